This is an optimization exercise on Yosys and OpenROAD, whose aim is small area and a short achievable clock period, not a production implementation.
The RTL was checked by simulation tests, not by an equivalence proof against the original design.
Runs are listed by start time; runs that overlapped did not see each other's results, and the first one shown may already differ from the original design.
Not every run is shown, and edits may drop behaviour that the tests do not exercise.
Power figures rest on the tool's default switching activity, not on a simulated workload.

**flow/design.v**
```verilog
module mem_wb_stage_param #(
    parameter int DATA_W   = 32,
    parameter int ADDR_W   = 7,
    parameter int REG_W    = 5,
    parameter int READ_LAT = 3
) (
    input  logic              clk,
    input  logic              reset,
    input  logic              valid_MEM,
    input  logic              MemRead_MEM,
    input  logic              MemWrite_MEM,
    input  logic              ByteOp_MEM,
    input  logic              Unsigned_MEM,
    input  logic              ResultSrc_MEM,
    input  logic              RegWrite_MEM,
    input  logic [REG_W-1:0]  rd_MEM,
    input  logic [DATA_W-1:0] alu_result_MEM,
    input  logic [DATA_W-1:0] write_data_MEM,
    output logic              stall_MEM,
    output logic [DATA_W-1:0] mem_data_WB,
    output logic [DATA_W-1:0] alu_result_WB,
    output logic              ResultSrc_WB,
    output logic              RegWrite_WB,
    output logic              valid_WB,
    output logic [REG_W-1:0]  rd_WB
);
    typedef enum logic {IDLE, WAIT} state_t;
    localparam int              DEPTH     = 1 << ADDR_W;
    localparam logic [1:0]      CNT_INIT  = (READ_LAT > 1) ? 2'(READ_LAT - 2) : 2'd0;
    localparam logic [DATA_W-1:0] BYTE_MASK = DATA_W'(8'hFF);
    logic [DATA_W-1:0] mem [DEPTH];
    logic [ADDR_W-1:0] addr;
    logic              is_store, is_load;
    logic [DATA_W-1:0] rdata, wdata, load_data;
    state_t            state, state_nxt;
    logic [1:0]        cnt, cnt_nxt;
    assign addr     = alu_result_MEM[ADDR_W-1:0];
    assign is_store = valid_MEM & MemWrite_MEM;
    assign is_load  = valid_MEM & MemRead_MEM & ~MemWrite_MEM;
    assign rdata    = mem[addr];
    assign wdata = ByteOp_MEM ? ((rdata & ~BYTE_MASK) | (write_data_MEM & BYTE_MASK))
                              : write_data_MEM;
    always_comb begin
        load_data = rdata;
        if (ByteOp_MEM)
            load_data = Unsigned_MEM ? DATA_W'(rdata[7:0]) : DATA_W'($signed(rdata[7:0]));
    end
    always_ff @(posedge clk) begin
        if (is_store)
            mem[addr] <= wdata;
    end
    always_ff @(posedge clk) begin
        if (reset) begin
            state <= IDLE;
            cnt   <= 2'd0;
        end else begin
            state <= state_nxt;
            cnt   <= cnt_nxt;
        end
    end
    always_comb begin
        state_nxt = state;
        cnt_nxt   = cnt;
        stall_MEM = 1'b0;
        case (state)
            IDLE: begin
                if (is_load && READ_LAT > 1) begin
                    state_nxt = WAIT;
                    cnt_nxt   = CNT_INIT;
                    stall_MEM = 1'b1;
                end
            end
            WAIT: begin
                if (cnt == 2'd0) begin
                    state_nxt = IDLE;
                end else begin
                    cnt_nxt   = cnt - 2'd1;
                    stall_MEM = 1'b1;
                end
            end
            default: state_nxt = IDLE;
        endcase
    end
    always_ff @(posedge clk) begin
        if (reset) begin
            mem_data_WB   <= '0;
            alu_result_WB <= '0;
            ResultSrc_WB  <= 1'b0;
            RegWrite_WB   <= 1'b0;
            valid_WB      <= 1'b0;
            rd_WB         <= '0;
        end else if (stall_MEM) begin
            valid_WB    <= 1'b0;
            RegWrite_WB <= 1'b0;
        end else begin
            valid_WB      <= valid_MEM;
            RegWrite_WB   <= valid_MEM & RegWrite_MEM;
            ResultSrc_WB  <= ResultSrc_MEM;
            rd_WB         <= rd_MEM;
            alu_result_WB <= alu_result_MEM;
            if (is_load)
                mem_data_WB <= load_data;
        end
    end
endmodule
```
**flow/run.sh**
```bash
#!/bin/bash
# synth_recipe.tcl (not shown) runs the flow's synth.tcl, then flattens the netlist and writes it again
# the make line also repeats each setting of config.mk as NAME=value (left out here)
make -C /OpenROAD-flow-scripts/flow DESIGN_CONFIG=/design/flow/config.mk WORK_HOME=/design/flow/orfs CLKGATE_MAP_FILE= SYNTH_SCRIPT=/design/flow/synth_recipe.tcl finish
```
**flow/config.mk**
```make
export PLATFORM = sky130hd
export DESIGN_NAME = mem_wb_stage_param
export DESIGN_NICKNAME = mem_wb_stage_param
export VERILOG_FILES = /design/flow/design.v
export SDC_FILE = /design/flow/constraint.sdc
export NUM_CORES = 4
export LEC_CHECK = 0
export CAP_MARGIN = 20
export CORE_MARGIN = 2
export CORE_UTILIZATION = 40
export SLEW_MARGIN = 20
```
**flow/constraint.sdc**
```tcl
create_clock -name core_clock -period 5.6 [get_ports {clk}]
set_input_delay 1.1200 -clock core_clock [delete_from_list [all_inputs] [get_ports {clk}]]
set_output_delay 1.1200 -clock core_clock [all_outputs]
set_load 0.01 [all_outputs]
```
==> flow_summary.ini, run 1 <==
[status]
outcome = complete, no violations

[timing]
min_period_over_period = 0.9684
fin_skew_ns = 0.06989
setup_viol = 0
relSlewSlack = 0.07740
worstMarginPinSlew_ns = 1.384
max_freq_ghz = 0.1844
period_needed_ns = 5.423
hold_viol_final = 0
whs_ns = 0.3785
maxSlewViolCount = 0
layout_setup_ws_ns = 0.1772
rsz0062_at_grt = no
fin_tns_setup_ns = 0

[drt]
vias = 99520
drt_iter0_drc = 18100
drt-vias-per-instance = 6.530
ant_nets = 0
remaining_drc_errors = 0
finalWirelength_um = 621700
wl_per_cell_um = 40.79
firstDrtPassIters = 7

[synth]
synth_fp_nets = 8873
synth_area_mm2 = 0.1582
syn_inst = 8794
yosysMostFrequentCell = edfxtp_1
synth_edf_count = 4096
ys.flop_type = edfxtp_1
yosysWarnings = 1
yosysUniqueCellTypes = 84
syn_avg_cell_area_um2 = 17.99
yosysTopAreaCellShare = 0.7776
synth_area_leaders = edfxtp_1, a22oi_1, mux2i_1
ys_seq_area_frac = 0.7871
synth_area_leader_cell = edfxtp_1
async_flop_share = 0
yosys-top-cells-count = edfxtp_1, a22oi_1, nor2_1, a221oi_1, nand2_1
ys_seq_elements = 4171

[die]
die_h_um = 632.9
num_rows = 230
core_area_mm2 = 0.3931
dieWidth_um = 632.9
num_io_pins = 151
dieArea_mm2 = 0.4005
initial_core_util = 0.4024

[clock_network]
clock_latency_ns = 1.02
clock_path_buffers = 4
hold_buffers = 0
cts_sinks = 4171
tritoncts = done
clk_pin_slew_worst_paths_ns = 0.06
postCtsSetupBuffers = 0
root_buffer = clkbuf_16
htree_levels = 5
cts_resized = 0
cts_inserted_buffers = 413

[worst_setup_path]
worst-endpoint-arrival_ns = 6.03
worst-path-buf-inv = 6
cp_common_cell = buf_12
worst_path_max_delay_cell = a2111oi_1
crit_path_cell_trace = buf_8 -> buf_12 -> nor2b_4 -> buf_12 -> a221oi_1 -> nor2_1 -> a2111oi_1 -> o41ai_2 -> a31oi_1 -> buf_4 -> nor4b_1 -> buf_4 -> mux2_4 -> buf_12
criticalPathCategory = in -> reg
path_delay_family = compound AO/OA/AOI/OAI gates
crit_fanout = 64
slowest_delay_ns = 0.94
worstSetupStartpointType = primary input
worstPathRequired_ns = 6.21
end_kind = flip-flop

[global_route]
grt_pass1_vias = 92180
antenna_found_initial = 57
groute.usage.overall = 0.3038
grt-ovfl-total = 0
grt_pass1_wl_um = 828000
grt_max_degree = 129

[place]
dpl_cell_area_mm2 = 0.1741
place_hpwl_um = 386300
place_inst = 14450
place_congestion = 0.9827
dpl_worst_slack_ns = -0.6061
io_buffers = 150

[power_and_ir_drop]
irDropWorstVdd_uv = 286.5
p_per_area_mw_per_mm2 = 358.4
total_leakage_power_nw = 59.23
p_total_mw = 67.04

[flow_run]
drv_cap = 0

[cells_and_area]
drive_gt1_frac = 0.2117
nNetsFinal = 9730
nFillCells = 32780
finalNonFillerCells = 15240
area_growth_pct = 18.27
final_core_util = 0.4759
finalInstanceArea_mm2 = 0.1871

[hold_path]
hold_class = in -> reg
[routing by layer]
layer	global-route usage	vias to the layer above	routed length, µm
li1	-	38180	-
met1	0.4009	51780	222200
met2	0.4463	8051	270400
met3	0.09179	1489	87290
met4	0.1738	22	41680
met5	0	-	161
[cell type report]
type,instances,area [µm²],area share
Multi-Input combinational cell,3993,31760,0.1697
Clock inverter,222,1803,0.009637
Sequential cell,4171,124500,0.6655
Inverter,12,62.56,0.0003344
Clock buffer,531,11040,0.05899
Tap cell,5220,6531,0.03491
Antenna cell,31,77.57,0.0004146
Timing Repair Buffer,1060,11320,0.06050
[final timing paths]
path | start | end | slack, ns | cells past startpoint
max | alu_result_MEM[0] | mem[3][20] | 0.18 | 14
min | write_data_MEM[1] | mem[116][1] | 0.38 | 1
max reg2reg | mem[69][20] | mem[3][20] | 0.97 | 11
min reg2reg | alu_result_WB[0] | alu_result_WB[0] | 0.45 | 2
[where the power goes]
group	total [mW]	switching, mW	internal, mW	leakage, nW
Combinational	5.27	3.81	1.46	15.5
Clock	26.9	11.9	15.0	6.29
Sequential	34.9	0.0253	34.9	37.4
Total	67.0	15.8	51.3	59.2
[sequential cells by signal, indices dropped and copies added, names as in the netlist]
name,count
mem,4096
alu_result_WB,32
mem_data_WB,32
rd_WB,5
cnt,2
RegWrite_WB,1
ResultSrc_WB,1
state,1
valid_WB,1
[logic make-up (layout without fill, tap and decap cells)]
logic type | after synthesis | count (layout) | share of synthesized area
adders and majority gates | 1 | 1 | 0.00007909
muxes | 770 | 770 | 0.06087
buffers and inverters | 630 | 1825 | 0.02106
and+or+nand+nor | 975 | 975 | 0.02653
AOI/OAI and AO/OA | 2247 | 2247 | 0.1044
DFF | 4171 | 4171 | 0.7871
other | 0 | 31 | 0
[cells in the final DEF, fill, tap and decap left out, drive strengths merged, types with 49 or more instances in the layout]
cell              n
clkbuf          532
a22o            100
o21ai           236
buf             925
a211oi           49
mux4            124
nor2            404
dfxtp            75
mux2            292
a21oi           346
a41oi            66
edfxtp         4096
mux2i           354
nand2           373
a221o           104
clkinv          183
a31oi            93
clkdlybuf4s50   134
a221oi          390
a22oi           563
==> inputs of run 2 (changes only) <==
==> flow/design.v (replaced) <==
module mem_wb_stage_param #(
    parameter int DATA_W   = 32,
    parameter int ADDR_W   = 7,
    parameter int REG_W    = 5,
    parameter int READ_LAT = 3
) (
    input  logic              clk,
    input  logic              reset,
    input  logic              valid_MEM,
    input  logic              MemRead_MEM,
    input  logic              MemWrite_MEM,
    input  logic              ByteOp_MEM,
    input  logic              Unsigned_MEM,
    input  logic              ResultSrc_MEM,
    input  logic              RegWrite_MEM,
    input  logic [REG_W-1:0]  rd_MEM,
    input  logic [DATA_W-1:0] alu_result_MEM,
    input  logic [DATA_W-1:0] write_data_MEM,
    output logic              stall_MEM,
    output logic [DATA_W-1:0] mem_data_WB,
    output logic [DATA_W-1:0] alu_result_WB,
    output logic              ResultSrc_WB,
    output logic              RegWrite_WB,
    output logic              valid_WB,
    output logic [REG_W-1:0]  rd_WB
);
    localparam int DEPTH = 1 << ADDR_W;
    logic              is_store, is_load;
    logic [ADDR_W-1:0] addr, addr_q;
    logic              phase;
    logic              w1, w0;           
    assign addr     = alu_result_MEM[ADDR_W-1:0];
    assign is_store = valid_MEM & MemWrite_MEM;
    assign is_load  = valid_MEM & MemRead_MEM & ~MemWrite_MEM;
    logic [DATA_W*DEPTH-1:0] mem_q;
    logic [DEPTH-1:0]        sel;         
    logic                    st_lo, st_hi;
    logic [DATA_W-1:0]       n_col;       
    always_ff @(posedge clk) phase <= ~phase;
    assign st_lo = is_store;
    assign st_hi = is_store & ~ByteOp_MEM;
    always_comb begin
        for (int b = 0; b < DATA_W; b++)
            n_col[b] = ~(((b < 8) ? st_lo : st_hi) & (write_data_MEM[b] ^ ~phase));
    end
    always_comb begin
        for (int r = 0; r < DEPTH; r++)
            sel[r] = (addr == ADDR_W'(r));
    end
    genvar gr, gb;
    generate
        for (gr = 0; gr < DEPTH; gr++) begin : g_row
            logic              a_lo, a_hi, nsel;
            logic [DATA_W-1:0] d;
            assign a_lo = sel[gr] & st_lo;
            assign a_hi = sel[gr] & st_hi;
            assign nsel = ~sel[gr];
            mem_wb_wrow #(.W(DATA_W)) u_wrow (
                .q(mem_q[gr*DATA_W +: DATA_W]), .a_lo(a_lo), .a_hi(a_hi),
                .nsel(nsel), .n_col(n_col), .d(d));
            always_ff @(posedge clk)
                mem_q[gr*DATA_W +: DATA_W] <= d;
        end
    endgenerate
    always_ff @(posedge clk) addr_q <= addr;
    logic [DATA_W-1:0] rword, rdata, load_data;
    logic [DEPTH-1:0]  rsel;              
    localparam int NGRP = (DEPTH + 2) / 3;
    logic [DATA_W-1:0] grp_n [NGRP];      
    always_comb begin
        for (int r = 0; r < DEPTH; r++)
            rsel[r] = (addr_q == ADDR_W'(r));
    end
    genvar gg;
    generate
        for (gg = 0; gg < NGRP; gg++) begin : g_rd
            localparam int R0 = 3 * gg;
            localparam int R1 = (3 * gg + 1 < DEPTH) ? 3 * gg + 1 : R0;
            localparam int R2 = (3 * gg + 2 < DEPTH) ? 3 * gg + 2 : R0;
            mem_wb_rd3 #(.W(DATA_W)) u_rd3 (
                .d0(mem_q[R0*DATA_W +: DATA_W]), .s0(rsel[R0]),
                .d1(mem_q[R1*DATA_W +: DATA_W]), .s1(rsel[R1]),
                .d2(mem_q[R2*DATA_W +: DATA_W]), .s2(rsel[R2]),
                .y_n(grp_n[gg]));
        end
    endgenerate
    always_comb begin
        rword = '1;
        for (int g = 0; g < NGRP; g++)
            rword = rword & grp_n[g];
        rword = ~rword;
    end
    assign rdata = rword ^ {DATA_W{phase}};
    always_comb begin
        load_data = rdata;
        if (ByteOp_MEM)
            load_data = Unsigned_MEM ? DATA_W'(rdata[7:0]) : DATA_W'($signed(rdata[7:0]));
    end
    assign stall_MEM = w1 | (~w0 & is_load);
    always_ff @(posedge clk) begin
        if (reset) begin
            w1 <= 1'b0;
            w0 <= 1'b0;
        end else begin
            w1 <= ~w1 & ~w0 & is_load;
            w0 <= w1;
        end
    end
    always_ff @(posedge clk) begin
        if (reset) begin
            mem_data_WB   <= '0;
            alu_result_WB <= '0;
            ResultSrc_WB  <= 1'b0;
            RegWrite_WB   <= 1'b0;
            valid_WB      <= 1'b0;
            rd_WB         <= '0;
        end else if (stall_MEM) begin
            valid_WB    <= 1'b0;
            RegWrite_WB <= 1'b0;
        end else begin
            valid_WB      <= valid_MEM;
            RegWrite_WB   <= valid_MEM & RegWrite_MEM;
            ResultSrc_WB  <= ResultSrc_MEM;
            rd_WB         <= rd_MEM;
            alu_result_WB <= alu_result_MEM;
            if (is_load)
                mem_data_WB <= load_data;
        end
    end
endmodule
module mem_wb_rd3 #(
    parameter int W = 32
) (
    input  logic [W-1:0] d0,
    input  logic         s0,
    input  logic [W-1:0] d1,
    input  logic         s1,
    input  logic [W-1:0] d2,
    input  logic         s2,
    output logic [W-1:0] y_n
);
    assign y_n = ~((d0 & {W{s0}}) | (d1 & {W{s1}}) | (d2 & {W{s2}}));
endmodule
module mem_wb_wrow #(
    parameter int W = 32
) (
    input  logic [W-1:0] q,
    input  logic         a_lo,
    input  logic         a_hi,
    input  logic         nsel,
    input  logic [W-1:0] n_col,
    output logic [W-1:0] d
);
    always_comb begin
        for (int b = 0; b < W; b++)
            d[b] = ~((q[b] | ((b < 8) ? a_lo : a_hi)) & (nsel | n_col[b]));
    end
endmodule
--- a/flow/config.mk
+++ b/flow/config.mk
@@ -7,5 +7,7 @@
 export LEC_CHECK = 0
 export CAP_MARGIN = 20
 export CORE_MARGIN = 2
-export CORE_UTILIZATION = 40
+export CORE_UTILIZATION = 55
 export SLEW_MARGIN = 20
+export SYNTH_HIERARCHICAL = 1
+export SYNTH_MINIMUM_KEEP_SIZE = 0
==> run 2 against run 1 <==
Clock power up 6%. Critical endpoint is now mem_data_WB[24]. Utilization up 14 points. Still clean. Maximum frequency down 0.87%. Highest routed layer unchanged. Worst setup slack worse by 0.048 ns. Hold slack better by 0.063 ns.
==> flow_summary.ini, run 2 <==
[status]
outcome = complete, no violations

[global_route]
grt_max_degree = 129
grt_pass1_wl_um = 842600
grt_pass1_vias = 115900
groute.usage.overall = 0.4421
grt-ovfl-total = 0
antenna_found_initial = 40

[worst_setup_path]
worst-endpoint-arrival_ns = 6.34
crit_fanout = 24
worstPathRequired_ns = 6.47
crit_path_cell_trace = nand3b_1 -> buf_4 -> nor2_2 -> buf_4 -> a222oi_1 -> buf_4 -> nand4_1 -> nor4_1 -> buf_4 -> a31o_2 -> a41oi_4 -> buf_12 -> o32ai_1
cp_common_cell = buf_4
worstSetupStartpointType = flip-flop
criticalPathCategory = reg -> reg
slowest_delay_ns = 0.90
end_kind = flip-flop
ff2ff_path_depth = 13
worst_path_max_delay_cell = nand3b_1

[die]
dieArea_mm2 = 0.2591
num_io_pins = 151
dieWidth_um = 509.0
num_rows = 185
die_h_um = 509.0
core_area_mm2 = 0.2539
initial_core_util = 0.5524

[clock_network]
clock_path_buffers = 4
hold_buffers = 0
clk_pin_slew_worst_paths_ns = 0.06
cts_resized = 0
clock_latency_ns = 1.04
cts_inserted_buffers = 423
htree_levels = 5
postCtsSetupBuffers = 0
root_buffer = clkbuf_16
tritoncts = done
cts_sinks = 4178

[cells_and_area]
nNetsFinal = 12400
layout_commonest_cell = dfxtp_1
area_growth_pct = 11.73
regMostFlops = mem_q
largestRegisters = mem_q x4096, alu_result_WB x32, mem_data_WB x32
finalInstanceArea_mm2 = 0.1567
largest_reg_flops = 4096
most-common-layout-cells = dfxtp_1, o22ai_1, a222oi_1
drive_gt1_frac = 0.1296

[drt]
drt_iter0_drc = 24200
drt-vias-per-instance = 7.820
firstDrtPassIters = 15
ant_nets = 0
remaining_drc_errors = 0
wl_per_cell_um = 37.47
finalWirelength_um = 601200
vias = 125500

[flow_run]
drv_cap = 0

[place]
place_hpwl_um = 375300
place_congestion = 1.015
dpl_cell_area_mm2 = 0.1426
io_buffers = 150

[synth]
yosysMostFrequentCell = dfxtp_1
yosys-top-cells-count = dfxtp_1, o22ai_1, a222oi_1, buf_6, nor2_1
synth_edf_count = 0
synth_fp_nets = 12390
yosysTopAreaCellShare = 0.5963
async_flop_share = 0
yosysWarnings = 9
synth_area_leader_cell = dfxtp_1
yosysUniqueCellTypes = 36
ys_seq_elements = 4178
syn_avg_cell_area_um2 = 11.39
synth_area_mm2 = 0.1403
syn_inst = 12320
ys.flop_type = dfxtp_1
synth_area_leaders = dfxtp_1, o22ai_1, a222oi_1
ys_seq_area_frac = 0.5963

[hold_path]
min_path_cells = 1
hold_class = reg -> reg

[timing]
min_period_over_period = 0.9769
rsz0062_at_grt = no
worstMarginPinSlew_ns = 1.310
max_freq_ghz = 0.1828
hold_viol_final = 0
maxSlewViolCount = 0
period_needed_ns = 5.470
fin_skew_ns = 0.06786
fin_tns_setup_ns = 0
relSlewSlack = 0.1238
setup_viol = 0

[power_and_ir_drop]
total_leakage_power_nw = 55.81
p_per_area_mw_per_mm2 = 401.5
irDropWorstVdd_uv = 375.5
-- run 2: worst max-delay path, delay by kind of cell (launching register included) --
| family | cells | cell delay [ns] |
|---|---|---|
| AND/OR/NAND/NOR | 4 | 2.42 |
| flip-flops | 1 | 0.44 |
| buffers and inverters | 5 | 1.37 |
| AO/OA/AOI/OAI | 4 | 1.06 |
-- run 2: report_power, final --
part | switching, mW | leakage (nW) | internal, mW
Sequential | 0.799 | 37.9 | 31.1
Combinational | 1.40 | 11.0 | 0.934
Clock | 11.9 | 6.93 | 16.7
-- run 2: layout make-up --
| cell class | instances | area, µm² |
|---|---|---|
| clock buffer | 609 | 12340 |
| multi-input combinational | 6878 | 47570 |
| tap | 3366 | 4212 |
| antenna | 27 | 67.56 |
| inverter | 3 | 11.26 |
| clock inverter | 142 | 1687 |
| sequential | 4178 | 83640 |
| timing repair buffer | 840 | 7176 |
| fill | 20180 | 97210 |
-- run 2: per-layer routing --
layer  wire length, µm  track usage
met1            220200       0.5705
met2            246200       0.6216
met3             85870       0.1475
met4             48820       0.3060
met5               138     0.004259
-- run 2: worst paths after layout --
check / from / endpoint / slack, ns
setup / recovery: addr_q[6] / mem_data_WB[24] / 0.13
hold / removal: mem_q[3607] / mem_q[3607] / 0.44
setup reg to reg: addr_q[6] / mem_data_WB[24] / 0.13
hold reg to reg: mem_q[3607] / mem_q[3607] / 0.44
-- run 2: through the flow --
stage          worst slack [ns]  hold slack, ns  std cells  utilization  total power [mW]
2_1_floorplan             1.177          0.4213      12320            -             33.67
3_3_place_gp             0.6396          0.4284      15260       0.5615             34.61
3_5_place_dp             0.5488          0.4363      15260       0.5615             34.79
4_1_cts                  0.5142          0.4444      16010       0.6168             62.79
5_1_grt                  0.2568          0.4510      16020       0.6169             64.36
6_report                 0.1295          0.4415      16040       0.6172             62.92
-- run 2: kinds of logic after synthesis --
| kind of cell | after synthesis | share of synthesized area |
|---|---|---|
| AO/OA/AOI/OAI | 5546 | 0.2845 |
| XOR/XNOR | 63 | 0.003934 |
| flip-flops | 4178 | 0.5963 |
| AND/OR/NAND/NOR | 1269 | 0.04350 |
| buffers and inverters | 1260 | 0.07170 |
==> inputs of run 3 (changes only) <==
--- a/flow/config.mk
+++ b/flow/config.mk
@@ -8,6 +8,8 @@
 export CAP_MARGIN = 20
 export CORE_MARGIN = 2
 export CORE_UTILIZATION = 55
+export CTS_BUF_LIST = sky130_fd_sc_hd__clkbuf_8
+export SETUP_SLACK_MARGIN = 2.6
 export SLEW_MARGIN = 20
 export SYNTH_HIERARCHICAL = 1
 export SYNTH_MINIMUM_KEEP_SIZE = 0
==> run 3 against run 2 <==
Clock power down 9.4%. Maximum frequency up 37%. Die area unchanged. Sequential power about the same. Sequential share of layout area down 0.64 points. Still clean. Utilization up 0.85 points. Clock skew down 0.0067 ns. Worst setup slack better by 1.5 ns. Critical endpoint is now mem_data_WB[23].
==> flow_summary.ini, run 3 <==
[worst_setup_path]
ff2ff_path_depth = 11
worstSetupStartpointType = flip-flop
path_delay_family = simple AND/OR/NAND/NOR gates
timing.rr.end = mem_data_WB[23]
rrSetupSlack_ns = 1.61
worst-path-buf-inv = 3
crit_fanout = 18
worst-endpoint-arrival_ns = 5.05
slowest_delay_ns = 0.89
worst_path_max_delay_cell = nor4_4
end_kind = flip-flop
cp_common_cell = buf_4
r2r_start = addr_q[6]
criticalPathCategory = reg -> reg
crit_path_cell_trace = buf_4 -> nand3_4 -> buf_4 -> nor2_4 -> buf_4 -> a222oi_1 -> nand4_1 -> nor4_4 -> nand3_2 -> xnor2_2 -> o32ai_2
worstPathRequired_ns = 6.66

[die]
dieWidth_um = 509.0
core_area_mm2 = 0.2539
die_h_um = 509.0
initial_core_util = 0.5524
num_rows = 185
num_io_pins = 151
dieArea_mm2 = 0.2591

[timing]
max_freq_ghz = 0.2508
min_period_over_period = 0.7120
fin_skew_ns = 0.06112
setup_viol = 0
worstMarginPinSlew_ns = 1.311
fin_tns_setup_ns = 0
maxSlewViolCount = 0
hold_viol_final = 0
rsz0062_at_grt = yes
period_needed_ns = 3.987
relSlewSlack = 0.1258
layout_setup_ws_ns = 1.613

[synth]
yosysWarnings = 9
ys_seq_elements = 4178
yosysMostFrequentCell = dfxtp_1
synth_area_mm2 = 0.1403
synth_area_leader_cell = dfxtp_1
synth_fp_nets = 12390
async_flop_share = 0
ys_seq_area_frac = 0.5963
synth_area_leaders = dfxtp_1, o22ai_1, a222oi_1
syn_avg_cell_area_um2 = 11.39
synth_edf_count = 0
yosys-top-cells-count = dfxtp_1, o22ai_1, a222oi_1, buf_6, nor2_1
syn_inst = 12320
yosysUniqueCellTypes = 36
yosysTopAreaCellShare = 0.5963
ys.flop_type = dfxtp_1

[clock_network]
clock_latency_ns = 1.24
htree_levels = 6
clock_path_buffers = 4
clk_pin_slew_worst_paths_ns = 0.06
cts_sinks = 4178
root_buffer = clkbuf_8
tritoncts = done
cts_inserted_buffers = 653
hold_buffers = 0

[cells_and_area]
area_growth_pct = 13.28
layout_commonest_cell = dfxtp_1
largest_reg_flops = 4096
regMostFlops = mem_q
most-common-layout-cells = dfxtp_1, o22ai_1, a222oi_1
nNetsFinal = 12750
largestRegisters = mem_q x4096, alu_result_WB x32, mem_data_WB x32
drive_gt1_frac = 0.1687

[status]
outcome = complete, no violations

[global_route]
groute.usage.overall = 0.4468
grt-ovfl-total = 0
grt_pass1_vias = 119700
antenna_found_initial = 28
grt_pass1_wl_um = 855500
grt_max_degree = 129

[hold_path]
hold_class = in -> reg
hp-start = reset
min_path_cells = 3
worstHoldEndpoint = w1

[place]
place_hpwl_um = 365700
io_buffers = 150
dpl_worst_slack_ns = 0.6997
place_congestion = 0.9647

[drt]
drt_iter0_drc = 23060
wl_per_cell_um = 36.71
vias = 127500
firstDrtPassIters = 14
drt-vias-per-instance = 7.700
remaining_drc_errors = 0
finalWirelength_um = 607900
ant_nets = 0

[power_and_ir_drop]
total_leakage_power_nw = 57.71
p_per_area_mw_per_mm2 = 379.0
irDropWorstVdd_uv = 267.4

[flow_run]
drv_cap = 0
## run 3: cell types whose count changed in the layout (fill, tap and decap cells not counted), sizes merged, moves of 5 or more
cell	change
buf	+139
bufbuf	+5
bufinv	-23
clkbuf	+226
clkdlybuf4s15	+13
clkdlybuf4s50	-78
clkinv	-45
clkinvlp	+10
dlygate4sd2	+32
inv	+239
## run 3: report_power, final
group,switching (mW),internal [mW],total [mW]
Combinational,1.44,0.975,2.42
Sequential,0.785,31.2,31.9
Clock,12.2,13.7,25.9
Total,14.4,45.8,60.2
## run 3: cell families after synthesis
kind of cell    Yosys count  share of synthesized area
compound gates         5546                     0.2845
flops                  4178                     0.5963
buf+inv                1260                    0.07170
simple gates           1269                    0.04350
xor+xnor                 63                   0.003934
## run 3: per-stage QoR
stage	utilization	cell area, µm²	hold WS, ns	std cells	total power [mW]
6_report	0.6257	158900	0.3103	16560	60.21
5_1_grt	0.6255	158800	0.3322	16540	61.80
4_1_cts	0.6220	157900	0.2802	16490	60.08
3_5_place_dp	0.5611	142500	0.4363	15230	34.75
3_3_place_gp	0.5609	142400	0.4282	15230	34.57
2_1_floorplan	-	140600	0.4213	12320	33.68
## run 3: how the worst max path moves through the flow
stage	from	to	slack [ns]	cells after the start
2_1_floorplan	MemWrite_MEM	mem_q[1000]	2.29	7
3_3_place_gp	addr_q[2]	mem_data_WB[19]	0.53	10
3_5_place_dp	addr_q[2]	mem_data_WB[16]	0.70	14
4_1_cts	addr_q[3]	mem_data_WB[29]	1.89	11
5_1_grt	addr_q[2]	mem_data_WB[23]	1.66	12
6_report	addr_q[6]	mem_data_WB[23]	1.61	11
## run 3: timing repair
| action | 4_1_cts | 5_1_grt |
|---|---|---|
| endpoints found under the setup margin | 2975 | 1167 |
| cloned | 10 | 4 |
| pin swaps | 116 | 67 |
| resized for setup | 490 | 109 |
| setup buffers | 101 | 35 |
| hold endpoints to repair | 0 | 0 |
## run 3: cell type report
| class | count | area, µm² |
|---|---|---|
| fillers | 20420 | 95040 |
| flip-flops and latches | 4178 | 83790 |
| multi-input cells | 6879 | 48930 |
| clock buffers | 829 | 11410 |
| repair buffers | 957 | 8720 |
| well taps | 3366 | 4212 |
| clock inverters | 323 | 1738 |
| diodes | 26 | 65.06 |
| inverters | 3 | 13.76 |
## run 3: layer usage
layer	wire [µm]	vias up	track usage
li1	-	52460	-
met1	218800	63220	0.5577
met2	251700	9844	0.6332
met3	85250	1979	0.1570
met4	52120	12	0.3343
met5	86	-	0
## run 3: worst register-to-register path, cell delays in order, from the launching register on
cell	delay [ns]
dfxtp_4	0.36
buf_4	0.14
nand3_4	0.15
buf_4	0.24
nor2_4	0.15
buf_4	0.29
a222oi_1	0.39
nand4_1	0.69
nor4_4	0.89
nand3_2	0.18
xnor2_2	0.24
o32ai_2	0.12
==> inputs of run 4 (changes only) <==
--- a/flow/design.v
+++ b/flow/design.v
@@ -26,7 +26,7 @@
 );
     localparam int DEPTH = 1 << ADDR_W;
     logic              is_store, is_load;
-    logic [ADDR_W-1:0] addr, addr_q;
+    logic [ADDR_W-1:0] addr;
     logic              phase;
     logic              w1, w0;           
     assign addr     = alu_result_MEM[ADDR_W-1:0];
@@ -62,35 +62,63 @@
                 mem_q[gr*DATA_W +: DATA_W] <= d;
         end
     endgenerate
-    always_ff @(posedge clk) addr_q <= addr;
-    logic [DATA_W-1:0] rword, rdata, load_data;
-    logic [DEPTH-1:0]  rsel;              
-    localparam int NGRP = (DEPTH + 2) / 3;
-    logic [DATA_W-1:0] grp_n [NGRP];      
+    localparam int LO_W = 3;
+    localparam int HI_W = ADDR_W - LO_W;
+    logic [(1<<LO_W)-1:0] pre_lo_q;
+    logic [(1<<HI_W)-1:0] pre_hi_q;
+    always_ff @(posedge clk) begin
+        for (int i = 0; i < (1 << LO_W); i++)
+            pre_lo_q[i] <= (addr[LO_W-1:0] == LO_W'(i));
+        for (int i = 0; i < (1 << HI_W); i++)
+            pre_hi_q[i] <= (addr[ADDR_W-1:LO_W] == HI_W'(i));
+    end
+    logic [DEPTH-1:0] rsel;              
     always_comb begin
         for (int r = 0; r < DEPTH; r++)
-            rsel[r] = (addr_q == ADDR_W'(r));
+            rsel[r] = pre_lo_q[r % (1 << LO_W)] & pre_hi_q[r / (1 << LO_W)];
     end
-    genvar gg;
+    localparam int NBANK = 2;
+    localparam int BROWS = DEPTH / NBANK;       
+    localparam int N3    = (BROWS - 4) / 3;     
+    localparam int NGRP  = N3 + 2;              
+    logic [NBANK-1:0][NGRP-1:0][DATA_W-1:0] grp_n;   
+    logic [NBANK-1:0][DATA_W-1:0]           bank_w, bank_q;
+    genvar gk, gg;
     generate
-        for (gg = 0; gg < NGRP; gg++) begin : g_rd
-            localparam int R0 = 3 * gg;
-            localparam int R1 = (3 * gg + 1 < DEPTH) ? 3 * gg + 1 : R0;
-            localparam int R2 = (3 * gg + 2 < DEPTH) ? 3 * gg + 2 : R0;
-            mem_wb_rd3 #(.W(DATA_W)) u_rd3 (
-                .d0(mem_q[R0*DATA_W +: DATA_W]), .s0(rsel[R0]),
-                .d1(mem_q[R1*DATA_W +: DATA_W]), .s1(rsel[R1]),
-                .d2(mem_q[R2*DATA_W +: DATA_W]), .s2(rsel[R2]),
-                .y_n(grp_n[gg]));
+        for (gk = 0; gk < NBANK; gk++) begin : g_bank
+            for (gg = 0; gg < N3; gg++) begin : g_rd3
+                localparam int R0 = gk * BROWS + 3 * gg;
+                mem_wb_rd3 #(.W(DATA_W)) u_rd3 (
+                    .d0(mem_q[R0*DATA_W +: DATA_W]),     .s0(rsel[R0]),
+                    .d1(mem_q[(R0+1)*DATA_W +: DATA_W]), .s1(rsel[R0+1]),
+                    .d2(mem_q[(R0+2)*DATA_W +: DATA_W]), .s2(rsel[R0+2]),
+                    .y_n(grp_n[gk][gg]));
+            end
+            for (gg = 0; gg < 2; gg++) begin : g_rd2
+                localparam int R0 = gk * BROWS + 3 * N3 + 2 * gg;
+                mem_wb_rd2 #(.W(DATA_W)) u_rd2 (
+                    .d0(mem_q[R0*DATA_W +: DATA_W]),     .s0(rsel[R0]),
+                    .d1(mem_q[(R0+1)*DATA_W +: DATA_W]), .s1(rsel[R0+1]),
+                    .y_n(grp_n[gk][N3+gg]));
+            end
         end
     endgenerate
     always_comb begin
-        rword = '1;
-        for (int g = 0; g < NGRP; g++)
-            rword = rword & grp_n[g];
-        rword = ~rword;
+        for (int k = 0; k < NBANK; k++) begin
+            bank_w[k] = '1;
+            for (int g = 0; g < NGRP; g++)
+                bank_w[k] = bank_w[k] & grp_n[k][g];
+            bank_w[k] = ~bank_w[k];
+        end
     end
-    assign rdata = rword ^ {DATA_W{phase}};
+    always_ff @(posedge clk) bank_q <= bank_w;
+    logic [DATA_W-1:0] rword, rdata, load_data;
+    always_comb begin
+        rword = '0;
+        for (int k = 0; k < NBANK; k++)
+            rword = rword | bank_q[k];
+    end
+    assign rdata = rword ^ {DATA_W{~phase}};
     always_comb begin
         load_data = rdata;
         if (ByteOp_MEM)
@@ -156,3 +184,14 @@
             d[b] = ~((q[b] | ((b < 8) ? a_lo : a_hi)) & (nsel | n_col[b]));
     end
 endmodule
+module mem_wb_rd2 #(
+    parameter int W = 32
+) (
+    input  logic [W-1:0] d0,
+    input  logic         s0,
+    input  logic [W-1:0] d1,
+    input  logic         s1,
+    output logic [W-1:0] y_n
+);
+    assign y_n = ~((d0 & {W{s0}}) | (d1 & {W{s1}}));
+endmodule
--- a/flow/config.mk
+++ b/flow/config.mk
@@ -8,7 +8,8 @@
 export CAP_MARGIN = 20
 export CORE_MARGIN = 2
 export CORE_UTILIZATION = 55
-export CTS_BUF_LIST = sky130_fd_sc_hd__clkbuf_8
+export CTS_CLUSTER_DIAMETER = 80
+export CTS_CLUSTER_SIZE = 30
 export SETUP_SLACK_MARGIN = 2.6
 export SLEW_MARGIN = 20
 export SYNTH_HIERARCHICAL = 1
==> run 4 against run 3 <==
Clock skew is 0.023 ns lower. Die area rose by 1.8%. Maximum frequency grew 15%. Combinational power is 2% higher. Synthesized area up 1.8%. Final cell count fell by 5.4%. Clock-buffer cell count down 634. Sequential share of layout area is 3.2 points higher. Hold slack better by 0.14 ns. Clock power down 38%. Largest power group unchanged.
==> flow_summary.ini, run 4 <==
[status]
outcome = complete, no violations

[worst_setup_path]
r2r_start = pre_lo_q[3]
worstPathRequired_ns = 6.34
worstSetupPathDepth = 9
criticalPathCategory = reg -> reg
worst-path-buf-inv = 4
path_delay_family = simple AND/OR/NAND/NOR gates
critPathLaunch = pre_lo_q[3]
rrSetupSlack_ns = 2.14
endpoint = bank_q[4]
crit_fanout = 8
worst_path_max_delay_cell = a222oi_1
crit_path_cell_trace = buf_6 -> buf_6 -> and2_4 -> buf_12 -> buf_4 -> a222oi_1 -> nand4_1 -> nor4_4 -> nand4_1
end_kind = flip-flop
worstSetupStartpointType = flip-flop
slowest_delay_ns = 0.68
ff2ff_path_depth = 9
worst-endpoint-arrival_ns = 4.20
timing.rr.end = bank_q[4]

[die]
num_io_pins = 151
initial_core_util = 0.5516
dieWidth_um = 513.4
num_rows = 187
die_h_um = 513.4
core_area_mm2 = 0.2588
dieArea_mm2 = 0.2636

[synth]
yosysMostFrequentCell = dfxtp_1
ys.flop_type = dfxtp_1
yosys-top-cells-count = dfxtp_1, o22ai_1, a222oi_1, buf_6, buf_2
ys_seq_area_frac = 0.5973
synth_edf_count = 0
syn_inst = 12390
yosysTopAreaCellShare = 0.5973
yosysUniqueCellTypes = 52
ys_seq_elements = 4259
synth_area_leader_cell = dfxtp_1
synth_fp_nets = 12470
synth_area_leaders = dfxtp_1, o22ai_1, a222oi_1
async_flop_share = 0
syn_avg_cell_area_um2 = 11.52
yosysWarnings = 8
synth_area_mm2 = 0.1427

[cells_and_area]
largestRegisters = mem_q x4096, bank_q x64
regMostFlops = mem_q
nNetsFinal = 12240
area_growth_pct = 6.830
drive_gt1_frac = 0.1171
largest_reg_flops = 4096
most-common-layout-cells = dfxtp_1, o22ai_1, a222oi_1
layout_commonest_cell = dfxtp_1

[global_route]
antenna_found_initial = 35
grt_max_degree = 129
groute.usage.overall = 0.4269
grt_pass1_wl_um = 832300
grt-ovfl-total = 0
grt_pass1_vias = 114500

[clock_network]
cts_sinks = 4259
clock_latency_ns = 0.92
clock_path_buffers = 3
cts_inserted_buffers = 170
hold_buffers = 0
root_buffer = clkbuf_16
htree_levels = 4
clk_pin_slew_worst_paths_ns = 0.11
tritoncts = done

[timing]
worstMarginPinSlew_ns = 1.159
fin_skew_ns = 0.03826
rsz0062_at_grt = yes
min_period_over_period = 0.6171
whs_ns = 0.4480
period_needed_ns = 3.456
relSlewSlack = 0.2220
maxSlewViolCount = 0
fin_tns_setup_ns = 0
layout_setup_ws_ns = 2.144
setup_viol = 0
max_freq_ghz = 0.2894
hold_viol_final = 0

[place]
place_hpwl_um = 350300
io_buffers = 150
place_congestion = 0.9461
dpl_worst_slack_ns = 0.8488

[drt]
finalWirelength_um = 593300
remaining_drc_errors = 0
firstDrtPassIters = 11
wl_per_cell_um = 37.89
drt_iter0_drc = 23260
ant_nets = 0
vias = 123700
drt-vias-per-instance = 7.902

[power_and_ir_drop]
total_leakage_power_nw = 53.37
irDropWorstVdd_uv = 401.8
p_total_mw = 51.07
p_per_area_mw_per_mm2 = 334.9

[hold_path]
min_path_cells = 1
hold_class = reg -> reg

[flow_run]
drv_cap = 0
[run 4: logic make-up (layout without fill, tap and decap cells)]
family                 after synthesis  count (layout)  synth area share
XOR/XNOR                            39              39          0.002393
flip-flops                        4259            4259            0.5973
other                                0              17                 0
buffers and inverters             1287            1123           0.07240
multiplexers                        24              24          0.001683
AO/OA/AOI/OAI                     5646            5646            0.2830
AND/OR/NAND/NOR                   1132            1150           0.04317
[run 4: worst min-delay path by stage]
stage	start	end	slack, ns
after CTS	mem_q[667]	mem_q[667]	0.45
after detailed placement	mem_q[3215]	mem_q[3215]	0.44
after floorplan	mem_q[1000]	mem_q[1000]	0.42
final	mem_q[575]	mem_q[575]	0.45
after global routing	mem_q[2245]	mem_q[2245]	0.46
after global placement	mem_q[1463]	mem_q[1463]	0.43
[run 4: timing repair]
action | CTS | global route
gates cloned | 21 | 7
setup buffers | 87 | 85
pin swaps | 126 | 198
resized for setup | 340 | 173
setup endpoints to repair | 3882 | 952
[run 4: area by class of cell]
| type | instances | area, µm² |
|---|---|---|
| diodes | 17 | 42.54 |
| repair buffers | 856 | 8307 |
| inverters | 20 | 82.58 |
| multi-input cells | 6859 | 49280 |
| clock buffers | 195 | 4553 |
| fillers | 21180 | 106300 |
| clock inverters | 52 | 614.3 |
| flip-flops and latches | 4259 | 85350 |
| well taps | 3402 | 4257 |
[run 4: per-layer routing]
| layer | vias up | part of all wire | track usage |
|---|---|---|---|
| li1 | 51080 | - | - |
| met1 | 61540 | 0.37 | 0.5485 |
| met2 | 9364 | 0.41 | 0.6015 |
| met3 | 1737 | 0.14 | 0.1386 |
| met4 | 26 | 0.084 | 0.3067 |
| met5 | - | 0.00057 | 0 |
[run 4: through the flow]
step                std cells  utilization  area [µm²]
floorplan               12390            -      142800
global placement        15190       0.5547      143500
detailed placement      15200       0.5551      143600
CTS                     15550       0.5837      151000
global route            15650       0.5891      152500
finish                  15660       0.5893      152500
[run 4: power by group]
part           switching [mW]  leakage (nW)  internal [mW]
logic                    1.50          12.3          0.978
clock network            9.74          2.52           6.22
registers               0.856          38.6           31.8
[run 4: worst reg2reg max path, delay by kind of cell (launching register included)]
kind | cells | cell delay (ns)
compound gates | 1 | 0.68
buf+inv | 4 | 0.54
flops | 1 | 0.40
simple gates | 4 | 1.67
==> inputs of run 5 (changes only) <==
==> flow/flow/run.sh (new file) <==
#!/bin/bash
# The standard layout, with the resizer free to change a cell's footprint
# (sky130hd's platform config pins it to the same footprint).
set -euo pipefail
bash standard.sh MATCH_CELL_FOOTPRINT=0 finish > standard_flow.log 2>&1
==> flow/standard.sh (new file) <==
#!/bin/bash
# synth_recipe.tcl (not shown) runs the flow's synth.tcl, then flattens the netlist and writes it again
# the make line also repeats each setting of config.mk as NAME=value (left out here)
make -C /OpenROAD-flow-scripts/flow DESIGN_CONFIG=/design/flow/config.mk WORK_HOME=/design/flow/orfs CLKGATE_MAP_FILE= SYNTH_SCRIPT=/design/flow/synth_recipe.tcl "${@:-finish}"
removed: flow/run.sh
==> run 5 against run 4 <==
Final cell count down 0.15%. Routed wire length about the same. Critical path depth down 1. Critical endpoint is now bank_q[59]. Clock-buffer cell count unchanged. Largest cell class unchanged. Still clean. Sequential cell count unchanged.
==> flow_summary.ini, run 5 <==
[drt]
finalWirelength_um = 593300
drt_iter0_drc = 23110
wl_per_cell_um = 37.94
firstDrtPassIters = 13
vias = 123900
ant_nets = 0
remaining_drc_errors = 0
drt-vias-per-instance = 7.926

[die]
num_io_pins = 151
initial_core_util = 0.5516
die_h_um = 513.4
dieWidth_um = 513.4
num_rows = 187
core_area_mm2 = 0.2588
dieArea_mm2 = 0.2636

[global_route]
grt-ovfl-total = 0
antenna_found_initial = 35
grt_max_degree = 129
grt_pass1_vias = 114500
grt_pass1_wl_um = 831400
groute.usage.overall = 0.4265

[timing]
fin_skew_ns = 0.03714
relSlewSlack = 0.1827
maxSlewViolCount = 0
max_freq_ghz = 0.2841
rsz0062_at_grt = yes
layout_setup_ws_ns = 2.080
min_period_over_period = 0.6286
setup_viol = 0
period_needed_ns = 3.520
worstMarginPinSlew_ns = 1.226
fin_tns_setup_ns = 0
hold_viol_final = 0

[cells_and_area]
most-common-layout-cells = dfxtp_1, o22ai_1, a222oi_1
largestRegisters = mem_q x4096, bank_q x64
largest_reg_flops = 4096
area_growth_pct = 6.773
drive_gt1_frac = 0.1150
nNetsFinal = 12230
layout_commonest_cell = dfxtp_1
regMostFlops = mem_q

[status]
outcome = complete, no violations

[place]
io_buffers = 150
dpl_worst_slack_ns = 0.8488
place_congestion = 0.9461
place_hpwl_um = 350300

[synth]
syn_avg_cell_area_um2 = 11.52
ys_seq_elements = 4259
yosysWarnings = 8
yosys-top-cells-count = dfxtp_1, o22ai_1, a222oi_1, buf_6, buf_2
synth_area_leader_cell = dfxtp_1
yosysMostFrequentCell = dfxtp_1
ys_seq_area_frac = 0.5973
yosysUniqueCellTypes = 52
async_flop_share = 0
ys.flop_type = dfxtp_1
synth_area_leaders = dfxtp_1, o22ai_1, a222oi_1
synth_area_mm2 = 0.1427
syn_inst = 12390
synth_edf_count = 0
synth_fp_nets = 12470
yosysTopAreaCellShare = 0.5973

[power_and_ir_drop]
p_total_mw = 51.07
irDropWorstVdd_uv = 415.3
total_leakage_power_nw = 53.86
p_per_area_mw_per_mm2 = 335.1

[hold_path]
hold_class = reg -> reg

[worst_setup_path]
rrSetupSlack_ns = 2.08
crit_fanout = 5
worst-endpoint-arrival_ns = 4.12
criticalPathCategory = reg -> reg
worstPathRequired_ns = 6.20
end_kind = flip-flop
worstSetupStartpointType = flip-flop

[clock_network]
cts_sinks = 4259
cts_inserted_buffers = 170
tritoncts = done
root_buffer = clkbuf_16
clock_path_buffers = 3
clk_pin_slew_worst_paths_ns = 0.11
htree_levels = 4
clock_latency_ns = 0.93
hold_buffers = 0

[flow_run]
drv_cap = 0
## run 5: cell counts after synthesis
No cell type changed its count.
## run 5: cell type report
| cell class | count | area (µm²) |
|---|---|---|
| multi-input combinational | 6856 | 49220 |
| clock inverter | 52 | 614.3 |
| timing repair buffer | 842 | 8310 |
| antenna | 10 | 25.02 |
| fill | 21180 | 106400 |
| inverter | 20 | 80.08 |
| sequential | 4259 | 85350 |
| clock buffer | 195 | 4553 |
| tap | 3402 | 4257 |
## run 5: per-stage QoR
step / instances / hold WS, ns / area (µm²) / utilization
6_report: 15640 / 0.4484 / 152400 / 0.5890
5_1_grt: 15630 / 0.4598 / 152400 / 0.5889
4_1_cts: 15550 / 0.4504 / 151100 / 0.5838
3_5_place_dp: 15200 / 0.4363 / 143600 / 0.5551
3_3_place_gp: 15190 / 0.4283 / 143500 / 0.5547
2_1_floorplan: 12390 / 0.4213 / 142800 / -
## run 5: path summary, 6_finish.rpt
kind	from	endpoint	cells after the start
setup / recovery	pre_lo_q[4]	bank_q[59]	8
hold / removal	mem_q[253]	mem_q[253]	1
setup reg to reg	pre_lo_q[4]	bank_q[59]	8
hold reg to reg	mem_q[253]	mem_q[253]	1
## run 5: worst max-delay path, cell delays in order (launching register included)
cell,delay (ns)
dfxtp_4,0.37
buf_12,0.14
and2_4,0.21
buf_12,0.14
a222oi_1,0.56
nand4_1,0.64
nor4_4,0.44
buf_6,0.20
nand4_1,0.46
## run 5: layer usage
layer,vias up,wire [µm],share of wire,GRT usage
met1,61830,216800,0.37,0.5484
met2,9258,243600,0.41,0.5997
met4,12,50490,0.085,0.3074
met3,1764,82330,0.14,0.1386
li1,51070,-,-,-
met5,-,85,0.00014,0
## run 5: where the power goes
| group | internal (mW) | switching [mW] |
|---|---|---|
| clock | 6.22 | 9.74 |
| combinational | 0.976 | 1.50 |
| sequential | 31.8 | 0.854 |
| total | 39.0 | 12.1 |
## run 5: timing repair
action	CTS	global route
pin swaps	124	165
setup endpoints to repair	3882	912
cloned	20	8
resized for setup	334	137
setup buffers	85	70
## run 5: cell families after synthesis
logic type / count (synthesis) / synth area share
compound gates: 5646 / 0.2830
flops: 4259 / 0.5973
buf+inv: 1287 / 0.07240
simple gates: 1132 / 0.04317
xor+xnor: 39 / 0.002393
mux: 24 / 0.001683
==> inputs of run 6 (changes only) <==
--- a/flow/design.v
+++ b/flow/design.v
@@ -32,29 +32,36 @@
     assign addr     = alu_result_MEM[ADDR_W-1:0];
     assign is_store = valid_MEM & MemWrite_MEM;
     assign is_load  = valid_MEM & MemRead_MEM & ~MemWrite_MEM;
-    logic [DATA_W*DEPTH-1:0] mem_q;
-    logic [DEPTH-1:0]        sel;         
-    logic                    st_lo, st_hi;
-    logic [DATA_W-1:0]       n_col;       
     always_ff @(posedge clk) phase <= ~phase;
-    assign st_lo = is_store;
-    assign st_hi = is_store & ~ByteOp_MEM;
+    logic              st_lo_q, st_hi_q;    
+    logic [DATA_W-1:0] wd_q;
+    logic [DEPTH-1:0]  wsel;                
+    logic [DATA_W-1:0] n_col;               
+    always_ff @(posedge clk) begin
+        st_lo_q <= is_store;
+        st_hi_q <= is_store & ~ByteOp_MEM;
+        wd_q    <= write_data_MEM;
+    end
     always_comb begin
         for (int b = 0; b < DATA_W; b++)
-            n_col[b] = ~(((b < 8) ? st_lo : st_hi) & (write_data_MEM[b] ^ ~phase));
+            n_col[b] = ~(((b < 8) ? st_lo_q : st_hi_q) & (wd_q[b] ^ ~phase));
     end
-    always_comb begin
+    logic [DEPTH-1:0] sel_q, rsel;
+    always_ff @(posedge clk) begin
         for (int r = 0; r < DEPTH; r++)
-            sel[r] = (addr == ADDR_W'(r));
+            sel_q[r] <= (addr == ADDR_W'(r));
     end
-    genvar gr, gb;
+    assign wsel = sel_q;
+    assign rsel = sel_q;
+    logic [DATA_W*DEPTH-1:0] mem_q;
+    genvar gr;
     generate
         for (gr = 0; gr < DEPTH; gr++) begin : g_row
             logic              a_lo, a_hi, nsel;
             logic [DATA_W-1:0] d;
-            assign a_lo = sel[gr] & st_lo;
-            assign a_hi = sel[gr] & st_hi;
-            assign nsel = ~sel[gr];
+            assign a_lo = wsel[gr] & st_lo_q;
+            assign a_hi = wsel[gr] & st_hi_q;
+            assign nsel = ~wsel[gr];
             mem_wb_wrow #(.W(DATA_W)) u_wrow (
                 .q(mem_q[gr*DATA_W +: DATA_W]), .a_lo(a_lo), .a_hi(a_hi),
                 .nsel(nsel), .n_col(n_col), .d(d));
@@ -62,25 +69,11 @@
                 mem_q[gr*DATA_W +: DATA_W] <= d;
         end
     endgenerate
-    localparam int LO_W = 3;
-    localparam int HI_W = ADDR_W - LO_W;
-    logic [(1<<LO_W)-1:0] pre_lo_q;
-    logic [(1<<HI_W)-1:0] pre_hi_q;
-    always_ff @(posedge clk) begin
-        for (int i = 0; i < (1 << LO_W); i++)
-            pre_lo_q[i] <= (addr[LO_W-1:0] == LO_W'(i));
-        for (int i = 0; i < (1 << HI_W); i++)
-            pre_hi_q[i] <= (addr[ADDR_W-1:LO_W] == HI_W'(i));
-    end
-    logic [DEPTH-1:0] rsel;              
-    always_comb begin
-        for (int r = 0; r < DEPTH; r++)
-            rsel[r] = pre_lo_q[r % (1 << LO_W)] & pre_hi_q[r / (1 << LO_W)];
-    end
-    localparam int NBANK = 2;
+    localparam int NBANK = 4;
     localparam int BROWS = DEPTH / NBANK;       
-    localparam int N3    = (BROWS - 4) / 3;     
-    localparam int NGRP  = N3 + 2;              
+    localparam int N3    = 10;                  
+    localparam int N2    = 1;                   
+    localparam int NGRP  = N3 + N2;
     logic [NBANK-1:0][NGRP-1:0][DATA_W-1:0] grp_n;   
     logic [NBANK-1:0][DATA_W-1:0]           bank_w, bank_q;
     genvar gk, gg;
@@ -94,7 +87,7 @@
                     .d2(mem_q[(R0+2)*DATA_W +: DATA_W]), .s2(rsel[R0+2]),
                     .y_n(grp_n[gk][gg]));
             end
-            for (gg = 0; gg < 2; gg++) begin : g_rd2
+            for (gg = 0; gg < N2; gg++) begin : g_rd2
                 localparam int R0 = gk * BROWS + 3 * N3 + 2 * gg;
                 mem_wb_rd2 #(.W(DATA_W)) u_rd2 (
                     .d0(mem_q[R0*DATA_W +: DATA_W]),     .s0(rsel[R0]),
@@ -156,19 +149,6 @@
         end
     end
 endmodule
-module mem_wb_rd3 #(
-    parameter int W = 32
-) (
-    input  logic [W-1:0] d0,
-    input  logic         s0,
-    input  logic [W-1:0] d1,
-    input  logic         s1,
-    input  logic [W-1:0] d2,
-    input  logic         s2,
-    output logic [W-1:0] y_n
-);
-    assign y_n = ~((d0 & {W{s0}}) | (d1 & {W{s1}}) | (d2 & {W{s2}}));
-endmodule
 module mem_wb_wrow #(
     parameter int W = 32
 ) (
@@ -184,6 +164,19 @@
             d[b] = ~((q[b] | ((b < 8) ? a_lo : a_hi)) & (nsel | n_col[b]));
     end
 endmodule
+module mem_wb_rd3 #(
+    parameter int W = 32
+) (
+    input  logic [W-1:0] d0,
+    input  logic         s0,
+    input  logic [W-1:0] d1,
+    input  logic         s1,
+    input  logic [W-1:0] d2,
+    input  logic         s2,
+    output logic [W-1:0] y_n
+);
+    assign y_n = ~((d0 & {W{s0}}) | (d1 & {W{s1}}) | (d2 & {W{s2}}));
+endmodule
 module mem_wb_rd2 #(
     parameter int W = 32
 ) (
==> flow/run.sh (new file) <==
#!/bin/bash
# synth_recipe.tcl (not shown) runs the flow's synth.tcl, then flattens the netlist and writes it again
# the make line also repeats each setting of config.mk as NAME=value (left out here)
make -C /OpenROAD-flow-scripts/flow DESIGN_CONFIG=/design/flow/config.mk WORK_HOME=/design/flow/orfs CLKGATE_MAP_FILE= SYNTH_SCRIPT=/design/flow/synth_recipe.tcl finish
--- a/flow/config.mk
+++ b/flow/config.mk
@@ -9,8 +9,8 @@
 export CORE_MARGIN = 2
 export CORE_UTILIZATION = 55
 export CTS_CLUSTER_DIAMETER = 80
-export CTS_CLUSTER_SIZE = 30
-export SETUP_SLACK_MARGIN = 2.6
+export CTS_CLUSTER_SIZE = 24
+export SETUP_SLACK_MARGIN = 2.7
 export SLEW_MARGIN = 20
 export SYNTH_HIERARCHICAL = 1
 export SYNTH_MINIMUM_KEEP_SIZE = 0
removed: flow/flow/run.sh
removed: flow/standard.sh
==> run 6 against run 5 <==
Synthesized cell count up 1.7%. Combinational power up 8.9%. Clock power up 7%. Routed wire length down 10%. Sequential power up 4%. Die area up 2.6%. Total power up 5.3%. Utilization down 1.5 points. First-iteration DRC count down 6.5%. Still clean on timing, DRC and antenna.
==> flow_summary.ini, run 6 <==
[worst_setup_path]
worstSetupStartpointType = flip-flop
slowest_delay_ns = 0.57
end_kind = flip-flop
criticalPathCategory = reg -> reg
worst_path_max_delay_cell = dfxtp_1
cp_common_cell = nand4_1
worst-path-buf-inv = 1
crit_fanout = 22
worst-endpoint-arrival_ns = 3.64
path_delay_family = simple AND/OR/NAND/NOR gates
crit_path_cell_trace = buf_4 -> a222oi_1 -> nand4_1 -> nor2_2 -> nand4_1
worstPathRequired_ns = 6.27

[synth]
synth_simple_gate_area_frac = 0.03926
ys_seq_elements = 4461
yosys.area_share.adder = 0
synth_area_leaders = dfxtp_1, o22ai_1, a222oi_1
synth_comb_area_leader = compound AO/OA/AOI/OAI gates
yosysTopAreaCellShare = 0.6096
async_flop_share = 0
yosysMostFrequentCell = dfxtp_1
syn_avg_cell_area_um2 = 11.63
ys.flop_type = dfxtp_1
synth_compound_area_frac = 0.2754
synth_area_leader_cell = dfxtp_1
yosysWarnings = 8
synth_fp_nets = 12670
yosysUniqueCellTypes = 39
synth_edf_count = 0
synth_area_mm2 = 0.1465
synthMuxAreaShare = 0.001708
synth_xor_area_frac = 0.002391
yosys-top-cells-count = dfxtp_1, o22ai_1, a222oi_1, buf_6, buf_2
syn_inst = 12590
ys_seq_area_frac = 0.6096

[die]
dieArea_mm2 = 0.2705
num_io_pins = 151
die_h_um = 520.1
core_area_mm2 = 0.2651
num_rows = 189
initial_core_util = 0.5526
dieWidth_um = 520.1

[drt]
wl_per_cell_um = 33.94
remaining_drc_errors = 0
drt_iter0_drc = 21610
firstDrtPassIters = 30
finalWirelength_um = 531200
ant_nets = 0
vias = 120000
drt-vias-per-instance = 7.667

[clock_network]
cts_sinks = 4461
tritoncts = done
clk_pin_slew_worst_paths_ns = 0.10
root_buffer = clkbuf_16
htree_levels = 4
cts_inserted_buffers = 215
clock_latency_ns = 0.94
hold_buffers = 0
clock_path_buffers = 4

[flow_run]
drv_cap = 0

[timing]
fin_skew_ns = 0.05006
min_period_over_period = 0.5315
rsz0062_at_grt = yes
period_needed_ns = 2.976
max_freq_ghz = 0.3360
worstMarginPinSlew_ns = 1.272
fin_tns_setup_ns = 0
maxSlewViolCount = 0
relSlewSlack = 0.1494
setup_viol = 0
hold_viol_final = 0

[place]
io_buffers = 150
place_hpwl_um = 319400
place_congestion = 0.8928

[global_route]
grt_pass1_wl_um = 763800
antenna_found_initial = 26
grt_pass1_vias = 112100
grt_max_degree = 129
groute.usage.overall = 0.3710
grt-ovfl-total = 0

[cells_and_area]
largestRegisters = mem_q x4096, bank_q x128, sel_q x128
drive_gt1_frac = 0.06370
largest_reg_flops = 4096
most-common-layout-cells = dfxtp_1, o22ai_1, a222oi_1
layout_commonest_cell = dfxtp_1
regMostFlops = mem_q
nNetsFinal = 12160
final_core_util = 0.5736
area_growth_pct = 3.792

[power_and_ir_drop]
p_per_area_mw_per_mm2 = 353.8
total_leakage_power_nw = 55.63
irDropWorstVdd_uv = 264.4

[hold_path]
hold_class = reg -> reg

[status]
outcome = complete, no violations
## run 6: cell types whose count changed after synthesis, sizes merged, moves of 4 or more
cell	previous run	this run
dfxtp	4259	4461
nor2	296	263
clkbuf	26	71
buf	1241	1174
and2	132	258
nand4	322	385
inv	15	131
nor4	65	32
nand3	50	45
nand2	180	43
clkinv	5	1
and4	64	0
## run 6: cells by family (layout without fill, tap and decap cells)
kind of cell / after synthesis / after routing
compound gates: 5645 / 5645
xor+xnor: 40 / 40
buf+inv: 1377 / 886
flops: 4461 / 4461
mux: 25 / 25
other cells: 0 / 14
simple gates: 1044 / 1047
## run 6: per-layer routing
| layer | GRT usage | vias to the layer above | share of wire |
|---|---|---|---|
| li1 | - | 50950 | - |
| met1 | 0.4992 | 60180 | 0.39 |
| met2 | 0.5576 | 7660 | 0.44 |
| met3 | 0.08593 | 1193 | 0.12 |
| met4 | 0.1909 | 10 | 0.059 |
| met5 | 0 | - | 0.00012 |
## run 6: final cells by class
class                   instances  area [µm²]
clock inverters                14       175.2
flip-flops and latches       4461       89360
multi-input cells            6757       47300
well taps                    3533        4420
diodes                         14       35.03
inverters                     132       495.5
clock buffers                 229        5568
fillers                     22070      113000
repair buffers                511        4707
## run 6: final timing paths
| kind | startpoint | slack (ns) | cells after the start | to |
|---|---|---|---|---|
| max | sel_q[45] | 2.62 | 5 | bank_q[56] |
| min | mem_q[3340] | 0.44 | 1 | mem_q[3340] |
| max reg2reg | sel_q[45] | 2.62 | 5 | bank_q[56] |
| min reg2reg | mem_q[3340] | 0.44 | 1 | mem_q[3340] |
## run 6: metrics by stage
step	hold WS [ns]	power, mW	cells	setup slack, ns	cell area [µm²]
floorplan	0.4213	35.94	12590	2.311	146500
global placement	0.4284	37.01	15360	1.865	145400
global route	0.4564	55.25	15640	2.610	152000
detailed placement	0.4363	37.19	15380	1.951	145800
CTS	0.4477	53.82	15630	2.448	151800
finish	0.4445	53.80	15650	2.624	152100
## run 6: worst reg2reg max path: cells and delay by family (launching register included)
family | cells | cell delay [ns]
AND/OR/NAND/NOR | 3 | 1.31
buffers and inverters | 1 | 0.38
AO/OA/AOI/OAI | 1 | 0.44
flip-flops | 1 | 0.57
## run 6: power breakdown
part | internal [mW] | leakage (nW) | switching (mW)
registers | 33.1 | 37.4 | 0.779
clock network | 7.19 | 2.83 | 10.0
logic | 1.01 | 15.4 | 1.68
total | 41.3 | 55.6 | 12.5
## run 6: timing repair
item | in CTS | in global routing
gates cloned | 3 | 1
pin swaps | 6 | 11
endpoints found under the setup margin | 2179 | 96
setup buffers | 3 | 0
gates resized for setup | 165 | 29
==> inputs of run 7 (changes only) <==
==> flow/flow/run.sh (new file) <==
#!/bin/bash
# The standard layout, with real buffers on the ports (the platform default
# is a delay cell) and the resizer free to change a cell's footprint.
set -euo pipefail
bash standard.sh MATCH_CELL_FOOTPRINT=0 \
    'BUFFER_PORTS_ARGS=-buffer_cell sky130_fd_sc_hd__buf_4' finish > standard_flow.log 2>&1
==> flow/standard.sh (new file) <==
#!/bin/bash
# synth_recipe.tcl (not shown) runs the flow's synth.tcl, then flattens the netlist and writes it again
# the make line also repeats each setting of config.mk as NAME=value (left out here)
make -C /OpenROAD-flow-scripts/flow DESIGN_CONFIG=/design/flow/config.mk WORK_HOME=/design/flow/orfs CLKGATE_MAP_FILE= SYNTH_SCRIPT=/design/flow/synth_recipe.tcl "${@:-finish}"
removed: flow/run.sh
==> run 7 against run 6 <==
Still clean on timing, DRC and antenna. Clock-buffer cell count is 5 lower. Combinational power hardly changed. Total power is 0.49% lower. Critical path depth stayed put. Final area is 0.13% lower. First-iteration DRC count is 2.9% lower. Sequential power hardly changed. Global-route usage is 0.85 points higher. Hold slack worse by 0.14 ns. Worst setup slack worse by 0.056 ns. Sequential share of layout area is 0.068 points higher. Synthesized area stayed put. Critical path type unchanged. Critical endpoint is now bank_q[86]. Highest routed layer unchanged.
==> flow_summary.ini, run 7 <==
[status]
outcome = complete, no violations

[clock_network]
clock_latency_ns = 0.92
clock_path_buffers = 3
clk_pin_slew_worst_paths_ns = 0.10
cts_sinks = 4461
cts_inserted_buffers = 206
tritoncts = done
hold_buffers = 0
htree_levels = 4
root_buffer = clkbuf_16

[drt]
remaining_drc_errors = 0
vias = 120500
finalWirelength_um = 542400
ant_nets = 0
wl_per_cell_um = 34.54
firstDrtPassIters = 20
drt-vias-per-instance = 7.673
drt_iter0_drc = 20980

[timing]
fin_skew_ns = 0.03623
max_freq_ghz = 0.3299
rsz0062_at_grt = yes
hold_viol_final = 0
worstMarginPinSlew_ns = 1.372
min_period_over_period = 0.5414
maxSlewViolCount = 0
period_needed_ns = 3.032
relSlewSlack = 0.08535
whs_ns = 0.3003
setup_viol = 0
fin_tns_setup_ns = 0

[hold_path]
hold_class = in -> reg
hp-start = write_data_MEM[14]

[global_route]
grt_pass1_vias = 114200
grt-ovfl-total = 0
groute.usage.overall = 0.3795
grt_max_degree = 129
antenna_found_initial = 26
grt_pass1_wl_um = 778600

[worst_setup_path]
worst_path_max_delay_cell = nor2_1
crit_path_cell_trace = buf_4 -> a222oi_1 -> nand4_1 -> nor2_1 -> nand4_1
worstPathRequired_ns = 6.36
criticalPathCategory = reg -> reg
slowest_delay_ns = 0.79
r2r_start = sel_q[65]
critPathLaunch = sel_q[65]
worst-endpoint-arrival_ns = 3.80
crit_fanout = 14
cp_common_cell = nand4_1
worstSetupStartpointType = flip-flop
end_kind = flip-flop

[cells_and_area]
largestRegisters = mem_q x4096, bank_q x128, sel_q x128
nNetsFinal = 12200
most-common-layout-cells = dfxtp_1, o22ai_1, a222oi_1
final_core_util = 0.5729
nFillCells = 22240
finalNonFillerCells = 15710
area_growth_pct = 3.659
largest_reg_flops = 4096
finalInstanceArea_mm2 = 0.1519
layout_commonest_cell = dfxtp_1
drive_gt1_frac = 0.07633
regMostFlops = mem_q

[synth]
ys_seq_area_frac = 0.6096
yosysTopAreaCellShare = 0.6096
ys_seq_elements = 4461
yosysUniqueCellTypes = 39
yosysWarnings = 8
async_flop_share = 0
synth_edf_count = 0
yosysMostFrequentCell = dfxtp_1
yosys-top-cells-count = dfxtp_1, o22ai_1, a222oi_1, buf_6, buf_2
synth_area_leaders = dfxtp_1, o22ai_1, a222oi_1
syn_inst = 12590
synth_area_mm2 = 0.1465
ys.flop_type = dfxtp_1
syn_avg_cell_area_um2 = 11.63
synth_fp_nets = 12670
synth_area_leader_cell = dfxtp_1

[place]
place_inst = 15440
place_hpwl_um = 323500
place_congestion = 0.9033
dpl_cell_area_mm2 = 0.1457
io_buffers = 150

[power_and_ir_drop]
p_int_mw = 41.12
switchingPower_mw = 12.41
irDropWorstVdd_uv = 395.8
pwr-share-comb = 0.050
switching_share = 0.2318
total_leakage_power_nw = 55.70
p_per_area_mw_per_mm2 = 352.5
pwr-share-clk = 0.317
p_seq_frac = 0.634

[die]
num_io_pins = 151
initial_core_util = 0.5526
num_rows = 189
dieWidth_um = 520.1
core_area_mm2 = 0.2651
dieArea_mm2 = 0.2705
die_h_um = 520.1

[flow_run]
drv_cap = 0
==> run 7: worst paths after layout <==
| path | to | slack, ns | depth (start not counted) |
|---|---|---|---|
| setup / recovery | bank_q[86] | 2.57 | 5 |
| hold / removal | wd_q[14] | 0.30 | 1 |
| setup reg to reg | bank_q[86] | 2.57 | 5 |
| hold reg to reg | mem_q[2675] | 0.45 | 1 |
==> run 7: power groups by stage <==
stage / clock network (mW) / registers [mW] / logic, mW
finish: 16.9 / 33.9 / 2.67
detailed placement: 0 / 34.6 / 2.55
global placement: 0 / 34.5 / 2.46
floorplan: 0 / 34.4 / 1.53
global route: 18.1 / 34.1 / 2.77
CTS: 17.0 / 33.9 / 2.57
==> run 7: worst max-delay path, delay by kind of cell, from the launching register on <==
kind	cells	cell delay, ns
AO/OA/AOI/OAI	1	0.66
buffers and inverters	1	0.33
flip-flops	1	0.56
AND/OR/NAND/NOR	3	1.33
==> run 7: layout make-up <==
type	count	area (µm²)	area share
clock inverter	16	162.7	0.001071
multi-input combinational	6755	47150	0.3105
clock buffer	224	5453	0.03591
inverter	132	495.5	0.003263
sequential	4461	89340	0.5883
antenna	14	35.03	0.0002307
timing repair buffer	570	4803	0.03163
tap	3533	4420	0.02911
==> run 7: timing repair <==
| action | CTS | global route |
|---|---|---|
| cloned | 1 | 1 |
| resized for setup | 25 | 17 |
| setup buffers | 3 | 1 |
| pin swaps | 2 | 3 |
| endpoints found under the setup margin | 1253 | 628 |
==> run 7: through the flow <==
step	worst slack, ns	power [mW]
finish	2.568	53.53
floorplan	2.311	35.94
detailed placement	2.141	37.17
CTS	2.663	53.48
global placement	2.217	37.01
global route	2.551	54.97
==> run 7: routing by layer <==
metal | track usage | part of all wire | vias to the layer above | wire [µm]
li1 | - | - | 50970 | -
met1 | 0.5052 | 0.38 | 60160 | 208700
met2 | 0.5580 | 0.43 | 7984 | 233600
met3 | 0.09223 | 0.12 | 1363 | 63750
met4 | 0.2293 | 0.067 | 22 | 36210
met5 | 0 | 0.00028 | - | 152
==> run 7: cells by family after synthesis <==
family / synth area share
AO/OA/AOI/OAI: 0.2754
flip-flops: 0.6096
buffers and inverters: 0.07164
AND/OR/NAND/NOR: 0.03926
XOR/XNOR: 0.002391
multiplexers: 0.001708
==> inputs of run 8 (changes only) <==
==> flow/run.sh (new file) <==
#!/bin/bash
# synth_recipe.tcl (not shown) runs the flow's synth.tcl, then flattens the netlist and writes it again
# the make line also repeats each setting of config.mk as NAME=value (left out here)
make -C /OpenROAD-flow-scripts/flow DESIGN_CONFIG=/design/flow/config.mk WORK_HOME=/design/flow/orfs CLKGATE_MAP_FILE= SYNTH_SCRIPT=/design/flow/synth_recipe.tcl finish
--- a/flow/config.mk
+++ b/flow/config.mk
@@ -7,10 +7,10 @@
 export LEC_CHECK = 0
 export CAP_MARGIN = 20
 export CORE_MARGIN = 2
-export CORE_UTILIZATION = 55
+export CORE_UTILIZATION = 65
 export CTS_CLUSTER_DIAMETER = 80
 export CTS_CLUSTER_SIZE = 24
-export SETUP_SLACK_MARGIN = 2.7
+export SETUP_SLACK_MARGIN = 2.75
 export SLEW_MARGIN = 20
 export SYNTH_HIERARCHICAL = 1
 export SYNTH_MINIMUM_KEEP_SIZE = 0
removed: flow/flow/run.sh
removed: flow/standard.sh
==> run 8 against run 7 <==
Still clean on timing, DRC and antenna. Global-route usage increased by 4.0 points. Clock-buffer cell count shrank 11. Synthesized cell count unchanged. Sequential share of layout area increased by 0.44 points. Routed wire length decreased by 6.5%. Die area down 15%. Worst setup slack improved by 0.031 ns.
==> flow_summary.ini, run 8 <==
[status]
outcome = complete, no violations

[global_route]
groute.usage.overall = 0.4194
grt_pass1_wl_um = 738100
grt_max_degree = 129
grt-ovfl-total = 0
grt_pass1_vias = 112800
antenna_found_initial = 22

[cells_and_area]
layout_commonest_cell = dfxtp_1
nFillCells = 16980
area_growth_pct = 2.892
multiInputGateArea_mm2 = 0.04720
drive_gt1_frac = 0.05845
nNetsFinal = 12100
largest_reg_flops = 4096
most-common-layout-cells = dfxtp_1, o22ai_1, a222oi_1
largestRegisters = mem_q x4096, bank_q x128, sel_q x128
regMostFlops = mem_q
final_core_util = 0.6716
regArea_mm2 = 0.08935

[synth]
synth_fp_nets = 12670
ys_seq_elements = 4461
synth_area_leaders = dfxtp_1, o22ai_1, a222oi_1
yosysMostFrequentCell = dfxtp_1
yosysTopAreaCellShare = 0.6096
synth_area_leader_cell = dfxtp_1
yosysWarnings = 8
synth_area_mm2 = 0.1465
syn_avg_cell_area_um2 = 11.63
async_flop_share = 0
synth_edf_count = 0
yosys-top-cells-count = dfxtp_1, o22ai_1, a222oi_1, buf_6, buf_2
ys.flop_type = dfxtp_1
yosysUniqueCellTypes = 39
ys_seq_area_frac = 0.6096
syn_inst = 12590

[drt]
drt_iter0_drc = 23720
wl_per_cell_um = 33.71
drt-vias-per-instance = 7.995
remaining_drc_errors = 0
ant_nets = 0
vias = 120300
finalWirelength_um = 507300
firstDrtPassIters = 17

[timing]
worstMarginPinSlew_ns = 1.290
hold_viol_final = 0
rsz0062_at_grt = yes
fin_skew_ns = 0.02874
min_period_over_period = 0.5359
maxSlewViolCount = 0
period_needed_ns = 3.001
max_freq_ghz = 0.3332
setup_viol = 0
relSlewSlack = 0.1381
fin_tns_setup_ns = 0

[worst_setup_path]
crit_fanout = 24
worst-endpoint-arrival_ns = 3.61
worstPathRequired_ns = 6.21
end_kind = flip-flop
crit_path_cell_trace = buf_4 -> a222oi_1 -> nand4_1 -> nor2_2 -> nand4_1
worst_path_max_delay_cell = a222oi_1
path_delay_family = simple AND/OR/NAND/NOR gates
slowest_delay_ns = 0.64
worstSetupStartpointType = flip-flop
criticalPathCategory = reg -> reg
worst-path-buf-inv = 1
cp_common_cell = nand4_1

[clock_network]
cts_inserted_buffers = 204
htree_levels = 4
root_buffer = clkbuf_16
clk_pin_slew_worst_paths_ns = 0.10
hold_buffers = 0
clock_latency_ns = 0.90
tritoncts = done
clock_path_buffers = 3
cts_sinks = 4461

[place]
place_hpwl_um = 306200
io_buffers = 150
place_congestion = 0.9377

[die]
num_rows = 174
dieArea_mm2 = 0.2292
num_io_pins = 151
initial_core_util = 0.6527
die_h_um = 478.7
dieWidth_um = 478.7
core_area_mm2 = 0.2245

[power_and_ir_drop]
p_per_area_mw_per_mm2 = 352.7
total_leakage_power_nw = 55.29
irDropWorstVdd_uv = 372.8

[flow_run]
drv_cap = 0

[hold_path]
hold_class = reg -> reg
-- run 8: layout make-up --
cell class	instances	share of cell area
inverter	132	0.003312
antenna	13	0.0002158
timing repair buffer	472	0.02978
clock buffer	213	0.03514
sequential	4461	0.5928
multi-input combinational	6754	0.3132
clock inverter	12	0.0008051
tap	2992	0.02484
-- run 8: cell families after synthesis --
logic type,after synthesis,share of synthesized area
AOI/OAI and AO/OA,5645,0.2754
xor gates and xnor gates,40,0.002391
buffers and inverters,1377,0.07164
DFF,4461,0.6096
muxes,25,0.001708
and+or+nand+nor,1044,0.03926
-- run 8: per-stage QoR --
stage                     area (µm²)  std cells  hold WS (ns)  total power, mW  worst slack (ns)
final                         150700      15050        0.4459            53.16             2.599
after global routing          150700      15040        0.4559            54.51             2.624
after CTS                     150200      15020        0.4489            53.00             2.476
after detailed placement      144700      14790        0.4363            37.20             1.968
after global placement        144500      14780        0.4283            37.00             1.951
after floorplan               146500      12590        0.4213            35.94             2.311
-- run 8: worst register-to-register path: stages, from the launching register on --
cell and delay, ns:
dfxtp_1 0.47, buf_4 0.33, a222oi_1 0.65, nand4_1 0.43, nor2_2 0.44, nand4_1 0.40
-- run 8: what timing repair did --
action,in CTS,in global routing
hold endpoints to repair,0,0
resized for setup,113,23
setup buffers,2,0
pin swaps,4,5
endpoints found under the setup margin,2635,242
-- run 8: where the power goes --
part	total, mW	switching (mW)	internal (mW)
combinational	2.71	1.70	1.01
sequential	33.9	0.779	33.1
clock	16.5	9.74	6.79
total	53.2	12.2	40.9
-- run 8: routing by layer --
metal,global-route usage,part of all wire,vias up
met4,0.2536,0.068,22
met2,0.5985,0.42,8288
li1,-,-,50780
met5,0.006214,0.00027,-
met3,0.1110,0.13,1362
met1,0.5697,0.38,59860
-- run 8: path summary, 6_finish.rpt --
path	slack, ns	from	cells past startpoint	endpoint
max	2.60	sel_q[45]	5	bank_q[40]
min	0.45	mem_q[1570]	1	mem_q[1570]
max reg2reg	2.60	sel_q[45]	5	bank_q[40]
min reg2reg	0.45	mem_q[1570]	1	mem_q[1570]
==> inputs of run 9 (changes only) <==
--- a/flow/design.v
+++ b/flow/design.v
@@ -33,18 +33,17 @@
     assign is_store = valid_MEM & MemWrite_MEM;
     assign is_load  = valid_MEM & MemRead_MEM & ~MemWrite_MEM;
     always_ff @(posedge clk) phase <= ~phase;
+    logic              st_lo, st_hi;
     logic              st_lo_q, st_hi_q;    
-    logic [DATA_W-1:0] wd_q;
     logic [DEPTH-1:0]  wsel;                
     logic [DATA_W-1:0] n_col;               
+    assign st_lo = is_store;
+    assign st_hi = is_store & ~ByteOp_MEM;
     always_ff @(posedge clk) begin
-        st_lo_q <= is_store;
-        st_hi_q <= is_store & ~ByteOp_MEM;
-        wd_q    <= write_data_MEM;
-    end
-    always_comb begin
+        st_lo_q <= st_lo;
+        st_hi_q <= st_hi;
         for (int b = 0; b < DATA_W; b++)
-            n_col[b] = ~(((b < 8) ? st_lo_q : st_hi_q) & (wd_q[b] ^ ~phase));
+            n_col[b] <= ~(((b < 8) ? st_lo : st_hi) & (write_data_MEM[b] ^ phase));
     end
     logic [DEPTH-1:0] sel_q, rsel;
     always_ff @(posedge clk) begin
==> run 9 against run 8 <==
Still clean on timing, DRC and antenna. Worst setup slack gained 0.092 ns. Clock skew increased by 0.0066 ns. Final cell count up 0.16%. Combinational power decreased by 9.2%. Synthesized cell count about the same. Critical path depth decreased by 1.
==> flow_summary.ini, run 9 <==
[timing]
maxSlewViolCount = 0
setup_viol = 0
min_period_over_period = 0.5195
fin_tns_setup_ns = 0
max_freq_ghz = 0.3437
relSlewSlack = 0.1902
fin_skew_ns = 0.03533
hold_viol_final = 0
rsz0062_at_grt = yes
whs_ns = 0.4455
worstMarginPinSlew_ns = 1.215
period_needed_ns = 2.909

[cells_and_area]
regMostFlops = mem_q
most-common-layout-cells = dfxtp_1, o22ai_1, a222oi_1
finalNonFillerCells = 15070
finalInstanceArea_mm2 = 0.1506
nFillCells = 17100
largestRegisters = mem_q x4096, bank_q x128, sel_q x128
largest_reg_flops = 4096
area_growth_pct = 2.796
layout_commonest_cell = dfxtp_1
drive_gt1_frac = 0.05933
nNetsFinal = 12120

[synth]
ys.flop_type = dfxtp_1
synth_area_leader_cell = dfxtp_1
syn_avg_cell_area_um2 = 11.64
yosysMostFrequentCell = dfxtp_1
ys_seq_elements = 4461
synth_area_leaders = dfxtp_1, o22ai_1, a222oi_1
synth_fp_nets = 12670
yosysTopAreaCellShare = 0.6096
syn_inst = 12590
yosysWarnings = 8
yosysUniqueCellTypes = 42
ys_seq_area_frac = 0.6096
async_flop_share = 0
synth_area_mm2 = 0.1465
synth_edf_count = 0
yosys-top-cells-count = dfxtp_1, o22ai_1, a222oi_1, buf_6, buf_2

[drt]
wl_per_cell_um = 33.91
ant_nets = 0
remaining_drc_errors = 0
drt-vias-per-instance = 8.009
firstDrtPassIters = 13
finalWirelength_um = 511200
vias = 120700
drt_iter0_drc = 22770

[clock_network]
htree_levels = 4
root_buffer = clkbuf_16
clock_latency_ns = 0.91
cts_inserted_buffers = 204
cts_sinks = 4461
clk_pin_slew_worst_paths_ns = 0.09
hold_buffers = 0
clock_path_buffers = 3
tritoncts = done

[global_route]
groute.usage.overall = 0.4216
use_met2 = 0.6039
grt_pass1_vias = 111900
busiest_layer = met2
grt-ovfl-total = 0
grt_pass1_wl_um = 738700
antenna_found_initial = 30
grt_use_met1 = 0.5828
grt_max_degree = 95
use_met3 = 0.1090

[power_and_ir_drop]
total_leakage_power_nw = 55.32
p_per_area_mw_per_mm2 = 352.4
irDropWorstVdd_uv = 307.4

[worst_setup_path]
slowest_delay_ns = 0.76
end_kind = flip-flop
criticalPathCategory = reg -> reg
ff2ff_path_depth = 4
rrSetupSlack_ns = 2.69
r2r_start = sel_q[18]
crit_fanout = 35
timing.rr.end = bank_q[2]
worstPathRequired_ns = 6.28
path_delay_family = simple AND/OR/NAND/NOR gates
worst_path_max_delay_cell = a222oi_1
worstSetupStartpointType = flip-flop
worst-endpoint-arrival_ns = 3.59
worst-path-buf-inv = 0
cp_common_cell = nand4_1
crit_path_cell_trace = a222oi_1 -> nand4_1 -> nor2_1 -> nand4_1

[hold_path]
worstHoldEndpoint = mem_q[67]
hold_class = reg -> reg
hp-start = mem_q[67]
min_path_cells = 1

[die]
core_area_mm2 = 0.2245
initial_core_util = 0.6526
die_h_um = 478.7
num_io_pins = 151
dieWidth_um = 478.7
dieArea_mm2 = 0.2292
num_rows = 174

[flow_run]
drv_cap = 0

[place]
io_buffers = 150
place_inst = 14800
dpl_cell_area_mm2 = 0.1444
place_congestion = 1.011
place_hpwl_um = 309400

[status]
outcome = complete, no violations
## run 9: metrics by stage
| stage | power, mW | setup WS (ns) | utilization |
|---|---|---|---|
| global route | 54.42 | 2.702 | 0.6708 |
| global placement | 36.88 | 1.632 | 0.6424 |
| CTS | 52.89 | 2.535 | 0.6679 |
| detailed placement | 37.07 | 1.678 | 0.6433 |
| finish | 53.06 | 2.691 | 0.6709 |
| floorplan | 35.93 | 2.790 | - |
## run 9: worst max path at each step
stage                 startpoint        end  slack (ns)  cells past startpoint
finish                 sel_q[18]  bank_q[2]        2.69                      4
global route                  w0  stall_MEM        2.70                      4
CTS                 MemWrite_MEM  stall_MEM        2.53                      5
detailed placement  MemWrite_MEM  stall_MEM        1.68                      5
global placement    MemWrite_MEM  stall_MEM        1.63                      5
floorplan           MemWrite_MEM  stall_MEM        2.79                      3
## run 9: layer usage
metal	up-vias	part of all wire	routed length (µm)
met3	1296	0.13	68680
met4	16	0.061	31350
li1	50790	-	-
met2	8757	0.43	217600
met5	-	0.00017	88
met1	59870	0.38	193500
## run 9: logic make-up after synthesis
group	count (synthesis)	share of synthesized area
buffers and inverters	1375	0.07154
and+or+nand+nor	1044	0.03930
muxes	25	0.001708
AOI/OAI and AO/OA	5645	0.2754
DFF	4461	0.6096
xor gates and xnor gates	40	0.002392
## run 9: cell type report
cell class,count,area (µm²),share of cell area
sequential,4461,89500,0.5943
multi-input combinational,6754,46820,0.3109
clock buffer,219,5331,0.03540
timing repair buffer,490,4538,0.03014
tap,2992,3744,0.02486
inverter,132,499.2,0.003315
clock inverter,11,113.9,0.0007561
antenna,12,30.03,0.0001994
timing repair inverter,2,10.01,0.00006647
## run 9: repair_timing
action,4_1_cts,5_1_grt
setup buffers,4,3
resized for setup,101,21
pin swaps,1,4
gates cloned,4,2
endpoints found under the setup margin,73,9
## run 9: where the power goes
part	total (mW)	switching, mW	internal (mW)
combinational	2.46	1.46	0.999
sequential	34.0	0.928	33.1
clock	16.6	9.73	6.82
==> inputs of run 10 (changes only) <==
--- a/flow/config.mk
+++ b/flow/config.mk
@@ -7,10 +7,10 @@
 export LEC_CHECK = 0
 export CAP_MARGIN = 20
 export CORE_MARGIN = 2
-export CORE_UTILIZATION = 65
+export CORE_UTILIZATION = 60
 export CTS_CLUSTER_DIAMETER = 80
-export CTS_CLUSTER_SIZE = 24
-export SETUP_SLACK_MARGIN = 2.75
+export CTS_CLUSTER_SIZE = 27
+export SETUP_SLACK_MARGIN = 2.8
 export SLEW_MARGIN = 20
 export SYNTH_HIERARCHICAL = 1
 export SYNTH_MINIMUM_KEEP_SIZE = 0
==> run 10 against run 9 <==
Still clean on timing, DRC and antenna. Sequential power about the same. Routed wire length up 1.4%. Register-to-register slack about the same. Synthesized cell count unchanged. Synthesized area unchanged. Worst setup slack better by 0.0096 ns. Utilization down 5.1 points. Critical path depth up 1. Clock skew down 0.0084 ns. Largest cell class unchanged. Largest power group unchanged. Highest routed layer is now met4.
==> flow_summary.ini, run 10 <==
[status]
outcome = complete, no violations

[power_and_ir_drop]
total_leakage_power_nw = 55.35
irDropWorstVdd_uv = 336.2
p_per_area_mw_per_mm2 = 350.9

[clock_network]
clk_pin_slew_worst_paths_ns = 0.10
root_buffer = clkbuf_16
cts_inserted_buffers = 187
clock_latency_ns = 0.89
cts_sinks = 4461
htree_levels = 4
hold_buffers = 0
clock_path_buffers = 3
tritoncts = done

[hold_path]
worstHoldEndpoint = mem_q[265]
min_path_cells = 1
hp-start = mem_q[265]
hold_class = reg -> reg

[timing]
max_freq_ghz = 0.3449
min_period_over_period = 0.5178
fin_tns_setup_ns = 0
period_needed_ns = 2.900
relSlewSlack = 0.1885
worstMarginPinSlew_ns = 1.217
maxSlewViolCount = 0
setup_viol = 0
hold_viol_final = 0
whs_ns = 0.4465
fin_skew_ns = 0.02693
rsz0062_at_grt = yes

[synth]
yosysMostFrequentCell = dfxtp_1
synth_area_mm2 = 0.1465
async_flop_share = 0
synth_area_leaders = dfxtp_1, o22ai_1, a222oi_1
ys_seq_area_frac = 0.6096
yosysWarnings = 8
synth_edf_count = 0
yosysTopAreaCellShare = 0.6096
ys.flop_type = dfxtp_1
syn_inst = 12590
ys_seq_elements = 4461
synth_area_leader_cell = dfxtp_1
yosysUniqueCellTypes = 42
yosys-top-cells-count = dfxtp_1, o22ai_1, a222oi_1, buf_6, buf_2
syn_avg_cell_area_um2 = 11.64
synth_fp_nets = 12670

[drt]
drt-vias-per-instance = 7.830
firstDrtPassIters = 13
drt_iter0_drc = 21700
remaining_drc_errors = 0
ant_nets = 0
wl_per_cell_um = 33.85
finalWirelength_um = 518500
vias = 119900

[worst_setup_path]
worst-endpoint-arrival_ns = 3.61
criticalPathCategory = reg -> reg
rrSetupSlack_ns = 2.70
worstPathRequired_ns = 6.31
r2r_start = sel_q[1]
end_kind = flip-flop
crit_fanout = 24
timing.rr.end = bank_q[22]
worstSetupStartpointType = flip-flop
ff2ff_path_depth = 5

[global_route]
grt_max_degree = 129
grt-ovfl-total = 0
grt_pass1_vias = 112500
groute.usage.overall = 0.3946
antenna_found_initial = 12
grt_pass1_wl_um = 750400

[die]
num_io_pins = 151
initial_core_util = 0.6028
dieArea_mm2 = 0.2481
die_h_um = 498.1
num_rows = 181
dieWidth_um = 498.1
core_area_mm2 = 0.2430

[cells_and_area]
nNetsFinal = 12130
final_core_util = 0.6202
regMostFlops = mem_q
most-common-layout-cells = dfxtp_1, o22ai_1, a222oi_1
drive_gt1_frac = 0.06079
finalNonFillerCells = 15320
area_growth_pct = 2.872
layout_commonest_cell = dfxtp_1
largestRegisters = mem_q x4096, bank_q x128, sel_q x128
largest_reg_flops = 4096

[place]
place_hpwl_um = 315700
io_buffers = 150
place_congestion = 0.8856
place_inst = 15040

[flow_run]
drv_cap = 0
[run 10: cell counts after synthesis]
Identical to the previous run, type by type.
[run 10: worst max path at each step]
stage	from	endpoint	slack (ns)	depth (start not counted)
5_1_grt	w1	stall_MEM	2.72	5
2_1_floorplan	MemWrite_MEM	stall_MEM	2.83	3
3_5_place_dp	MemWrite_MEM	stall_MEM	1.95	4
4_1_cts	MemWrite_MEM	stall_MEM	2.61	4
6_report	sel_q[1]	bank_q[22]	2.70	5
3_3_place_gp	MemWrite_MEM	stall_MEM	1.92	4
[run 10: stage by stage]
stage	area, µm²	power [mW]	worst slack, ns
after floorplan	146500	35.92	2.830
after global placement	144700	36.88	1.918
after detailed placement	144800	37.06	1.954
after CTS	150200	52.81	2.606
after global routing	150700	54.28	2.723
final	150700	52.89	2.700
[run 10: timing repair]
action,4_1_cts,5_1_grt
pin swaps,2,2
cloned,4,0
endpoints found under the hold margin,0,0
setup endpoints to repair,100,225
setup buffers,1,3
resized for setup,91,32
[run 10: power breakdown]
part	switching (mW)	internal, mW	total [mW]
logic	1.43	0.993	2.42
clock network	9.83	6.60	16.4
registers	0.906	33.1	34.0
total	12.2	40.7	52.9
[run 10: logic make-up after synthesis]
kind of cell / after synthesis / share of synthesized area
AO/OA/AOI/OAI: 5645 / 0.2754
flip-flops: 4461 / 0.6096
buffers and inverters: 1375 / 0.07154
AND/OR/NAND/NOR: 1044 / 0.03930
XOR/XNOR: 40 / 0.002392
multiplexers: 25 / 0.001708
[run 10: metal layers]
metal  track usage  vias up  routed length (µm)
li1              -    50860                   -
met1        0.5304    60010              199200
met2        0.5888     7813              226400
met3       0.08604     1241               60250
met4        0.2241        0               32680
met5             0        -                   0
[run 10: critical path: stages, from the launching register on]
cell and delay [ns]:
dfxtp_1 0.63, buf_4 0.43, a222oi_1 0.35, nand4_1 0.34, nor2_1 0.67, nand4_1 0.27
[run 10: layout make-up]
type,instances,area [µm²]
fill,19570,92300
clock buffer,213,4997
inverter,132,503.0
sequential,4461,89450
clock inverter,29,311.5
timing repair buffer,518,4634
multi-input combinational,6754,46770
tap,3202,4006
antenna,7,17.52
==> inputs of run 11 (changes only) <==
==> flow/flow/run.sh (new file) <==
#!/bin/bash
# The standard layout, with real buffers on the ports (the platform default
# is a delay cell) and the resizer free to change a cell's footprint.
set -euo pipefail
bash standard.sh MATCH_CELL_FOOTPRINT=0 \
    'BUFFER_PORTS_ARGS=-buffer_cell sky130_fd_sc_hd__buf_4' finish > standard_flow.log 2>&1
==> flow/standard.sh (new file) <==
#!/bin/bash
# synth_recipe.tcl (not shown) runs the flow's synth.tcl, then flattens the netlist and writes it again
# the make line also repeats each setting of config.mk as NAME=value (left out here)
make -C /OpenROAD-flow-scripts/flow DESIGN_CONFIG=/design/flow/config.mk WORK_HOME=/design/flow/orfs CLKGATE_MAP_FILE= SYNTH_SCRIPT=/design/flow/synth_recipe.tcl "${@:-finish}"
--- a/flow/config.mk
+++ b/flow/config.mk
@@ -7,10 +7,10 @@
 export LEC_CHECK = 0
 export CAP_MARGIN = 20
 export CORE_MARGIN = 2
-export CORE_UTILIZATION = 60
+export CORE_UTILIZATION = 65
 export CTS_CLUSTER_DIAMETER = 80
-export CTS_CLUSTER_SIZE = 27
-export SETUP_SLACK_MARGIN = 2.8
+export CTS_CLUSTER_SIZE = 24
+export SETUP_SLACK_MARGIN = 2.75
 export SLEW_MARGIN = 20
 export SYNTH_HIERARCHICAL = 1
 export SYNTH_MINIMUM_KEEP_SIZE = 0
removed: flow/run.sh
==> run 11 against run 10 <==
Die area shrank 7.6%. Sequential cell count is the same. Synthesized area is the same. Clock-buffer cell count grew 8. Critical path depth shrank 2. Routed wire length shrank 1.1%. Sequential power is essentially flat. Final cell count shrank 1.4%. Critical path type unchanged. Critical endpoint is now mem_q[1469]. Largest cell class unchanged.
==> flow_summary.ini, run 11 <==
[synth]
synth_fp_nets = 12670
ys_seq_elements = 4461
synth_simple_gate_area_frac = 0.03930
yosysUniqueCellTypes = 42
yosys.area_share.adder = 0
syn_avg_cell_area_um2 = 11.64
synth_edf_count = 0
ys.flop_type = dfxtp_1
syn_inst = 12590
synthMuxAreaShare = 0.001708
async_flop_share = 0
yosysTopAreaCellShare = 0.6096
synth_xor_area_frac = 0.002392
synth_area_mm2 = 0.1465
yosys-top-cells-count = dfxtp_1, o22ai_1, a222oi_1, buf_6, buf_2
synth_comb_area_leader = compound AO/OA/AOI/OAI gates
yosysMostFrequentCell = dfxtp_1
synth_area_leader_cell = dfxtp_1
synth_compound_area_frac = 0.2754
yosysWarnings = 8
ys_seq_area_frac = 0.6096
synth_area_leaders = dfxtp_1, o22ai_1, a222oi_1

[timing]
worstMarginPinSlew_ns = 1.215
hold_viol_final = 0
max_freq_ghz = 0.3426
fin_tns_setup_ns = 0
min_period_over_period = 0.5213
fin_skew_ns = 0.03952
rsz0062_at_grt = yes
maxSlewViolCount = 0
period_needed_ns = 2.919
setup_viol = 0
layout_setup_ws_ns = 2.681
relSlewSlack = 0.1897

[hold_path]
min_path_cells = 3
hold_class = in -> reg

[power_and_ir_drop]
p_per_area_mw_per_mm2 = 352.4
p_int_mw = 40.96
switchingPower_mw = 12.11
p_seq_frac = 0.642
total_leakage_power_nw = 55.41
pwr-share-clk = 0.313
irDropWorstVdd_uv = 339.6
pwr-share-comb = 0.046
switching_share = 0.2282

[flow_run]
drv_cap = 0

[cells_and_area]
most-common-layout-cells = dfxtp_1, o22ai_1, a222oi_1
nNetsFinal = 12160
largest_reg_flops = 4096
regArea_mm2 = 0.08948
multiInputGateArea_mm2 = 0.04682
regMostFlops = mem_q
final_core_util = 0.6710
largestRegisters = mem_q x4096, bank_q x128, sel_q x128
drive_gt1_frac = 0.07330
nFillCells = 16970
area_growth_pct = 2.815
layout_commonest_cell = dfxtp_1

[worst_setup_path]
path_delay_family = simple AND/OR/NAND/NOR gates
ff2ff_path_depth = 3
end_kind = flip-flop
worst-endpoint-arrival_ns = 3.66
crit_path_cell_trace = buf_4 -> and2_1 -> o22ai_1
slowest_delay_ns = 0.97
worst-path-buf-inv = 1
worstSetupPathDepth = 3
criticalPathCategory = reg -> reg
worstPathRequired_ns = 6.34
crit_fanout = 58
worstSetupStartpointType = flip-flop
worst_path_max_delay_cell = and2_1

[clock_network]
clk_pin_slew_worst_paths_ns = 0.10
hold_buffers = 0
cts_inserted_buffers = 204
htree_levels = 4
cts_sinks = 4461
clock_latency_ns = 0.93
clock_path_buffers = 3
tritoncts = done
root_buffer = clkbuf_16

[die]
dieWidth_um = 478.7
num_rows = 174
die_h_um = 478.7
initial_core_util = 0.6526
dieArea_mm2 = 0.2292
core_area_mm2 = 0.2245
num_io_pins = 151

[drt]
remaining_drc_errors = 0
drt-vias-per-instance = 8.002
drt_iter0_drc = 22080
finalWirelength_um = 512600
wl_per_cell_um = 33.95
ant_nets = 0
vias = 120800
firstDrtPassIters = 13

[place]
place_congestion = 0.9020
io_buffers = 150
place_hpwl_um = 313800
dpl_worst_slack_ns = 2.467

[global_route]
grt_pass1_vias = 111300
grt-ovfl-total = 0
antenna_found_initial = 18
groute.usage.overall = 0.4218
grt_max_degree = 129
grt_pass1_wl_um = 738400

[status]
outcome = complete, no violations
## run 11: cell counts after synthesis
No cell type changed its count.
## run 11: kinds of logic after synthesis
kind of cell,Yosys count
AO/OA/AOI/OAI,5645
XOR/XNOR,40
buffers and inverters,1375
flip-flops,4461
multiplexers,25
AND/OR/NAND/NOR,1044
## run 11: worst register-to-register path: stages (launching register included)
cell and delay [ns]:
dfxtp_4 0.75, buf_4 0.73, and2_1 1.02, o22ai_1 0.26
## run 11: worst paths after layout
check / from / to / slack (ns)
max: st_hi_q / mem_q[1469] / 2.68
min: write_data_MEM[28] / n_col[28] / 0.42
max reg2reg: st_hi_q / mem_q[1469] / 2.68
min reg2reg: mem_q[226] / mem_q[226] / 0.45
## run 11: layout make-up
| class | count | area share |
|---|---|---|
| Sequential cell | 4461 | 0.5941 |
| Multi-Input combinational cell | 6754 | 0.3109 |
| Clock buffer | 221 | 0.03580 |
| Timing Repair Buffer | 526 | 0.03043 |
| Tap cell | 2992 | 0.02486 |
| Inverter | 132 | 0.003315 |
| Clock inverter | 7 | 0.0005067 |
| Antenna cell | 9 | 0.0001495 |
## run 11: repair_timing
item,CTS,global route
setup endpoints to repair,8,130
endpoints found under the hold margin,0,0
cloned,2,4
setup buffers,1,11
pin swaps,0,2
gates resized for setup,18,17
## run 11: layer usage
metal	track usage	wire, µm
met5	0	98
met4	0.2513	33960
met3	0.09985	65700
met1	0.5781	194800
met2	0.6070	218100
## run 11: metrics by stage
step	power, mW	cells	hold slack [ns]	instance area, µm²
floorplan	35.93	12590	0.4213	146500
global route	54.42	15090	0.4025	150600
global placement	36.85	14810	0.4282	144000
finish	53.07	15100	0.4155	150600
CTS	52.92	15060	0.4058	149900
detailed placement	37.04	14830	0.4363	144300
## run 11: power groups by stage
stage / combinational [mW] / clock [mW] / sequential [mW]
floorplan: 1.36 / 0 / 34.6
global placement: 2.19 / 0 / 34.7
detailed placement: 2.29 / 0 / 34.8
CTS: 2.29 / 16.6 / 34.0
global route: 2.52 / 17.7 / 34.2
finish: 2.43 / 16.6 / 34.1
==> inputs of run 12 (changes only) <==
--- a/flow/design.v
+++ b/flow/design.v
@@ -116,7 +116,11 @@
         if (ByteOp_MEM)
             load_data = Unsigned_MEM ? DATA_W'(rdata[7:0]) : DATA_W'($signed(rdata[7:0]));
     end
-    assign stall_MEM = w1 | (~w0 & is_load);
+    logic stall;
+    assign stall = w1 | (~w0 & is_load);
+    mem_wb_stall u_stall_out (
+        .w1(w1), .w0(w0), .valid(valid_MEM), .rd(MemRead_MEM), .wr(MemWrite_MEM),
+        .stall(stall_MEM));
     always_ff @(posedge clk) begin
         if (reset) begin
             w1 <= 1'b0;
@@ -134,7 +138,7 @@
             RegWrite_WB   <= 1'b0;
             valid_WB      <= 1'b0;
             rd_WB         <= '0;
-        end else if (stall_MEM) begin
+        end else if (stall) begin
             valid_WB    <= 1'b0;
             RegWrite_WB <= 1'b0;
         end else begin
@@ -148,6 +152,16 @@
         end
     end
 endmodule
+module mem_wb_stall (
+    input  logic w1,
+    input  logic w0,
+    input  logic valid,
+    input  logic rd,
+    input  logic wr,
+    output logic stall
+);
+    assign stall = w1 | (~w0 & valid & rd & ~wr);
+endmodule
 module mem_wb_wrow #(
     parameter int W = 32
 ) (
==> flow/run.sh (new file) <==
#!/bin/bash
# synth_recipe.tcl (not shown) runs the flow's synth.tcl, then flattens the netlist and writes it again
# the make line also repeats each setting of config.mk as NAME=value (left out here)
make -C /OpenROAD-flow-scripts/flow DESIGN_CONFIG=/design/flow/config.mk WORK_HOME=/design/flow/orfs CLKGATE_MAP_FILE= SYNTH_SCRIPT=/design/flow/synth_recipe.tcl finish
removed: flow/flow/run.sh
removed: flow/standard.sh
==> run 12 against run 11 <==
Still clean. Routed wire length is 0.23% lower. Register-to-register slack hardly changed. Clock skew is 0.0031 ns lower. First-iteration DRC count is 0.28% higher. Utilization is 0.15 points lower. Highest routed layer unchanged.
==> flow_summary.ini, run 12 <==
[status]
outcome = complete, no violations

[worst_setup_path]
worst-path-buf-inv = 1
slowest_delay_ns = 0.67
r2r_start = sel_q[19]
worst-endpoint-arrival_ns = 3.59
criticalPathCategory = reg -> reg
worstSetupStartpointType = flip-flop
crit_path_cell_trace = buf_4 -> a222oi_1 -> nand4_1 -> nor2_1 -> nand4_1
worst_path_max_delay_cell = dfxtp_1
path_delay_family = simple AND/OR/NAND/NOR gates
worstPathRequired_ns = 6.26
end_kind = flip-flop
critPathLaunch = sel_q[19]
crit_fanout = 19
cp_common_cell = nand4_1

[cells_and_area]
layout_commonest_cell = dfxtp_1
drive_gt1_frac = 0.05974
nNetsFinal = 12120
largest_reg_flops = 4096
regMostFlops = mem_q
largestRegisters = mem_q x4096, bank_q x128, sel_q x128
area_growth_pct = 2.561
most-common-layout-cells = dfxtp_1, o22ai_1, a222oi_1

[place]
place_hpwl_um = 311900
place_congestion = 0.9565
io_buffers = 150

[synth]
ys_seq_area_frac = 0.6101
yosysMostFrequentCell = dfxtp_1
synth_simple_gate_area_frac = 0.03939
synth_area_leaders = dfxtp_1, o22ai_1, a222oi_1
synth_xor_area_frac = 0.002393
ys.flop_type = dfxtp_1
ys_seq_elements = 4461
yosysTopAreaCellShare = 0.6101
syn_avg_cell_area_um2 = 11.63
yosys-top-cells-count = dfxtp_1, o22ai_1, a222oi_1, buf_6, buf_2
synth_edf_count = 0
yosysUniqueCellTypes = 42
synth_area_leader_cell = dfxtp_1
synth_compound_area_frac = 0.2748
yosysWarnings = 8
synth_fp_nets = 12670
yosys.area_share.adder = 0
async_flop_share = 0
synthMuxAreaShare = 0.001710
syn_inst = 12590
synth_area_mm2 = 0.1464
synth_comb_area_leader = compound AO/OA/AOI/OAI gates

[drt]
firstDrtPassIters = 14
finalWirelength_um = 511400
vias = 120400
ant_nets = 0
wl_per_cell_um = 33.94
remaining_drc_errors = 0
drt-vias-per-instance = 7.989
drt_iter0_drc = 22140

[global_route]
grt_pass1_vias = 113100
grt-ovfl-total = 0
grt_max_degree = 78
grt_pass1_wl_um = 743300
antenna_found_initial = 24
groute.usage.overall = 0.4239

[power_and_ir_drop]
p_int_mw = 40.91
total_leakage_power_nw = 55.18
irDropWorstVdd_uv = 376.6
pwr-share-clk = 0.312
switchingPower_mw = 12.07
switching_share = 0.2279
p_seq_frac = 0.643
p_per_area_mw_per_mm2 = 352.9
pwr-share-comb = 0.045
p_total_mw = 52.98

[timing]
fin_tns_setup_ns = 0
rsz0062_at_grt = yes
setup_viol = 0
max_freq_ghz = 0.3411
relSlewSlack = 0.1777
whs_ns = 0.4462
min_period_over_period = 0.5235
fin_skew_ns = 0.03646
period_needed_ns = 2.932
maxSlewViolCount = 0
hold_viol_final = 0
worstMarginPinSlew_ns = 1.233

[die]
dieArea_mm2 = 0.2290
dieWidth_um = 478.5
num_io_pins = 151
num_rows = 174
die_h_um = 478.5
initial_core_util = 0.6528
core_area_mm2 = 0.2242

[clock_network]
htree_levels = 4
clock_path_buffers = 3
clock_latency_ns = 0.90
hold_buffers = 0
cts_inserted_buffers = 204
clk_pin_slew_worst_paths_ns = 0.10
root_buffer = clkbuf_16
tritoncts = done
cts_sinks = 4461

[hold_path]
hp-start = mem_q[1665]
hold_class = reg -> reg

[flow_run]
drv_cap = 0
-- run 12: changes by cell type in the layout (fill, tap and decap cells not counted), sizes merged, moves of 2 or more --
cell / before / now
clkdlybuf4s50: 0 / 73
clkinv: 26 / 18
buf: 520 / 341
dlygate4sd2: 0 / 72
diode: 9 / 11
inv: 112 / 125
clkbuf: 227 / 221
-- run 12: layout make-up --
| class | count | area (µm²) |
|---|---|---|
| fillers | 17140 | 74120 |
| flip-flops and latches | 4461 | 89500 |
| well taps | 2992 | 3744 |
| diodes | 11 | 27.53 |
| inverters | 132 | 495.5 |
| multi-input cells | 6756 | 46680 |
| clock buffers | 217 | 5311 |
| clock inverters | 12 | 122.6 |
| repair buffers | 490 | 4247 |
-- run 12: stage by stage --
stage / cells / utilization / setup slack, ns / area [µm²]
global placement: 14810 / 0.6430 / 1.754 / 144200
floorplan: 12590 / - / 2.795 / 146400
finish: 15070 / 0.6695 / 2.668 / 150100
global route: 15060 / 0.6694 / 2.681 / 150100
CTS: 15040 / 0.6676 / 2.494 / 149700
detailed placement: 14810 / 0.6437 / 1.871 / 144300
-- run 12: layer usage --
| metal | part of all wire | track usage | vias up | wire length (µm) |
|---|---|---|---|---|
| li1 | - | - | 50800 | - |
| met5 | 0.00016 | 0 | - | 80 |
| met1 | 0.38 | 0.5745 | 59710 | 193200 |
| met3 | 0.13 | 0.1036 | 1362 | 65820 |
| met2 | 0.43 | 0.6164 | 8521 | 218100 |
| met4 | 0.067 | 0.2507 | 12 | 34230 |
-- run 12: per-module statistics from Yosys, one instance, submodules excluded, a selection --
module              cells inside  cell area [µm²]  times used
mem_wb_stall                   2            16.27           1
mem_wb_stage_param          5933            97370           1
-- run 12: cells by family (layout without fill, tap and decap cells) --
group	after synthesis	count (layout)
simple gates	1046	1046
compound gates	5645	5645
mux	25	25
flops	4461	4461
xor+xnor	40	40
buf+inv	1374	851
other cells	0	11
-- run 12: final timing paths --
| kind | end | slack [ns] | cells after the start |
|---|---|---|---|
| setup / recovery | bank_q[27] | 2.67 | 5 |
| hold / removal | mem_q[1665] | 0.45 | 1 |
| setup reg to reg | bank_q[27] | 2.67 | 5 |
| hold reg to reg | mem_q[1665] | 0.45 | 1 |
-- run 12: power by group through the flow --
stage               logic [mW]  clock network [mW]  registers [mW]
detailed placement        2.29                   0            34.7
global placement          2.19                   0            34.6
global route              2.49                17.7            34.2
finish                    2.39                16.5            34.0
floorplan                 1.36                   0            34.6
CTS                       2.27                16.5            34.0
-- run 12: worst register-to-register path, delay by kind of cell (launching register included) --
kind | cells | cell delay, ns
and+or+nand+nor | 3 | 1.18
AOI/OAI and AO/OA | 1 | 0.38
DFF | 1 | 0.67
buffers and inverters | 1 | 0.46
-- run 12: what timing repair did --
item,4_1_cts,5_1_grt
setup buffers,0,1
hold endpoints to repair,0,0
pin swaps,2,2
gates resized for setup,94,33
endpoints found under the setup margin,74,238
==> inputs of run 13 (changes only) <==
--- a/flow/config.mk
+++ b/flow/config.mk
@@ -9,8 +9,8 @@
 export CORE_MARGIN = 2
 export CORE_UTILIZATION = 65
 export CTS_CLUSTER_DIAMETER = 80
-export CTS_CLUSTER_SIZE = 24
-export SETUP_SLACK_MARGIN = 2.75
+export CTS_CLUSTER_SIZE = 27
+export SETUP_SLACK_MARGIN = 2.85
 export SLEW_MARGIN = 20
 export SYNTH_HIERARCHICAL = 1
 export SYNTH_MINIMUM_KEEP_SIZE = 0
==> run 13 against run 12 <==
Register-to-register slack better by 0.07 ns. Clock skew fell by 0.012 ns. Hold slack improved by 0.0011 ns. Maximum frequency up 2.3%. Global-route usage down 0.19 points. Routed wire length rose by 0.12%. Non-clock buffer count is 8 lower. Die area unchanged. Combinational power up 2%. Final cell count is 0.15% lower. Clock power is 4% lower.
==> flow_summary.ini, run 13 <==
[status]
outcome = complete, no violations

[worst_setup_path]
crit_fanout = 24
criticalPathCategory = reg -> reg
worstSetupStartpointType = flip-flop
worstPathRequired_ns = 6.28
worst-endpoint-arrival_ns = 3.54
end_kind = flip-flop

[synth]
yosysTopAreaCellShare = 0.6101
syn_inst = 12590
synth_area_mm2 = 0.1464
yosysUniqueCellTypes = 42
synth_area_leaders = dfxtp_1, o22ai_1, a222oi_1
ys_seq_area_frac = 0.6101
yosysMostFrequentCell = dfxtp_1
yosys-top-cells-count = dfxtp_1, o22ai_1, a222oi_1, buf_6, buf_2
synth_fp_nets = 12670
yosysWarnings = 8
synth_area_leader_cell = dfxtp_1
ys.flop_type = dfxtp_1
ys_seq_elements = 4461
async_flop_share = 0
synth_edf_count = 0
syn_avg_cell_area_um2 = 11.63

[timing]
fin_tns_setup_ns = 0
relSlewSlack = 0.1713
rsz0062_at_grt = yes
fin_skew_ns = 0.02478
whs_ns = 0.4473
hold_viol_final = 0
worstMarginPinSlew_ns = 1.232
max_freq_ghz = 0.3489
maxSlewViolCount = 0
min_period_over_period = 0.5118
period_needed_ns = 2.866
setup_viol = 0

[drt]
firstDrtPassIters = 13
vias = 120100
finalWirelength_um = 512100
drt-vias-per-instance = 7.981
ant_nets = 0
drt_iter0_drc = 22050
remaining_drc_errors = 0
wl_per_cell_um = 34.03

[power_and_ir_drop]
total_leakage_power_nw = 55.02
irDropWorstVdd_uv = 296.2
p_per_area_mw_per_mm2 = 349.2

[clock_network]
clock_latency_ns = 0.88
cts_inserted_buffers = 184
cts_sinks = 4461
hold_buffers = 0
root_buffer = clkbuf_16
clk_pin_slew_worst_paths_ns = 0.10
tritoncts = done
htree_levels = 4
clock_path_buffers = 3

[die]
num_io_pins = 151
dieArea_mm2 = 0.2290
num_rows = 174
dieWidth_um = 478.5
core_area_mm2 = 0.2242
initial_core_util = 0.6528
die_h_um = 478.5

[cells_and_area]
largestRegisters = mem_q x4096, bank_q x128, sel_q x128
nNetsFinal = 12100
regMostFlops = mem_q
nFillCells = 17120
most-common-layout-cells = dfxtp_1, o22ai_1, a222oi_1
layout_commonest_cell = dfxtp_1
multiInputGateArea_mm2 = 0.04677
drive_gt1_frac = 0.05998
regArea_mm2 = 0.08948
area_growth_pct = 2.399
largest_reg_flops = 4096

[place]
place_hpwl_um = 310100
io_buffers = 150
place_congestion = 0.9391

[global_route]
grt-ovfl-total = 0
groute.usage.overall = 0.4220
grt_max_degree = 129
grt_pass1_wl_um = 738400
antenna_found_initial = 20
grt_pass1_vias = 112100

[flow_run]
drv_cap = 0

[hold_path]
hold_class = reg -> reg
[run 13: repair_timing]
action	CTS	global route
pin swaps	0	7
gates cloned	0	2
setup buffers	1	6
gates resized for setup	146	36
setup endpoints to repair	1416	153
[run 13: cell type report]
type / instances / share of cell area
antenna: 19 / 0.0003172
clock buffer: 199 / 0.03222
clock inverter: 8 / 0.0007430
inverter: 132 / 0.003331
multi-input combinational: 6756 / 0.3120
sequential: 4461 / 0.5970
tap: 2992 / 0.02498
timing repair buffer: 482 / 0.02937
[run 13: final timing paths]
path | startpoint | to | slack (ns) | depth (start not counted)
setup / recovery | sel_q[18] | bank_q[11] | 2.73 | 5
hold / removal | mem_q[431] | mem_q[431] | 0.45 | 1
setup reg to reg | sel_q[18] | bank_q[11] | 2.73 | 5
hold reg to reg | mem_q[431] | mem_q[431] | 0.45 | 1
[run 13: report_power, final]
| group | switching [mW] | internal [mW] |
|---|---|---|
| sequential | 0.926 | 33.1 |
| combinational | 1.45 | 0.992 |
| clock | 9.58 | 6.27 |
| total | 12.0 | 40.4 |
[run 13: critical path, cell delays in order (launching register included)]
cell	delay [ns]
dfxtp_1	0.57
buf_4	0.38
a222oi_1	0.41
nand4_1	0.37
nor2_1	0.56
nand4_1	0.33
[run 13: logic make-up (layout without fill, tap and decap cells)]
kind of cell,after synthesis,count (layout),synth area share
XOR/XNOR,40,40,0.002393
buffers and inverters,1374,821,0.07159
multiplexers,25,25,0.001710
AND/OR/NAND/NOR,1046,1046,0.03939
flip-flops,4461,4461,0.6101
AO/OA/AOI/OAI,5645,5645,0.2748
other,0,19,0
[run 13: modules after synthesis, one instance, submodules excluded, excerpt]
module / cells / copies in the design / flops+latches / cell area (µm²)
mem_wb_stage_param: 5933 / 1 / 4461 / 97370
mem_wb_stall: 2 / 1 / 0 / 16.27
[run 13: metal layers]
layer,part of all wire,wire (µm),GRT usage,vias up
met5,0.00015,78,0,-
met4,0.070,36000,0.2679,12
met3,0.13,64570,0.1026,1391
met2,0.43,220700,0.6158,8421
met1,0.37,190700,0.5630,59550
li1,-,-,-,50730
[run 13: through the flow]
step / cells / power (mW) / setup slack (ns) / utilization / cell area [µm²]
2_1_floorplan: 12590 / 35.91 / 2.948 / - / 146400
3_3_place_gp: 14790 / 36.87 / 1.836 / 0.6424 / 144000
3_5_place_dp: 14800 / 37.06 / 1.840 / 0.6435 / 144300
4_1_cts: 15010 / 52.19 / 2.524 / 0.6656 / 149300
5_1_grt: 15040 / 53.67 / 2.709 / 0.6683 / 149800
6_report: 15050 / 52.34 / 2.734 / 0.6684 / 149900
==> inputs of run 14 (changes only) <==
--- a/flow/design.v
+++ b/flow/design.v
@@ -116,11 +116,7 @@
         if (ByteOp_MEM)
             load_data = Unsigned_MEM ? DATA_W'(rdata[7:0]) : DATA_W'($signed(rdata[7:0]));
     end
-    logic stall;
-    assign stall = w1 | (~w0 & is_load);
-    mem_wb_stall u_stall_out (
-        .w1(w1), .w0(w0), .valid(valid_MEM), .rd(MemRead_MEM), .wr(MemWrite_MEM),
-        .stall(stall_MEM));
+    assign stall_MEM = w1 | (~w0 & is_load);
     always_ff @(posedge clk) begin
         if (reset) begin
             w1 <= 1'b0;
@@ -138,7 +134,7 @@
             RegWrite_WB   <= 1'b0;
             valid_WB      <= 1'b0;
             rd_WB         <= '0;
-        end else if (stall) begin
+        end else if (stall_MEM) begin
             valid_WB    <= 1'b0;
             RegWrite_WB <= 1'b0;
         end else begin
@@ -151,16 +147,6 @@
                 mem_data_WB <= load_data;
         end
     end
-endmodule
-module mem_wb_stall (
-    input  logic w1,
-    input  logic w0,
-    input  logic valid,
-    input  logic rd,
-    input  logic wr,
-    output logic stall
-);
-    assign stall = w1 | (~w0 & valid & rd & ~wr);
 endmodule
 module mem_wb_wrow #(
     parameter int W = 32
--- a/flow/config.mk
+++ b/flow/config.mk
@@ -7,10 +7,10 @@
 export LEC_CHECK = 0
 export CAP_MARGIN = 20
 export CORE_MARGIN = 2
-export CORE_UTILIZATION = 65
+export CORE_UTILIZATION = 70
 export CTS_CLUSTER_DIAMETER = 80
-export CTS_CLUSTER_SIZE = 27
-export SETUP_SLACK_MARGIN = 2.85
+export CTS_CLUSTER_SIZE = 24
+export SETUP_SLACK_MARGIN = 2.75
 export SLEW_MARGIN = 20
 export SYNTH_HIERARCHICAL = 1
 export SYNTH_MINIMUM_KEEP_SIZE = 0
==> run 14 against run 13 <==
Still clean. Routed wire length fell by 2.7%. Via count rose by 0.92%. Sequential cell count did not move. Synthesized cell count barely moved. Clock power rose by 3%. Final area fell by 0.18%. Critical path type unchanged. Largest cell class unchanged.
==> flow_summary.ini, run 14 <==
[drt]
remaining_drc_errors = 0
met1_length_um = 182600
vias = 121200
met3_length_um = 67550
drt-vias-per-instance = 8.186
wl_per_cell_um = 33.66
ant_nets = 0
drt_iter0_drc = 24260
dr.max_layer_used = met5
wl_met2_um = 211400
finalWirelength_um = 498400
firstDrtPassIters = 14

[cells_and_area]
nFillCells = 14750
largest_reg_flops = 4096
layout_commonest_cell = dfxtp_1
area_growth_pct = 2.132
nNetsFinal = 12070
final_core_util = 0.7211
most-common-layout-cells = dfxtp_1, o22ai_1, a222oi_1
drive_gt1_frac = 0.05398
finalInstanceArea_mm2 = 0.1496
largestRegisters = mem_q x4096, bank_q x128, sel_q x128
regMostFlops = mem_q

[clock_network]
tritoncts = done
clock_path_buffers = 3
htree_levels = 4
clock_latency_ns = 0.90
clk_pin_slew_worst_paths_ns = 0.09
root_buffer = clkbuf_16
cts_inserted_buffers = 204
hold_buffers = 0
cts_sinks = 4461

[timing]
min_period_over_period = 0.5363
fin_tns_setup_ns = 0
period_needed_ns = 3.003
rsz0062_at_grt = yes
worstMarginPinSlew_ns = 1.351
setup_viol = 0
maxSlewViolCount = 0
fin_skew_ns = 0.01841
relSlewSlack = 0.09113
max_freq_ghz = 0.3330
hold_viol_final = 0

[place]
io_buffers = 150
dpl_cell_area_mm2 = 0.1437
place_hpwl_um = 303600
place_congestion = 0.9405

[worst_setup_path]
worst-endpoint-arrival_ns = 3.68
crit_path_cell_trace = buf_4 -> a222oi_1 -> nand4_1 -> nor2_1 -> nand4_1
end_kind = flip-flop
crit_fanout = 20
worstSetupStartpointType = flip-flop
slowest_delay_ns = 0.64
worst-path-buf-inv = 1
cp_common_cell = nand4_1
worst_path_max_delay_cell = dfxtp_1
criticalPathCategory = reg -> reg
worstPathRequired_ns = 6.27
path_delay_family = simple AND/OR/NAND/NOR gates

[synth]
yosysWarnings = 8
yosysMostFrequentCell = dfxtp_1
syn_inst = 12590
synth_area_leader_cell = dfxtp_1
syn_avg_cell_area_um2 = 11.64
async_flop_share = 0
yosys-top-cells-count = dfxtp_1, o22ai_1, a222oi_1, buf_6, buf_2
synth_area_mm2 = 0.1465
ys_seq_elements = 4461
ys_seq_area_frac = 0.6096
synth_fp_nets = 12670
synth_edf_count = 0
synth_area_leaders = dfxtp_1, o22ai_1, a222oi_1
yosysUniqueCellTypes = 42
yosysTopAreaCellShare = 0.6096
ys.flop_type = dfxtp_1

[die]
die_h_um = 461.5
num_rows = 167
dieWidth_um = 461.5
num_io_pins = 151
core_area_mm2 = 0.2075
initial_core_util = 0.7060
dieArea_mm2 = 0.2129

[power_and_ir_drop]
pwr-share-clk = 0.309
p_per_area_mw_per_mm2 = 352.7
switchingPower_mw = 11.99
irDropWorstVdd_uv = 386.8
p_int_mw = 40.78
pwr-share-comb = 0.046
p_seq_frac = 0.645
switching_share = 0.2272
total_leakage_power_nw = 54.94

[global_route]
grt_max_degree = 106
grt-ovfl-total = 0
grt_pass1_wl_um = 723400
grt_pass1_vias = 112600
groute.usage.overall = 0.4452
antenna_found_initial = 33

[status]
outcome = complete, no violations

[hold_path]
hold_class = reg -> reg

[flow_run]
drv_cap = 0
-- run 14: stage by stage --
stage	worst slack (ns)	instances	power, mW	hold slack, ns
2_1_floorplan	2.790	12590	35.93	0.4213
3_3_place_gp	1.673	14540	36.82	0.4282
3_5_place_dp	1.686	14540	37.02	0.4363
4_1_cts	2.498	14770	52.51	0.4489
5_1_grt	2.671	14800	54.06	0.4550
6_report	2.597	14810	52.77	0.4461
-- run 14: metal layers --
layer  track usage  vias up
li1              -    50660
met1        0.5951    59490
met2        0.6397     9364
met3        0.1186     1665
met4        0.2828       26
met5             0        -
-- run 14: logic make-up (layout without fill, tap and decap cells) --
group,count (synthesis),count (layout),synth area share
AO/OA/AOI/OAI,5645,5645,0.2754
flip-flops,4461,4461,0.6096
buffers and inverters,1375,790,0.07154
AND/OR/NAND/NOR,1044,1044,0.03930
XOR/XNOR,40,40,0.002392
multiplexers,25,25,0.001708
other,0,14,0
-- run 14: cell type report --
class                   instances  area [µm²]  share of cell area
diodes                         14       35.03           0.0002342
clock buffers                 214        5249             0.03508
clock inverters                 4       35.03           0.0002342
inverters                     132       506.7            0.003387
multi-input cells            6754       46790              0.3127
flip-flops and latches       4461       89470              0.5980
well taps                    2788        3488             0.02332
repair buffers                438        4030             0.02694
repair inverters                2       10.01          0.00006690
-- run 14: path summary, 6_finish.rpt --
check / end / cells after the start / start / slack (ns)
setup / recovery: bank_q[114] / 5 / sel_q[115] / 2.60
hold / removal: mem_q[3558] / 1 / mem_q[3558] / 0.45
setup reg to reg: bank_q[114] / 5 / sel_q[115] / 2.60
hold reg to reg: mem_q[3558] / 1 / mem_q[3558] / 0.45
-- run 14: power groups by stage --
stage	Combinational [mW]	Sequential (mW)	Clock, mW
after global routing	2.51	34.2	17.4
after global placement	2.19	34.6	0
after CTS	2.28	34.0	16.2
after detailed placement	2.29	34.7	0
after floorplan	1.36	34.6	0
final	2.42	34.0	16.3
-- run 14: what timing repair did --
| item | in CTS | in global routing |
|---|---|---|
| gates cloned | 4 | 1 |
| resized for setup | 96 | 17 |
| setup endpoints to repair | 73 | 15 |
| setup buffers | 4 | 1 |
| pin swaps | 1 | 1 |
| endpoints found under the hold margin | 0 | 0 |
==> inputs of run 15 (changes only) <==
--- a/flow/design.v
+++ b/flow/design.v
@@ -116,7 +116,11 @@
         if (ByteOp_MEM)
             load_data = Unsigned_MEM ? DATA_W'(rdata[7:0]) : DATA_W'($signed(rdata[7:0]));
     end
-    assign stall_MEM = w1 | (~w0 & is_load);
+    logic stall;
+    assign stall = w1 | (~w0 & is_load);
+    mem_wb_stall u_stall_out (
+        .w1(w1), .w0(w0), .valid(valid_MEM), .rd(MemRead_MEM), .wr(MemWrite_MEM),
+        .stall(stall_MEM));
     always_ff @(posedge clk) begin
         if (reset) begin
             w1 <= 1'b0;
@@ -134,7 +138,7 @@
             RegWrite_WB   <= 1'b0;
             valid_WB      <= 1'b0;
             rd_WB         <= '0;
-        end else if (stall_MEM) begin
+        end else if (stall) begin
             valid_WB    <= 1'b0;
             RegWrite_WB <= 1'b0;
         end else begin
@@ -148,6 +152,16 @@
         end
     end
 endmodule
+module mem_wb_stall (
+    input  logic w1,
+    input  logic w0,
+    input  logic valid,
+    input  logic rd,
+    input  logic wr,
+    output logic stall
+);
+    assign stall = w1 | (~w0 & valid & rd & ~wr);
+endmodule
 module mem_wb_wrow #(
     parameter int W = 32
 ) (
--- a/flow/config.mk
+++ b/flow/config.mk
@@ -7,10 +7,10 @@
 export LEC_CHECK = 0
 export CAP_MARGIN = 20
 export CORE_MARGIN = 2
-export CORE_UTILIZATION = 70
+export CORE_UTILIZATION = 68
 export CTS_CLUSTER_DIAMETER = 80
-export CTS_CLUSTER_SIZE = 24
-export SETUP_SLACK_MARGIN = 2.75
+export CTS_CLUSTER_SIZE = 27
+export SETUP_SLACK_MARGIN = 2.9
 export SLEW_MARGIN = 20
 export SYNTH_HIERARCHICAL = 1
 export SYNTH_MINIMUM_KEEP_SIZE = 0
==> run 15 against run 14 <==
Sequential cell count unchanged. Synthesized cell count is essentially flat. First-iteration DRC count down 4.8%. Via count is 0.14% higher. Routed wire length up 2.8%. Synthesized area barely moved. Sequential power about the same. Critical path type is now in -> out. Critical endpoint is now stall_MEM. Largest power group unchanged.
==> flow_summary.ini, run 15 <==
[timing]
fin_tns_setup_ns = 0
maxSlewViolCount = 0
max_freq_ghz = 0.3460
period_needed_ns = 2.890
rsz0062_at_grt = yes
hold_viol_final = 0
min_period_over_period = 0.5161
relSlewSlack = 0.1184
setup_viol = 0
fin_skew_ns = 0.03150
layout_setup_ws_ns = 2.710
worstMarginPinSlew_ns = 1.311

[clock_network]
hold_buffers = 0
clock_path_buffers = 3
cts_sinks = 4461
clock_latency_ns = 0.92
cts_inserted_buffers = 184
root_buffer = clkbuf_16
clk_pin_slew_worst_paths_ns = 0.09
tritoncts = done
htree_levels = 4

[drt]
remaining_drc_errors = 0
finalWirelength_um = 512500
drt-vias-per-instance = 8.156
vias = 121400
ant_nets = 0
drt_iter0_drc = 23110
wl_per_cell_um = 34.44
firstDrtPassIters = 14

[global_route]
grt_pass1_vias = 113200
grt_use_met1 = 0.5914
antenna_found_initial = 31
groute.usage.overall = 0.4443
grt-ovfl-total = 0
grt_max_degree = 118
busiest_layer = met2
grt_pass1_wl_um = 740100
use_met3 = 0.1219
use_met2 = 0.6341

[synth]
ys.flop_type = dfxtp_1
synth_area_mm2 = 0.1464
synth_area_leader_cell = dfxtp_1
async_flop_share = 0
yosysMostFrequentCell = dfxtp_1
ys_seq_elements = 4461
synth_edf_count = 0
synth_area_leaders = dfxtp_1, o22ai_1, a222oi_1
syn_avg_cell_area_um2 = 11.63
ys_seq_area_frac = 0.6101
yosysTopAreaCellShare = 0.6101
yosysWarnings = 8
yosys-top-cells-count = dfxtp_1, o22ai_1, a222oi_1, buf_6, buf_2
yosysUniqueCellTypes = 42
synth_fp_nets = 12670
syn_inst = 12590

[die]
num_io_pins = 151
dieWidth_um = 468.0
num_rows = 170
dieArea_mm2 = 0.2190
core_area_mm2 = 0.2142
die_h_um = 468.0
initial_core_util = 0.6834

[flow_run]
drv_cap = 0

[worst_setup_path]
worstPathRequired_ns = 4.48
end_kind = primary output
worst-endpoint-arrival_ns = 1.77
criticalPathCategory = in -> out
crit_fanout = 5
worstSetupStartpointType = primary input
ff2ff_path_depth = 4

[power_and_ir_drop]
irDropWorstVdd_uv = 387.0
p_per_area_mw_per_mm2 = 350.0
total_leakage_power_nw = 54.88

[hold_path]
min_path_cells = 1
hold_class = reg -> reg

[cells_and_area]
regMostFlops = mem_q
largest_reg_flops = 4096
largestRegisters = mem_q x4096, bank_q x128, sel_q x128
layout_commonest_cell = dfxtp_1
area_growth_pct = 2.221
drive_gt1_frac = 0.05967
most-common-layout-cells = dfxtp_1, o22ai_1, a222oi_1
nNetsFinal = 12090

[place]
io_buffers = 150
place_congestion = 0.9333
dpl_worst_slack_ns = 1.868
place_hpwl_um = 308000

[status]
outcome = complete, no violations
run 15: worst paths after layout:
check               start          end  slack, ns
min           mem_q[3601]  mem_q[3601]       0.45
max          MemWrite_MEM    stall_MEM       2.71
min reg2reg   mem_q[3601]  mem_q[3601]       0.45
max reg2reg     sel_q[67]   bank_q[91]       2.71
run 15: cells by family (layout without fill, tap and decap cells):
| kind of cell | Yosys count | in the layout | synth area share |
|---|---|---|---|
| AOI/OAI and AO/OA | 5645 | 5645 | 0.2748 |
| DFF | 4461 | 4461 | 0.6101 |
| buffers and inverters | 1374 | 816 | 0.07159 |
| and+or+nand+nor | 1046 | 1046 | 0.03939 |
| xor gates and xnor gates | 40 | 40 | 0.002393 |
| muxes | 25 | 25 | 0.001710 |
| other | 0 | 10 | 0 |
run 15: critical path, cell delays in order:
cell,delay [ns]
buf_4,0.14
nor4bb_4,0.25
or2_1,0.13
buf_2,0.13
run 15: timing repair:
item,in CTS,in global routing
pin swaps,5,25
setup endpoints to repair,1028,57
resized for setup,143,50
setup buffers,1,0
gates cloned,0,0
run 15: layer usage:
metal,up-vias,wire (µm)
li1,50710,-
met1,59770,187200
met2,9246,215800
met3,1624,71690
met4,22,37690
met5,-,143
run 15: area by class of cell:
cell class,count,area (µm²)
Tap cell,2838,3551
Sequential cell,4461,89500
Fill cell,15690,64570
Inverter,132,499.2
Clock buffer,205,4903
Multi-Input combinational cell,6756,46810
Timing Repair Buffer,473,4264
Clock inverter,6,72.57
Antenna cell,10,25.02
run 15: stage by stage:
stage                 util  instance area [µm²]  hold WS [ns]  power (mW)  std cells
finish              0.6985               149600        0.4462       52.36      14880
global route        0.6985               149600        0.4563       53.63      14880
CTS                 0.6961               149100        0.4501       52.15      14850
detailed placement  0.6728               144100        0.4363       37.05      14640
global placement    0.6716               143800        0.4283       36.86      14630
floorplan                -               146400        0.4213       35.91      12590
run 15: modules after synthesis (local to each module, per instance), a selection:
module / cells inside / cell area [µm²] / flip-flops and latches / times used
mem_wb_stage_param: 5933 / 97370 / 4461 / 1
mem_wb_stall: 2 / 16.27 / 0 / 1
run 15: report_power, final:
part           internal (mW)  leakage [nW]  switching, mW
registers               33.1          37.4          0.922
clock network           6.29          2.45           9.57
logic                  0.992          15.0           1.46
total                   40.4          54.9           12.0

==> static timing again, ports no longer ideal <==
How much do the figures lean on ideal ports? The routed layouts below were timed once more, with nothing changed but the port constraints. Step 1 assumes that a clkbuf_16 drives the clock port and a buf_2 every other input. Step 2 also shifts input and output timing later by t, the mid clock arrival at the registers, as if the neighbouring blocks saw the same clock. a / b / c = ideal / step 1 / step 2; a / b = the first two.
| run | t (ns) | setup WS [ns] | clock arrival spread, ns |
|---|---|---|---|
| run 1 | 1.098 | 0.177 / 0.187 / -0.911 | 0.071 / 0.070 |
| run 2 | 1.095 | 0.130 / 0.129 / 0.129 | 0.089 / 0.089 |
| run 3 | 1.325 | 1.613 / 1.613 / 1.044 | 0.074 / 0.074 |
| run 4 | 1.016 | 2.144 / 2.144 / 1.373 | 0.043 / 0.042 |
| run 5 | 1.029 | 2.080 / 2.080 / 1.478 | 0.042 / 0.042 |
| run 6 | 1.015 | 2.624 / 2.599 / 1.842 | 0.057 / 0.058 |
| run 7 | 0.986 | 2.568 / 2.568 / 2.490 | 0.046 / 0.046 |
| run 8 | 0.982 | 2.599 / 2.599 / 2.102 | 0.029 / 0.029 |
| run 9 | 0.983 | 2.691 / 2.647 / 2.244 | 0.039 / 0.039 |
| run 10 | 0.974 | 2.700 / 2.661 / 2.317 | 0.032 / 0.032 |
| run 11 | 0.997 | 2.681 / 2.597 / 2.325 | 0.044 / 0.044 |
| run 12 | 0.978 | 2.668 / 2.621 / 1.986 | 0.044 / 0.045 |
| run 13 | 0.968 | 2.734 / 2.668 / 1.826 | 0.028 / 0.028 |
| run 14 | 0.983 | 2.597 / 2.597 / 1.861 | 0.024 / 0.024 |
| run 15 | 0.989 | 2.710 / 2.633 / 2.002 | 0.034 / 0.035 |
Met with ideal ports but missed after step 2: setup timing in run 1. For run 1, which loses most, drivers alone change the setup slack by +0.010 ns; drivers and shift together by -1.088 ns.
